This is an optimization exercise on Yosys and OpenROAD, whose aim is small area, a short achievable clock period and few clock cycles per item, not a production implementation.
Where RTL was checked, it was by simulation tests only, not by an equivalence proof against the original.
Order is by start time. A run may have started before the one above it ended, and the first run may already hold edits.
Not every run is shown, and edits may drop behaviour that the tests do not exercise.
The RTL of runs 4 and 5 was laid out without a check of its function.
No activity file was given, so power comes from the tool's default toggle rates.

**config.mk**
```make
export PLATFORM = sky130hd
export DESIGN_NAME = timing_wheel_scheduler
export DESIGN_NICKNAME = timing_wheel_scheduler
export VERILOG_FILES = /design/flow/design.v
export SDC_FILE = /design/flow/constraint.sdc
export NUM_CORES = 4
export LEC_CHECK = 0
export CAP_MARGIN = 20
export CORE_MARGIN = 2
export CORE_UTILIZATION = 40
export SLEW_MARGIN = 20
```
**constraint.sdc**
```tcl
create_clock -name core_clock -period 8.0 [get_ports {clk_i}]
set_input_delay 1.6000 -clock core_clock [delete_from_list [all_inputs] [get_ports {clk_i}]]
set_output_delay 1.6000 -clock core_clock [all_outputs]
set_load 0.01 [all_outputs]
```
**run.sh**
```bash
#!/bin/bash
# synth_recipe.tcl (not shown) runs the flow's synth.tcl, then flattens the netlist and writes it again
# the make line also repeats each setting of config.mk as NAME=value (left out here)
make -C /OpenROAD-flow-scripts/flow DESIGN_CONFIG=/design/flow/config.mk WORK_HOME=/design/flow/orfs CLKGATE_MAP_FILE= SYNTH_SCRIPT=/design/flow/synth_recipe.tcl finish
```
**design.v**
```verilog
`timescale 1ns / 1ps
`default_nettype none
package tws_pkg;
  localparam logic [1:0] KIND_ADD    = 2'd0;
  localparam logic [1:0] KIND_REMOVE = 2'd1;
  localparam logic [1:0] KIND_TICK   = 2'd2;
  localparam logic [1:0] KIND_NONE   = 2'd3;
  localparam logic [2:0] ST_ADDED    = 3'd0;
  localparam logic [2:0] ST_REJECTED = 3'd1;
  localparam logic [2:0] ST_REMOVED  = 3'd2;
  localparam logic [2:0] ST_EXPIRED  = 3'd3;
  localparam logic [2:0] ST_DONE     = 3'd4;
  localparam int unsigned DelayW  = 24;
  localparam int unsigned PeriodW = 16;
  localparam int unsigned IdW     = 5;
  localparam int unsigned QW      = 23;
  localparam int unsigned NTimers = 32;
endpackage
`default_nettype wire
`timescale 1ns / 1ps
`default_nettype none
module tws_front #(
  parameter int unsigned B = 2
) (
  input  wire logic                         clk_i,
  input  wire logic                         rst_ni,
  input  wire logic                         load_i,
  input  wire logic [tws_pkg::QW-1:0]       ld_d_i,
  input  wire logic [tws_pkg::IdW-1:0]      ld_id_i,
  input  wire logic [15:0]                  pn_i,
  input  wire logic [3:0]                   pz_i,
  input  wire logic                         tick_i,
  output logic                              busy_o,
  output logic                              can_load_o,
  output logic                              tick_ok_o,
  output logic [tws_pkg::IdW-1:0]           id_o,
  output logic                              wv_o,
  output logic [tws_pkg::IdW-1:0]           wid_o,
  output logic [tws_pkg::QW-1:0]            wq_o,
  output logic [4:0]                        wn_o
);
  localparam int unsigned QW = tws_pkg::QW;
  logic                 dv_q;
  logic [4:0]           dj_q;
  logic [15:0]          rem_q;
  logic [7:0]           str_q;
  logic [QW-1:0]        quo_q;
  logic [tws_pkg::IdW-1:0] id_q;
  logic [4:0]           n_q;
  logic                 qnz_q;
  logic fin;
  assign fin        = dv_q && (dj_q <= 5'(B));
  assign can_load_o = !dv_q || fin;
  assign busy_o     = dv_q;
  assign id_o       = id_q;
  logic pow_gt_n;
  always_comb begin
    if (dj_q >= 5'd5) pow_gt_n = 1'b1;
    else pow_gt_n = (6'd1 << dj_q) > {1'b0, n_q};
  end
  assign tick_ok_o = !dv_q || (qnz_q && pow_gt_n);
  logic [15:0]   rem_n;
  logic [7:0]    str_n;
  logic [QW-1:0] quo_n;
  logic          qnz_n;
  always_comb begin
    logic [16:0] trial, diff;
    trial = '0;
    diff  = '0;
    rem_n = rem_q;
    str_n = str_q;
    quo_n = quo_q;
    qnz_n = qnz_q;
    for (int s = 0; s < B; s++) begin
      if (5'(s) < dj_q) begin
        trial = {rem_n, str_n[7]};
        diff  = trial - {1'b0, pn_i};
        str_n = {str_n[6:0], 1'b0};
        if (!diff[16]) begin
          rem_n = diff[15:0];
          quo_n = {quo_n[QW-2:0], 1'b1};
          qnz_n = 1'b1;
        end else begin
          rem_n = trial[15:0];
          quo_n = {quo_n[QW-2:0], 1'b0};
        end
      end
    end
  end
  logic [4:0]    lz;
  logic [QW-1:0] xn;
  logic [5:0] k0p;
  always_comb begin
    lz = 5'd23;
    for (int i = 0; i < QW; i++) if (ld_d_i[i]) lz = 5'(QW - 1 - i);
    xn = ld_d_i << lz;
    k0p = 6'd8 + {2'b0, pz_i};
  end
  always_ff @(posedge clk_i or negedge rst_ni) begin
    if (!rst_ni) begin
      dv_q <= 1'b0;
      wv_o <= 1'b0;
    end else begin
      if (load_i) dv_q <= 1'b1;
      else if (fin) dv_q <= 1'b0;
      wv_o <= fin;
    end
  end
  always_ff @(posedge clk_i) begin
    if (fin) begin
      wid_o <= id_q;
      wq_o  <= quo_n;
      wn_o  <= n_q + 5'(tick_i);
    end
    if (load_i) begin
      rem_q <= {1'b0, xn[QW-1:8]};
      str_q <= xn[7:0];
      quo_q <= '0;
      qnz_q <= 1'b0;
      dj_q  <= (k0p > {1'b0, lz}) ? 5'(k0p - {1'b0, lz}) : 5'd0;
      id_q  <= ld_id_i;
      n_q   <= '0;
    end else if (dv_q) begin
      rem_q <= rem_n;
      str_q <= str_n;
      quo_q <= quo_n;
      qnz_q <= qnz_n;
      dj_q  <= (dj_q > 5'(B)) ? dj_q - 5'(B) : 5'd0;
      n_q   <= n_q + 5'(tick_i);
    end
  end
endmodule
`default_nettype wire
`timescale 1ns / 1ps
`default_nettype none
module tws_back (
  input  wire logic                            clk_i,
  input  wire logic                            we_i,
  input  wire logic [tws_pkg::IdW-1:0]         wid_i,
  input  wire logic [tws_pkg::QW-1:0]          wdata_i,
  input  wire logic [tws_pkg::QW-1:0]          tick_i,
  output logic      [tws_pkg::NTimers-1:0]     match_o
);
  logic [tws_pkg::NTimers-1:0][tws_pkg::QW-1:0] exp_q;
  always_ff @(posedge clk_i) begin
    for (int i = 0; i < tws_pkg::NTimers; i++)
      if (we_i && wid_i == tws_pkg::IdW'(i)) exp_q[i] <= wdata_i;
  end
  always_comb begin
    for (int i = 0; i < tws_pkg::NTimers; i++) match_o[i] = (exp_q[i] == tick_i);
  end
endmodule
`default_nettype wire
`timescale 1ns / 1ps
`default_nettype none
module timing_wheel_scheduler #(
  parameter int unsigned WHEEL_SLOTS = 64,
  parameter int unsigned MAX_TIMERS  = 32
) (
  input  wire logic                        clk_i,
  input  wire logic                        rst_ni,
  input  wire logic                        push,
  output logic                             full,
  input  wire logic [1:0]                  kind_i,
  input  wire logic [tws_pkg::IdW-1:0]     timer_id_i,
  input  wire logic signed [tws_pkg::DelayW-1:0] delay_ms_i,
  output logic                             empty,
  input  wire logic                        pop,
  output logic [2:0]                       status_o,
  output logic [tws_pkg::IdW-1:0]          expired_id_o,
  output logic                             last_o,
  input  wire logic                        cfg_valid_i,
  output logic                             cfg_ready_o,
  input  wire logic [tws_pkg::PeriodW-1:0] cfg_data_i
);
  localparam int unsigned QW = tws_pkg::QW;
  localparam int unsigned NT = tws_pkg::NTimers;
  localparam int unsigned IW = tws_pkg::IdW;
  assign cfg_ready_o = 1'b1;
  logic          a_v, b_v;
  logic [1:0]    a_kind, b_kind;
  logic [IW-1:0] a_id, b_id;
  logic [23:0]   a_d, b_d;
  logic          a_take;
  logic          p_dirty_q;
  assign full = b_v || p_dirty_q;
  logic acc;
  assign acc = push && !full;
  always_ff @(posedge clk_i or negedge rst_ni) begin
    if (!rst_ni) begin
      a_v <= 1'b0;
      b_v <= 1'b0;
    end else begin
      if (a_take || !a_v) begin
        a_v <= b_v || acc;
        b_v <= 1'b0;
      end else if (acc) begin
        b_v <= 1'b1;
      end
    end
  end
  always_ff @(posedge clk_i) begin
    if (a_take || !a_v) begin
      if (b_v) begin
        a_kind <= b_kind; a_id <= b_id; a_d <= b_d;
      end else begin
        a_kind <= kind_i; a_id <= timer_id_i; a_d <= delay_ms_i;
      end
    end
    if (!b_v) begin
      b_kind <= kind_i; b_id <= timer_id_i; b_d <= delay_ms_i;
    end
  end
  logic [15:0] p_q, pn_q;
  logic [3:0]  pz_q;
  logic        inflight;
  logic        w_v;
  logic        div_busy;
  assign inflight = a_v || b_v || w_v || div_busy;
  always_ff @(posedge clk_i or negedge rst_ni) begin
    if (!rst_ni) begin
      p_q       <= 16'd10;
      pn_q      <= 16'hA000;
      pz_q      <= 4'd12;
      p_dirty_q <= 1'b0;
    end else begin
      if (cfg_valid_i) p_q <= cfg_data_i;
      p_dirty_q <= cfg_valid_i || (p_dirty_q && inflight);
      if (p_dirty_q && !inflight) begin
        pn_q <= (p_q == 16'd0) ? 16'd1 : p_q;
        pz_q <= 4'd0;
      end else if (!pn_q[15]) begin
        pn_q <= {pn_q[14:0], 1'b0};
        pz_q <= pz_q + 4'd1;
      end
    end
  end
  logic [NT-1:0]  active_q;
  logic [QW-1:0]  t_q;
  logic           tick_v;       
  logic [NT-1:0]  exp_q;        
  logic           h_v, s_v;
  logic [2:0]     h_st, s_st;
  logic [IW-1:0]  h_id, s_id;
  logic [QW-1:0]  w_d;
  logic [IW-1:0]  w_id;
  logic          div_can_load, div_tick_ok, div_load;
  logic [IW-1:0] div_id;
  logic          wv;
  logic [IW-1:0] wid;
  logic [QW-1:0] wq;
  logic [4:0]    wn;
  logic          tick_take;
  logic [QW-1:0] ld_d;
  logic [IW-1:0] ld_id;
  logic [NT-1:0] match;
  tws_back u_back (
    .clk_i,
    .we_i    (wv),
    .wid_i   (wid),
    .wdata_i (t_q - QW'(wn) + wq),
    .tick_i  (t_q),
    .match_o (match)
  );
  tws_front #(.B(2)) u_front (
    .clk_i, .rst_ni,
    .load_i     (div_load),
    .ld_d_i     (ld_d),
    .ld_id_i    (ld_id),
    .pn_i       (pn_q),
    .pz_i       (pz_q),
    .tick_i     (tick_take),
    .busy_o     (div_busy),
    .can_load_o (div_can_load),
    .tick_ok_o  (div_tick_ok),
    .id_o       (div_id),
    .wv_o       (wv),
    .wid_o      (wid),
    .wq_o       (wq),
    .wn_o       (wn)
  );
  logic can_emit;
  assign can_emit = !s_v;
  logic a_add, a_rem, a_tick, a_none, add_ok, add_go, tick_ok, ld_ok;
  assign a_add  = a_kind == tws_pkg::KIND_ADD;
  assign a_rem  = a_kind == tws_pkg::KIND_REMOVE;
  assign a_tick = a_kind == tws_pkg::KIND_TICK;
  assign a_none = a_kind == tws_pkg::KIND_NONE;
  assign add_ok = !a_d[23] && !active_q[a_id];
  assign ld_ok  = div_can_load && pn_q[15];
  assign add_go = !w_v || ld_ok;
  assign tick_ok = !w_v && div_tick_ok;
  assign a_take = a_v && !tick_v &&
                  (a_none || (can_emit && (a_rem || (a_add && (!add_ok || add_go)) ||
                                           (a_tick && tick_ok))));
  assign tick_take = a_take && a_tick;
  logic [NT-1:0] a_onehot;
  assign a_onehot = NT'(1) << a_id;
  logic add_take;
  assign add_take = a_take && a_add && add_ok;
  assign div_load = ld_ok && (w_v || add_take);
  assign ld_d     = w_v ? w_d : a_d[QW-1:0];
  assign ld_id    = w_v ? w_id : a_id;
  logic w_in;
  assign w_in = add_take && (w_v || !ld_ok);
  logic [NT-1:0] hits, pend_mask, wr_hit;
  always_comb begin
    pend_mask = '0;
    wr_hit    = '0;
    if (div_busy) pend_mask[div_id] = 1'b1;
    if (wv) begin
      pend_mask[wid] = 1'b1;
      wr_hit[wid]    = (wq == QW'(wn));
    end
    hits = active_q & ((match & ~pend_mask) | wr_hit);
  end
  logic [NT-1:0] pe_in, pe_rest;
  logic [IW-1:0] pe_idx;
  logic          pe_any;
  always_comb begin
    pe_in  = tick_v ? exp_q : hits;
    pe_any = |pe_in;
    pe_idx = '0;
    for (int i = NT - 1; i >= 0; i--) if (pe_in[i]) pe_idx = IW'(i);
    pe_rest = pe_in & (pe_in - NT'(1));
  end
  logic          em_v;
  logic [2:0]    em_st;
  logic [IW-1:0] em_id;
  always_comb begin
    em_v  = 1'b0;
    em_st = tws_pkg::ST_DONE;
    em_id = '0;
    if (tick_v) begin
      em_v = can_emit;
      if (pe_any) begin em_st = tws_pkg::ST_EXPIRED; em_id = pe_idx; end
    end else if (a_take && !a_none) begin
      em_v = 1'b1;
      if (a_rem) em_st = tws_pkg::ST_REMOVED;
      else if (a_add) em_st = add_ok ? tws_pkg::ST_ADDED : tws_pkg::ST_REJECTED;
      else if (pe_any) begin em_st = tws_pkg::ST_EXPIRED; em_id = pe_idx; end
    end
  end
  always_ff @(posedge clk_i or negedge rst_ni) begin
    if (!rst_ni) begin
      active_q <= '0;
      t_q      <= '0;
      tick_v   <= 1'b0;
      w_v      <= 1'b0;
      h_v      <= 1'b0;
      s_v      <= 1'b0;
    end else begin
      if (tick_v) begin
        if (can_emit && !pe_any) tick_v <= 1'b0;
      end else if (tick_take) begin
        t_q      <= t_q + QW'(1);
        active_q <= active_q & ~hits;
        tick_v   <= pe_any;
      end else if (add_take) begin
        active_q <= active_q | a_onehot;
      end else if (a_take && a_rem) begin
        active_q <= active_q & ~a_onehot;
      end
      if (w_in) w_v <= 1'b1;
      else if (div_load && w_v) w_v <= 1'b0;
      if (!h_v || pop) begin
        h_v <= s_v || em_v;
        s_v <= 1'b0;
      end else if (em_v) begin
        s_v <= 1'b1;
      end
    end
  end
  always_ff @(posedge clk_i) begin
    if (tick_v ? can_emit : tick_take) exp_q <= pe_rest;
    if (w_in) begin
      w_d  <= a_d[QW-1:0];
      w_id <= a_id;
    end
    if (!h_v || pop) begin
      if (s_v) begin h_st <= s_st; h_id <= s_id; end
      else begin h_st <= em_st; h_id <= em_id; end
    end
    if (!s_v) begin s_st <= em_st; s_id <= em_id; end
  end
  assign empty        = !h_v;
  assign status_o     = h_st;
  assign expired_id_o = h_id;
  assign last_o       = h_st != tws_pkg::ST_EXPIRED;
endmodule
`default_nettype wire
```
==> flow_summary.toml, run 1 <==
[die]
ios = 64
core_um2 = 131300
start_util_pct = 40.21
fp-row-count = 133
die_area_um2 = 134900
chipHeight_um = 367.3
fp.dieW_um = 367.3

[route]
vias_per_cell = 5.618
wirelength_mm = 155.5
post_drt_wl_per_cell_um = 25.54
vias = 34210
drtPass1Iterations = 6
ant_nets = 0
drcViolationCount = 0
drtIter0Drc = 3851

[grt]
antenna_found_initial = 2
grt.overflow.total = 0
grt_max_degree = 78
groute.usage.overall_pct = 22.74
grt_first_pass_wirelength_mm = 225.5
grt_pass1_vias = 33060

[finish]
drive_above_1_share_pct = 11.17
layout.cells.non_filler = 6089
fillers = 11910
regArea_um2 = 30950
synthToLayoutAreaGrowth_pct = 12.32
finalCoreUtilization_pct = 45.17
finalNetCount = 4398
multiInputGateArea_um2 = 20710

[synth]
synth.cell_area_um2 = 52800
ys_ff_latch = 1069
synth_flop_cell = "edfxtp_1"
synth_common_cells = "edfxtp_1, xnor2_1, xor2_1"
ys_seq_area_share_pct = 58.56
yosysWarnings = 3
synth.largest_area_cell = "edfxtp_1"
async_reset_ff_share_pct = 9.355
synth_cell_types = 107
synth_edf_count = 900
syn_avg_cell_area_um2 = 12.63
syn_inst = 4179
synth_top_area_share_pct = 51.19
syn-num-nets = 4340
yosysMostFrequentCell = "edfxtp_1"
synth.area.top_cells = "edfxtp_1, xnor2_1, dfrtp_1"

[clocking]
tritoncts = "built"
cts_setup_buffers = 0
cts_htree_levels = 3
cts_hold_repair.buffers = 0
cts-buffers-inserted = 109
clkSinkCount = 1069
cts.path.max_buffers = 3
post_cts_resized = 0
clock-root-buffer = "clkbuf_16"
clk_latency_ps = 760
clk_pin_slew_worst_paths_ps = 60

[sta]
slew_violations = 0
worstMarginPinSlew_ps = 1263
rsz0062_at_grt = "no"
fin_crit_sh_pct = 87.41
hold_viol = 0
hold_slack_ps = 453.5
skew_ps = 60.93
slew_headroom_pct = 15.06
setup_violations = 0
period_minus_slack_ps = 6993
fin_setup_tns_ps = 0
timing.fmax_mhz = 143.0
setup_ws_ps = 1008

[critical_path]
crit_type = "reg2reg"
cp_data_arrival_time_ps = 7440
regToRegStartpoint = "u_front.str_q[7]$_DFFE_PP_"
crit_fanout = 20
critPathCaptureType = "flip-flop"
startpoint = "u_front.str_q[7]$_DFFE_PP_"
worst_ep_required_time_ps = 8450
crit_path_start_kind = "flip-flop"

[pwr]
irDropWorstVdd_uv = 410.8
p_per_area_nw_per_um2 = 351.2
leakage_nw = 20.02

[placement]
dp_hpwl_mm = 94.80
finalWeightedCongestion = 0.9183
dpl.cell_count = 5881
place.port_buffers = 62
dp_slack_ps = 1033

[run_status]
status = "timing/DRC/antenna clean"

[min_path]
hold_path_class = "reg2reg"
hold_start = "s_st[1]$_DFF_P_"

[job]
drv_cap = 0
cells in the final DEF, fill, tap and decap left out, types with 74 or more instances in the layout:
cell type and count:
o21ai_0 141, nor2_1 213, edfxtp_1 900, xnor2_1 552
mux2_2 74, nand4_1 141, nor4_1 98, buf_4 84
nor3_1 90, inv_1 154, xor2_1 251, clkbuf_16 111
mux2i_1 142, nand3_1 91, ha_1 100, a21oi_1 137
nand2_1 173
logic make-up after synthesis:
group	count (synthesis)	share of synthesized area (%)
DFF	1069	58.56
and+or+nand+nor	1020	10.02
xor gates and xnor gates	824	13.68
AOI/OAI and AO/OA	565	7.022
buffers and inverters	359	3.062
muxes	232	4.953
adders and majority gates	109	2.697
other	1	0.007102
layer usage:
metal	share of wire (%)	up-vias	global-route usage, %
li1	-	15410	-
met1	42	17130	30.64
met2	46	1339	36.02
met3	7.7	323	4.295
met4	4.6	2	9.450
met5	0.0084	-	0
critical path, cell delays in order, from the launching register on:
cell and delay [ps]:
edfxtp_1 410, inv_1 80, ha_1 150, inv_1 50, fa_1 420, a211oi_1 330
o21a_1 200, or4b_1 130, nand4_1 150, a211o_1 310, nand3_1 550, mux2i_1 150
a21oi_1 320, ha_1 340, nor2b_1 160, o31a_1 270, o41ai_1 600, o2111ai_1 310
a21o_1 250, a21oi_1 270, o21a_1 230, o21ai_1 120, xor2_2 120, buf_4 340
mux2i_1 130, a221o_1 330
metrics by stage:
step / total power [mW] / area (um2)
after global placement: 15.64 / 55580
final: 20.83 / 59300
after floorplan: 13.14 / 52800
after detailed placement: 15.73 / 55650
after global routing: 21.90 / 59300
after CTS: 20.86 / 59210
power by group:
part	switching, mW	total [mW]	leakage, nW	internal, mW
clock network	2.25	5.12	1.72	2.88
logic	4.89	7.83	8.37	2.93
registers	0.537	7.88	9.93	7.34
area by class of cell:
class                           instances  area share (%)
Multi-Input combinational cell       2751           34.93
Timing Repair Buffer                  148           2.163
Antenna cell                            1        0.004220
Clock buffer                          148           5.019
Sequential cell                      1069           52.19
Clock inverter                         59          0.9916
Inverter                              158           1.000
Tap cell                             1755           3.703
state kept, by name, indices dropped and copies added, names as in the netlist, 8 cells and up, named ones only:
| register | cells |
|---|---|
| exp_q | 31 |
| u_front.wq_o | 23 |
| u_front.rem_q | 16 |
| p_q | 16 |
| u_front.quo_q | 23 |
| u_front.str_q | 8 |
| w_d | 23 |
| u_back.exp_q | 736 |
| b_d | 24 |
| pn_q | 16 |
| t_q | 23 |
| a_d | 24 |
final timing paths:
check                                        endpoint  slack [ps]  depth (start not counted)
max                        u_front.rem_q[0]$_DFFE_PP_        1010                         25
min reg2reg                           s_st[1]$_DFF_P_         450                          2
min                                   s_st[1]$_DFF_P_         450                          2
min in group asynchronous             h_v$_DFFE_PN0N_         870                          1
max reg2reg                u_front.rem_q[0]$_DFFE_PP_        1010                         25
max in group asynchronous                   async pin        6120                          2
Testbench counts, summed over its fixed seeds: cycles 4,345, items 3,200.
==> inputs of run 2 (changes only) <==
--- a/config.mk
+++ b/config.mk
@@ -5,7 +5,10 @@
 export SDC_FILE = /design/flow/constraint.sdc
 export NUM_CORES = 4
 export LEC_CHECK = 0
+export ABC_CLOCK_PERIOD_IN_PS = 3500
 export CAP_MARGIN = 20
 export CORE_MARGIN = 2
-export CORE_UTILIZATION = 40
+export CORE_UTILIZATION = 50
+export SETUP_SLACK_MARGIN = 4
 export SLEW_MARGIN = 20
+export TNS_END_PERCENT = 100
==> flow_summary.toml, run 2 <==
[critical_path]
regToRegStartpoint = "pn_q[0]$_DFFE_PN0P_"
crit_path_start_kind = "flip-flop"
r2r-end = "u_front.rem_q[3]$_DFFE_PP_"
crit_slowest_cell = "or4b_4"
critPathCaptureType = "flip-flop"
cp_data_arrival_time_ps = 5930
crit_fanout = 6
cp_top_family = "compound AO/OA/AOI/OAI gates"
r2r_slack_ps = 2480
critical_path_buf_inv_count = 3
reg2regPathDepth = 25
cpPeakStageDelay_ps = 480
worst_ep_required_time_ps = 8410
crit_type = "reg2reg"

[route]
wl_met3_mm = 10.82
drtPass1Iterations = 6
drcViolationCount = 0
ant_nets = 0
vias_per_cell = 5.980
drtIter0Drc = 3234
routed.top_layer = "met4"
wirelength_mm = 160.1
vias = 35440
m1WireLength_mm = 65.34
met2WireLength_mm = 76.32
post_drt_wl_per_cell_um = 27.02

[finish]
largest_register_ffs = 736
fillers = 8403
finalNetCount = 4601
finalCoreUtilization_pct = 59.85
mostFrequentLayoutCells = "edfxtp_1, xnor2_1, xor2_1"
final_common_cell = "edfxtp_1"
synthToLayoutAreaGrowth_pct = 18.98
top_register = "u_back.exp_q"
layout.cells.non_filler = 5927
drive_above_1_share_pct = 19.60
largestRegisters = "u_back.exp_q (736), exp_q (31)"

[synth]
synth_fa_ha_area_share_pct = 2.697
syn-num-nets = 4340
synth.largest_area_cell = "edfxtp_1"
synth.area.top_cells = "edfxtp_1, xnor2_1, dfrtp_1"
async_reset_ff_share_pct = 9.355
synth_comb_area_leader = "XOR/XNOR gates"
synth-xor-area-share_pct = 13.68
synth_common_cells = "edfxtp_1, xnor2_1, xor2_1"
muxShareOfSynthArea_pct = 4.953
synth_cell_types = 107
synth_flop_cell = "edfxtp_1"
synth_compound_area_share_pct = 7.021
synth.cell_area_um2 = 52800
synth_edf_count = 900
yosysMostFrequentCell = "edfxtp_1"
ys_seq_area_share_pct = 58.56
ys_ff_latch = 1069
syn_avg_cell_area_um2 = 12.63
synth_top_area_share_pct = 51.19
yosys.area_share.simple_pct = 10.02
syn_inst = 4179
yosysWarnings = 3

[grt]
groute.usage.overall_pct = 29.21
antenna_found_initial = 3
grt_first_pass_wirelength_mm = 229.9
grt_pass1_vias = 34040
grt.overflow.total = 0
grt_max_degree = 78

[sta]
fin_setup_tns_ps = 0
setup_ws_ps = 2481
setup_violations = 0
skew_ps = 64.89
slew_headroom_pct = 25.06
slew_violations = 0
fin_crit_sh_pct = 68.99
period_minus_slack_ps = 5519
worstMarginPinSlew_ps = 1123
timing.fmax_mhz = 181.2
rsz0062_at_grt = "yes"
hold_viol = 0

[die]
core_um2 = 105000
fp-row-count = 119
start_util_pct = 50.30
chipHeight_um = 329.0
die_area_um2 = 108200
fp.dieW_um = 329.0
ios = 64

[clocking]
cts_htree_levels = 3
cts.path.max_buffers = 3
tritoncts = "built"
clk_pin_slew_worst_paths_ps = 70
clkSinkCount = 1069
cts-buffers-inserted = 112
cts_hold_repair.buffers = 0
clock-root-buffer = "clkbuf_16"
clk_latency_ps = 740

[pwr]
power_frac_comb_pct = 42.7
p_int_mw = 14.41
clock_power_share_pct = 23.1
sw_frac_of_total_pct = 36.70
pwr-share-seq_pct = 34.3
irDropWorstVdd_uv = 702.0
leakage_nw = 21.61
p_per_area_nw_per_um2 = 362.5
power_switching_mw = 8.358

[min_path]
hold_end = "s_st[1]$_DFF_P_"
hold_path_class = "reg2reg"
hold_start = "s_st[1]$_DFF_P_"
hold_depth = 2

[run_status]
status = "timing/DRC/antenna clean"

[placement]
dpl.cell_count = 5513
dp_slack_ps = 1394
finalWeightedCongestion = 0.9143
place.port_buffers = 62
dp_hpwl_mm = 92.95

[job]
drv_cap = 0
## run 2: cell counts after synthesis
Identical to the previous run, type by type.
## run 2: power by group through the flow
stage	sequential, mW	combinational, mW	clock, mW
after global routing	7.86	10.4	5.52
after detailed placement	7.99	7.88	0
final	7.80	9.72	5.26
after CTS	7.78	9.31	5.32
after global placement	7.98	7.80	0
after floorplan	7.70	5.61	0
## run 2: what timing repair did
item | CTS | global route
gates cloned | 10 | 2
pin swaps | 65 | 81
gates resized for setup | 246 | 146
setup buffers | 101 | 91
setup endpoints to repair | 659 | 427
## run 2: how the worst max path moves through the flow
stage / start / endpoint / slack, ps / cells after the start
finish: pn_q[0]$_DFFE_PN0P_ / u_front.rem_q[3]$_DFFE_PP_ / 2480 / 25
global placement: pn_q[15]$_DFF_PN1_ / u_front.rem_q[0]$_DFFE_PP_ / 1490 / 22
floorplan: u_front.str_q[7]$_DFFE_PP_ / u_front.rem_q[0]$_DFFE_PP_ / 2820 / 26
detailed placement: pn_q[15]$_DFF_PN1_ / u_front.rem_q[0]$_DFFE_PP_ / 1390 / 22
CTS: u_front.str_q[7]$_DFFE_PP_ / u_front.rem_q[14]$_DFFE_PP_ / 2280 / 26
global route: u_front.str_q[7]$_DFFE_PP_ / u_front.rem_q[15]$_SDFFE_PP0P_ / 2210 / 26
## run 2: cell families (layout without fill, tap and decap cells)
| kind of cell | after synthesis | after routing |
|---|---|---|
| compound gates | 565 | 565 |
| xor+xnor | 824 | 824 |
| fa+ha+maj | 109 | 109 |
| buf+inv | 359 | 712 |
| flops | 1069 | 1069 |
| mux | 232 | 232 |
| other cells | 1 | 2 |
| simple gates | 1020 | 1023 |
## run 2: layer usage
metal,global-route usage (%),vias up
met2,48.19,1395
li1,-,15820
met1,39.12,17870
met3,4.227,365
met4,11.41,0
met5,0,-
## run 2: area by class of cell
type                            instances  area, um2  share of cell area (%)
Tap cell                             1391       1740                   2.770
Timing Repair Buffer                  344       3490                   5.555
Clock buffer                          130       2952                   4.698
Multi-Input combinational cell       2754      22250                   35.42
Clock inverter                         79      773.2                   1.231
Antenna cell                            1      2.502                0.003983
Timing Repair inverter                  1      5.005                0.007967
Sequential cell                      1069      31000                   49.34
Inverter                              158      606.8                  0.9659
## run 2: through the flow
stage	cell area, um2	hold WS (ps)	total power, mW
final	62820	447.9	22.77
after global routing	62820	471.3	23.78
after CTS	61320	450.3	22.41
after detailed placement	55350	444.0	15.88
after global placement	55300	436.8	15.78
after floorplan	53130	417.0	13.31
## run 2: worst register-to-register path, stage by stage, from the launching register on
cell	delay [ps]
dfrtp_1	410
ha_2	200
inv_2	50
fa_2	230
a211oi_2	80
o21a_1	190
or4b_4	480
nand4_1	180
a211o_1	210
nand3_4	140
mux2i_1	170
a21oi_2	270
ha_4	250
nor2b_4	120
o31a_1	290
o41ai_4	330
o2111ai_2	180
a21o_1	220
a21oi_2	170
o21a_1	200
o21ai_2	80
xor2_2	200
buf_4	170
buf_16	130
mux2i_1	190
a211oi_1	90
==> inputs of run 3 (changes only) <==
--- a/config.mk
+++ b/config.mk
@@ -5,10 +5,10 @@
 export SDC_FILE = /design/flow/constraint.sdc
 export NUM_CORES = 4
 export LEC_CHECK = 0
-export ABC_CLOCK_PERIOD_IN_PS = 3500
+export ABC_CLOCK_PERIOD_IN_PS = 2500
 export CAP_MARGIN = 20
 export CORE_MARGIN = 2
 export CORE_UTILIZATION = 50
-export SETUP_SLACK_MARGIN = 4
+export SETUP_SLACK_MARGIN = 5
 export SLEW_MARGIN = 20
 export TNS_END_PERCENT = 100
==> flow_summary.toml, run 3 <==
[finish]
final_common_cell = "edfxtp_1"
largestRegisters = "u_back.exp_q (736), exp_q (31)"
top_register = "u_back.exp_q"
mostFrequentLayoutCells = "edfxtp_1, xnor2_1, buf_4"
fillers = 7682
drive_above_1_share_pct = 28.66
largest_register_ffs = 736
synthToLayoutAreaGrowth_pct = 30.26
finalNetCount = 4843

[grt]
grt_pass1_vias = 35920
grt.overflow.total = 0
grt_first_pass_wirelength_mm = 250.7
antenna_found_initial = 6
grt_max_degree = 78
groute.usage.overall_pct = 32.06

[synth]
synth_flop_cell = "edfxtp_1"
yosysWarnings = 3
syn_avg_cell_area_um2 = 12.63
yosysMostFrequentCell = "edfxtp_1"
synth_common_cells = "edfxtp_1, xnor2_1, xor2_1"
synth-xor-area-share_pct = 13.68
synth.area.top_cells = "edfxtp_1, xnor2_1, dfrtp_1"
synth.largest_area_cell = "edfxtp_1"
async_reset_ff_share_pct = 9.355
synth.cell_area_um2 = 52800
synth_comb_area_leader = "XOR/XNOR gates"
synth_cell_types = 107
ys_ff_latch = 1069
synth_top_area_share_pct = 51.19
ys_seq_area_share_pct = 58.56
synth_fa_ha_area_share_pct = 2.697
synth_compound_area_share_pct = 7.021
syn-num-nets = 4340
yosys.area_share.simple_pct = 10.02
synth_edf_count = 900
syn_inst = 4179
muxShareOfSynthArea_pct = 4.953

[critical_path]
crit_type = "reg2reg"
r2r_slack_ps = 2440
r2r-end = "u_front.rem_q[13]$_DFFE_PP_"
critPathCaptureType = "flip-flop"
regToRegStartpoint = "u_front.str_q[7]$_DFFE_PP_"
crit_path_start_kind = "flip-flop"
crit_slowest_cell = "edfxtp_1"
cp_num_cells = 25
cp_data_arrival_time_ps = 6060
critical_path_buf_inv_count = 3
reg2regPathDepth = 25
crit_fanout = 7
worst_ep_required_time_ps = 8500
startpoint = "u_front.str_q[7]$_DFFE_PP_"
cp_top_family = "compound AO/OA/AOI/OAI gates"
endpoint = "u_front.rem_q[13]$_DFFE_PP_"
cpPeakStageDelay_ps = 390

[route]
vias = 38000
ant_nets = 0
vias_per_cell = 6.149
drtPass1Iterations = 6
drcViolationCount = 0
drtIter0Drc = 4561
wirelength_mm = 182.7
post_drt_wl_per_cell_um = 29.57

[sta]
hold_viol = 0
period_minus_slack_ps = 5556
timing.fmax_mhz = 180.0
slew_headroom_pct = 23.48
rsz0062_at_grt = "yes"
hold_slack_ps = 457.7
skew_ps = 38.30
fin_setup_tns_ps = 0
slew_violations = 0
setup_violations = 0
setup_ws_ps = 2444
fin_crit_sh_pct = 69.45
worstMarginPinSlew_ps = 1146

[die]
fp-row-count = 119
chipHeight_um = 329.0
die_area_um2 = 108200
fp.dieW_um = 329.0
start_util_pct = 50.30
core_um2 = 105000
ios = 64

[pwr]
pwr-share-seq_pct = 31.9
sw_frac_of_total_pct = 37.09
power_switching_mw = 9.101
irDropWorstVdd_uv = 517.2
power.total_mw = 24.53
p_int_mw = 15.43
power_frac_comb_pct = 46.3
clock_power_share_pct = 21.7
p_per_area_nw_per_um2 = 356.7
leakage_nw = 24.19

[clocking]
cts.path.max_buffers = 3
clk_latency_ps = 730
clock-root-buffer = "clkbuf_16"
cts_htree_levels = 3
tritoncts = "built"
cts_hold_repair.buffers = 0
clk_pin_slew_worst_paths_ps = 60
clkSinkCount = 1069
cts-buffers-inserted = 114

[placement]
dp_slack_ps = 1490
finalWeightedCongestion = 0.9151
place.port_buffers = 62
dp_hpwl_mm = 94.59

[run_status]
status = "timing/DRC/antenna clean"

[min_path]
hold_path_class = "reg2reg"

[job]
drv_cap = 0
==> run 3: cell types whose count changed in the layout (fill, tap and decap cells not counted), sizes merged, moves of 2 or more <==
cell	change
buf	+217
bufbuf	+4
clkbuf	+40
clkdlybuf4s15	+5
clkdlybuf4s50	-11
clkinv	-21
clkinvlp	-4
diode	+3
dlygate4sd2	+2
inv	+8
nand2	+4
nand2b	+4
==> run 3: worst register-to-register path: cells and delay by family (launching register included) <==
kind | cells | cell delay, ps
adder cells (fa/ha/maj) | 3 | 800
flip-flops | 1 | 390
XOR/XNOR | 1 | 180
multiplexers | 2 | 380
AND/OR/NAND/NOR | 4 | 560
buffers and inverters | 3 | 280
AO/OA/AOI/OAI | 12 | 2750
==> run 3: cells by family (layout without fill, tap and decap cells) <==
family	after synthesis	in the layout
compound gates	565	567
xor+xnor	824	824
simple gates	1020	1031
buf+inv	359	951
mux	232	232
fa+ha+maj	109	109
flops	1069	1069
other cells	1	5
==> run 3: timing repair <==
| item | CTS | global route |
|---|---|---|
| gates resized for setup | 646 | 294 |
| pin swaps | 146 | 197 |
| cloned | 53 | 25 |
| setup buffers | 254 | 114 |
| endpoints found under the setup margin | 940 | 893 |
==> run 3: metal layers <==
metal,share of wire (%),vias to the layer above,GRT usage [%]
met5,0.0071,-,0
met1,38,19200,41.49
met4,6.2,2,14.42
met3,8.4,510,5.215
li1,-,16390,-
met2,48,1889,53.22
==> run 3: cell type report <==
| type | count | area [um2] | share of cell area (%) |
|---|---|---|---|
| clock buffer | 156 | 3156 | 4.588 |
| timing repair buffer | 575 | 7293 | 10.60 |
| antenna | 4 | 10.01 | 0.01455 |
| inverter | 158 | 639.4 | 0.9296 |
| multi-input combinational | 2764 | 24380 | 35.44 |
| sequential | 1069 | 31010 | 45.09 |
| clock inverter | 62 | 553.0 | 0.8041 |
| tap | 1391 | 1740 | 2.531 |
==> run 3: power groups by stage <==
stage / Clock (mW) / Sequential, mW / Combinational (mW)
detailed placement: 0 / 8.01 / 7.98
finish: 5.33 / 7.84 / 11.4
global route: 5.57 / 7.88 / 12.0
CTS: 5.35 / 7.81 / 10.1
global placement: 0 / 8.00 / 7.93
floorplan: 0 / 7.70 / 5.81
==> run 3: worst min path at each step <==
stage	cells past startpoint	from	slack, ps	to
floorplan	2	s_id[4]$_DFF_P_	410	s_id[4]$_DFF_P_
global placement	2	s_id[4]$_DFF_P_	440	s_id[4]$_DFF_P_
detailed placement	2	s_id[4]$_DFF_P_	440	s_id[4]$_DFF_P_
CTS	2	s_id[2]$_DFF_P_	450	s_id[2]$_DFF_P_
global route	1	s_id[3]$_DFF_P_	480	s_id[3]$_DFF_P_
finish	2	s_st[1]$_DFF_P_	460	s_st[1]$_DFF_P_
==> run 3: metrics by stage <==
step	util, %	cell area [um2]	std cells
floorplan	-	54050	4179
global placement	53.27	55920	5511
detailed placement	53.29	55940	5511
CTS	62.60	65710	6036
global route	65.51	68760	6175
finish	65.52	68770	6179
==> inputs of run 4 (changes only) <==
--- a/design.v
+++ b/design.v
@@ -20,14 +20,16 @@
 `timescale 1ns / 1ps
 `default_nettype none
 module tws_front #(
-  parameter int unsigned B = 2
+  parameter int unsigned B = 2    
 ) (
   input  wire logic                         clk_i,
   input  wire logic                         rst_ni,
   input  wire logic                         load_i,
   input  wire logic [tws_pkg::QW-1:0]       ld_d_i,
   input  wire logic [tws_pkg::IdW-1:0]      ld_id_i,
+  input  wire logic                         ld_n_i,
   input  wire logic [15:0]                  pn_i,
+  input  wire logic [17:0]                  pn3_i,
   input  wire logic [3:0]                   pz_i,
   input  wire logic                         tick_i,
   output logic                              busy_o,
@@ -64,26 +66,34 @@
   logic [QW-1:0] quo_n;
   logic          qnz_n;
   always_comb begin
-    logic [16:0] trial, diff;
-    trial = '0;
-    diff  = '0;
+    logic [17:0] trial;
+    logic [18:0] d1, d2, d3;
+    trial = {rem_q, str_q[7:6]};
+    d1 = {1'b0, trial} - {3'b0, pn_i};
+    d2 = {1'b0, trial} - {2'b0, pn_i, 1'b0};
+    d3 = {1'b0, trial} - {1'b0, pn3_i};
     rem_n = rem_q;
     str_n = str_q;
     quo_n = quo_q;
     qnz_n = qnz_q;
-    for (int s = 0; s < B; s++) begin
-      if (5'(s) < dj_q) begin
-        trial = {rem_n, str_n[7]};
-        diff  = trial - {1'b0, pn_i};
-        str_n = {str_n[6:0], 1'b0};
-        if (!diff[16]) begin
-          rem_n = diff[15:0];
-          quo_n = {quo_n[QW-2:0], 1'b1};
-          qnz_n = 1'b1;
-        end else begin
-          rem_n = trial[15:0];
-          quo_n = {quo_n[QW-2:0], 1'b0};
-        end
+    if (dj_q >= 5'd2) begin
+      str_n = {str_q[5:0], 2'b00};
+      if (!d3[18]) begin
+        rem_n = d3[15:0]; quo_n = {quo_q[QW-3:0], 2'd3};
+      end else if (!d2[18]) begin
+        rem_n = d2[15:0]; quo_n = {quo_q[QW-3:0], 2'd2};
+      end else if (!d1[18]) begin
+        rem_n = d1[15:0]; quo_n = {quo_q[QW-3:0], 2'd1};
+      end else begin
+        rem_n = trial[15:0]; quo_n = {quo_q[QW-3:0], 2'd0};
+      end
+      qnz_n = qnz_q || !d1[18];
+    end else if (dj_q == 5'd1) begin
+      str_n = {str_q[6:0], 1'b0};
+      if (!d2[18]) begin
+        rem_n = d2[16:1]; quo_n = {quo_q[QW-2:0], 1'b1}; qnz_n = 1'b1;
+      end else begin
+        rem_n = trial[16:1]; quo_n = {quo_q[QW-2:0], 1'b0};
       end
     end
   end
@@ -116,10 +126,10 @@
       rem_q <= {1'b0, xn[QW-1:8]};
       str_q <= xn[7:0];
       quo_q <= '0;
-      qnz_q <= 1'b0;
+      qnz_q <= k0p >= {1'b0, lz} + 6'd2 + 6'(ld_n_i);
       dj_q  <= (k0p > {1'b0, lz}) ? 5'(k0p - {1'b0, lz}) : 5'd0;
       id_q  <= ld_id_i;
-      n_q   <= '0;
+      n_q   <= 5'(ld_n_i);
     end else if (dv_q) begin
       rem_q <= rem_n;
       str_q <= str_n;
@@ -212,6 +222,8 @@
     end
   end
   logic [15:0] p_q, pn_q;
+  logic [17:0] pn3_q;           
+  logic        pn_rdy_q;
   logic [3:0]  pz_q;
   logic        inflight;
   logic        w_v;
@@ -222,10 +234,12 @@
       p_q       <= 16'd10;
       pn_q      <= 16'hA000;
       pz_q      <= 4'd12;
+      pn_rdy_q  <= 1'b1;
       p_dirty_q <= 1'b0;
     end else begin
       if (cfg_valid_i) p_q <= cfg_data_i;
       p_dirty_q <= cfg_valid_i || (p_dirty_q && inflight);
+      pn_rdy_q <= pn_q[15] && !(p_dirty_q && !inflight);
       if (p_dirty_q && !inflight) begin
         pn_q <= (p_q == 16'd0) ? 16'd1 : p_q;
         pz_q <= 4'd0;
@@ -238,19 +252,20 @@
   logic [NT-1:0]  active_q;
   logic [QW-1:0]  t_q;
   logic           tick_v;       
-  logic [NT-1:0]  exp_q;        
   logic           h_v, s_v;
   logic [2:0]     h_st, s_st;
   logic [IW-1:0]  h_id, s_id;
   logic [QW-1:0]  w_d;
   logic [IW-1:0]  w_id;
+  logic           w_ge;         
+  logic           w_t;          
   logic          div_can_load, div_tick_ok, div_load;
   logic [IW-1:0] div_id;
   logic          wv;
   logic [IW-1:0] wid;
   logic [QW-1:0] wq;
   logic [4:0]    wn;
-  logic          tick_take;
+  logic          tick_take, tick_done;
   logic [QW-1:0] ld_d;
   logic [IW-1:0] ld_id;
   logic [NT-1:0] match;
@@ -267,9 +282,11 @@
     .load_i     (div_load),
     .ld_d_i     (ld_d),
     .ld_id_i    (ld_id),
+    .ld_n_i     (w_v && (w_t || tick_done)),
     .pn_i       (pn_q),
+    .pn3_i      (pn3_q),
     .pz_i       (pz_q),
-    .tick_i     (tick_take),
+    .tick_i     (tick_done),
     .busy_o     (div_busy),
     .can_load_o (div_can_load),
     .tick_ok_o  (div_tick_ok),
@@ -287,9 +304,9 @@
   assign a_tick = a_kind == tws_pkg::KIND_TICK;
   assign a_none = a_kind == tws_pkg::KIND_NONE;
   assign add_ok = !a_d[23] && !active_q[a_id];
-  assign ld_ok  = div_can_load && pn_q[15];
+  assign ld_ok  = div_can_load && pn_rdy_q;
   assign add_go = !w_v || ld_ok;
-  assign tick_ok = !w_v && div_tick_ok;
+  assign tick_ok = (!w_v || (w_ge && !w_t)) && div_tick_ok;
   assign a_take = a_v && !tick_v &&
                   (a_none || (can_emit && (a_rem || (a_add && (!add_ok || add_go)) ||
                                            (a_tick && tick_ok))));
@@ -303,27 +320,33 @@
   assign ld_id    = w_v ? w_id : a_id;
   logic w_in;
   assign w_in = add_take && (w_v || !ld_ok);
+  logic [QW-1:0] hi_mask;
+  always_comb begin
+    for (int i = 0; i < QW; i++) hi_mask[i] = (5'(i) + {1'b0, pz_q}) >= 5'd16;
+  end
   logic [NT-1:0] hits, pend_mask, wr_hit;
   always_comb begin
     pend_mask = '0;
     wr_hit    = '0;
     if (div_busy) pend_mask[div_id] = 1'b1;
+    if (w_v) pend_mask[w_id] = 1'b1;
     if (wv) begin
       pend_mask[wid] = 1'b1;
-      wr_hit[wid]    = (wq == QW'(wn));
+      wr_hit[wid]    = (wq == QW'(wn)) && !(div_busy && div_id == wid) &&
+                       !(w_v && w_id == wid);
     end
     hits = active_q & ((match & ~pend_mask) | wr_hit);
   end
-  logic [NT-1:0] pe_in, pe_rest;
+  logic [NT-1:0] pe_low;
   logic [IW-1:0] pe_idx;
   logic          pe_any;
   always_comb begin
-    pe_in  = tick_v ? exp_q : hits;
-    pe_any = |pe_in;
+    pe_any = |hits;
     pe_idx = '0;
-    for (int i = NT - 1; i >= 0; i--) if (pe_in[i]) pe_idx = IW'(i);
-    pe_rest = pe_in & (pe_in - NT'(1));
+    for (int i = NT - 1; i >= 0; i--) if (hits[i]) pe_idx = IW'(i);
+    pe_low = hits & ~(hits - NT'(1));
   end
+  assign tick_done = (tick_v ? can_emit : tick_take) && !pe_any;
   logic          em_v;
   logic [2:0]    em_st;
   logic [IW-1:0] em_id;
@@ -350,11 +373,9 @@
       h_v      <= 1'b0;
       s_v      <= 1'b0;
     end else begin
-      if (tick_v) begin
-        if (can_emit && !pe_any) tick_v <= 1'b0;
-      end else if (tick_take) begin
-        t_q      <= t_q + QW'(1);
-        active_q <= active_q & ~hits;
+      if (tick_done) t_q <= t_q + QW'(1);
+      if (tick_v ? can_emit : tick_take) begin
+        active_q <= active_q & ~pe_low;
         tick_v   <= pe_any;
       end else if (add_take) begin
         active_q <= active_q | a_onehot;
@@ -372,10 +393,13 @@
     end
   end
   always_ff @(posedge clk_i) begin
-    if (tick_v ? can_emit : tick_take) exp_q <= pe_rest;
+    pn3_q <= {2'b0, pn_q} + {1'b0, pn_q, 1'b0};
+    if (w_in) w_t <= 1'b0;
+    else if (tick_done) w_t <= 1'b1;
     if (w_in) begin
       w_d  <= a_d[QW-1:0];
       w_id <= a_id;
+      w_ge <= |(a_d[QW-1:0] & hi_mask);
     end
     if (!h_v || pop) begin
       if (s_v) begin h_st <= s_st; h_id <= s_id; end
--- a/config.mk
+++ b/config.mk
@@ -5,10 +5,10 @@
 export SDC_FILE = /design/flow/constraint.sdc
 export NUM_CORES = 4
 export LEC_CHECK = 0
-export ABC_CLOCK_PERIOD_IN_PS = 2500
+export ABC_CLOCK_PERIOD_IN_PS = 3000
 export CAP_MARGIN = 20
 export CORE_MARGIN = 2
-export CORE_UTILIZATION = 50
-export SETUP_SLACK_MARGIN = 5
+export CORE_UTILIZATION = 55
+export SETUP_SLACK_MARGIN = 4.5
 export SLEW_MARGIN = 20
 export TNS_END_PERCENT = 100
==> flow_summary.toml, run 4 <==
[route]
wirelength_mm = 231.0
vias_per_cell = 6.728
vias = 45430
drcViolationCount = 0
drtIter0Drc = 6765
ant_nets = 0
post_drt_wl_per_cell_um = 34.20
drtPass1Iterations = 8

[grt]
grt_pass1_vias = 41770
grt_first_pass_wirelength_mm = 309.7
groute.usage.overall_pct = 42.40
grt_max_degree = 65
antenna_found_initial = 19
grt.overflow.total = 0

[synth]
syn_avg_cell_area_um2 = 11.73
yosysWarnings = 3
synth.cell_area_um2 = 55810
syn-num-nets = 4964
yosysMostFrequentCell = "edfxtp_1"
synth_top_area_share_pct = 46.92
synth_edf_count = 872
synth.area.top_cells = "edfxtp_1, xnor2_1, xor2_1"
syn_inst = 4757
synth.largest_area_cell = "edfxtp_1"
synth_cell_types = 110
synth_common_cells = "edfxtp_1, xnor2_1, nor2_1"
async_reset_ff_share_pct = 9.537
ys_seq_area_share_pct = 54.55
synth_flop_cell = "edfxtp_1"
ys_ff_latch = 1059

[clocking]
clock-root-buffer = "clkbuf_16"
cts_hold_repair.buffers = 0
tritoncts = "built"
cts_htree_levels = 3
cts.path.max_buffers = 3
clk_latency_ps = 740
cts-buffers-inserted = 110
clkSinkCount = 1059
clk_pin_slew_worst_paths_ps = 70

[critical_path]
cpPeakStageDelay_ps = 570
crit_type = "reg2reg"
crit_path_start_kind = "flip-flop"
worst_ep_required_time_ps = 8500
critPathCaptureType = "flip-flop"
crit_fanout = 8
crit_slowest_cell = "dfrtp_4"
cp_data_arrival_time_ps = 5520
startpoint = "t_q[6]$_DFFE_PN0P_"
reg2regPathDepth = 25
regToRegStartpoint = "t_q[6]$_DFFE_PN0P_"
crit_top_cell = "buf_6"
critical_path_buf_inv_count = 15
cp_num_cells = 25
cp_top_family = "buffers and inverters"

[sta]
rsz0062_at_grt = "yes"
slew_violations = 0
fin_crit_sh_pct = 62.81
fin_setup_tns_ps = 0
timing.fmax_mhz = 199.0
slew_headroom_pct = 22.70
hold_viol = 0
skew_ps = 59.74
setup_violations = 0
worstMarginPinSlew_ps = 1156
period_minus_slack_ps = 5025

[die]
fp-row-count = 116
ios = 64
core_um2 = 100300
die_area_um2 = 104000
chipHeight_um = 322.6
fp.dieW_um = 322.6
start_util_pct = 55.65

[min_path]
hold_start = "b_d[16]$_DFF_P_"
hold_path_class = "reg2reg"
hold_depth = 1

[run_status]
status = "timing/DRC/antenna clean"

[finish]
synthToLayoutAreaGrowth_pct = 27.53
fillers = 6920
largest_register_ffs = 736
multiInputGateArea_um2 = 26960
mostFrequentLayoutCells = "edfxtp_1, xnor2_1, xor2_1"
top_register = "u_back.exp_q"
regArea_um2 = 30540
final_common_cell = "edfxtp_1"
finalNetCount = 5488
largestRegisters = "u_back.exp_q (736), a_d (24), b_d (24)"
drive_above_1_share_pct = 24.64

[pwr]
leakage_nw = 25.25
p_per_area_nw_per_um2 = 342.0
power.total_mw = 24.34
irDropWorstVdd_uv = 582.3

[job]
drv_cap = 0

[placement]
dp_hpwl_mm = 129.0
finalWeightedCongestion = 1.058
place.port_buffers = 62
-- run 4: cell families after synthesis --
logic type / share of synthesized area [%]
buffers and inverters: 3.208
xor gates and xnor gates: 13.49
AOI/OAI and AO/OA: 7.835
other: 0.006719
muxes: 3.513
DFF: 54.55
adders and majority gates: 3.627
and+or+nand+nor: 13.77
-- run 4: power by group --
group	total (mW)	switching, mW	internal [mW]
combinational	11.2	6.87	4.36
clock	5.20	2.30	2.90
sequential	7.91	0.706	7.21
-- run 4: final cells by class --
class / count / share of cell area, %
Multi-Input combinational cell: 3310 / 37.88
Sequential cell: 1059 / 42.91
Clock buffer: 135 / 4.145
Antenna cell: 19 / 0.06680
Timing Repair Buffer: 608 / 10.54
Inverter: 192 / 1.114
Tap cell: 1357 / 2.385
Clock inverter: 73 / 0.9686
-- run 4: repair_timing --
item                       CTS  global route
gates cloned                45            18
setup buffers              290            96
setup endpoints to repair  879           757
resized for setup          496           258
pin swaps                  103           100
-- run 4: stage by stage --
stage,area (um2),setup slack (ps),utilization [%],hold slack (ps),cells
6_report,71180,2975,70.97,474.3,6753
5_1_grt,71130,2978,70.93,487.9,6735
4_1_cts,68620,3199,68.42,475.6,6618
3_5_place_dp,58720,1880,58.54,456.5,6075
3_3_place_gp,58700,1873,58.53,455.2,6075
2_1_floorplan,56410,3204,-,411.7,4757
-- run 4: final timing paths --
kind	end	slack, ps
max	h_st[0]$_DFFE_PN_	2980
min	b_d[16]$_DFF_P_	470
max reg2reg	h_st[0]$_DFFE_PN_	2980
min reg2reg	b_d[16]$_DFF_P_	470
max in group asynchronous	t_q[7]$_DFFE_PN0P_	5510
min in group asynchronous	p_q[0]$_DFFE_PN0P_	1030
-- run 4: metal layers --
metal  up-vias  global-route usage [%]  share of wire, %
met3       930                   12.65                14
met4        10                   25.55               8.1
li1      18780                       -                 -
met1     22280                   56.59                37
met2      3432                   61.08                41
met5         -                       0             0.028
==> inputs of run 5 (changes only) <==
--- a/config.mk
+++ b/config.mk
@@ -5,10 +5,10 @@
 export SDC_FILE = /design/flow/constraint.sdc
 export NUM_CORES = 4
 export LEC_CHECK = 0
-export ABC_CLOCK_PERIOD_IN_PS = 3000
+export ABC_CLOCK_PERIOD_IN_PS = 3500
 export CAP_MARGIN = 20
 export CORE_MARGIN = 2
 export CORE_UTILIZATION = 55
-export SETUP_SLACK_MARGIN = 4.5
+export SETUP_SLACK_MARGIN = 4
 export SLEW_MARGIN = 20
 export TNS_END_PERCENT = 100
==> flow_summary.toml, run 5 <==
[run_status]
status = "timing/DRC/antenna clean"

[sta]
setup_violations = 0
skew_ps = 34.35
rsz0062_at_grt = "yes"
timing.fmax_mhz = 199.4
fin_crit_sh_pct = 62.69
hold_viol = 0
slew_violations = 0
fin_setup_tns_ps = 0
setup_ws_ps = 2984
worstMarginPinSlew_ps = 1346
period_minus_slack_ps = 5016
slew_headroom_pct = 10.02

[route]
drtPass1Iterations = 5
wirelength_mm = 212.1
routed.top_layer = "met5"
vias = 43460
drtIter0Drc = 6277
post_drt_wl_per_cell_um = 32.27
drcViolationCount = 0
ant_nets = 0
wl_met3_mm = 27.59
m1WireLength_mm = 84.67
vias_per_cell = 6.613
met2WireLength_mm = 88.74

[clocking]
clock-root-buffer = "clkbuf_16"
cts.path.max_buffers = 3
cts_htree_levels = 3
clkSinkCount = 1059
tritoncts = "built"
clk_pin_slew_worst_paths_ps = 60
cts-buffers-inserted = 110
clk_latency_ps = 720

[grt]
grt_first_pass_wirelength_mm = 291.4
groute.usage.overall_pct = 39.51
grt.overflow.total = 0
grt_pass1_vias = 40240
grt_max_degree = 65
antenna_found_initial = 14

[synth]
synth_edf_count = 872
syn_inst = 4757
synth_cell_types = 110
synth.cell_area_um2 = 55810
synth_flop_cell = "edfxtp_1"
syn-num-nets = 4964
synth.largest_area_cell = "edfxtp_1"
yosysWarnings = 3
synth_top_area_share_pct = 46.92
syn_avg_cell_area_um2 = 11.73
synth_common_cells = "edfxtp_1, xnor2_1, nor2_1"
synth.area.top_cells = "edfxtp_1, xnor2_1, xor2_1"
async_reset_ff_share_pct = 9.537
ys_seq_area_share_pct = 54.55
yosysMostFrequentCell = "edfxtp_1"
ys_ff_latch = 1059

[pwr]
power_frac_comb_pct = 42.4
clock_power_share_pct = 22.5
power_switching_mw = 8.930
leakage_nw = 23.65
sw_frac_of_total_pct = 39.76
pwr-share-seq_pct = 35.1
p_int_mw = 13.53
irDropWorstVdd_uv = 573.3
p_per_area_nw_per_um2 = 335.0

[die]
fp-row-count = 116
core_um2 = 100300
fp.dieW_um = 322.6
chipHeight_um = 322.6
start_util_pct = 55.65
die_area_um2 = 104000
ios = 64

[job]
drv_cap = 0

[critical_path]
critPathCaptureType = "flip-flop"
cpPeakStageDelay_ps = 440
crit_top_cell = "buf_4"
path_cells = "buf_4, buf_4, o21ai_1, nand3b_1, nand2b_1, o2111ai_4, mux2i_1, buf_4, nor4_4, nand3_2, nor3_4, and3_4, o21a_1, ha_2, ha_1, nand2b_4, a21oi_4, nor2b_4, o21ai_1, nand2b_1, a21oi_2, a21oi_1"
worst_ep_required_time_ps = 8440
cp_data_arrival_time_ps = 5460
crit_type = "reg2reg"
crit_path_start_kind = "flip-flop"
crit_fanout = 5
crit_slowest_cell = "edfxtp_1"

[finish]
top_register = "u_back.exp_q"
drive_above_1_share_pct = 19.41
largestRegisters = "u_back.exp_q (736), a_d (24), b_d (24)"
final_common_cell = "edfxtp_1"
largest_register_ffs = 736
mostFrequentLayoutCells = "edfxtp_1, xnor2_1, xor2_1"
synthToLayoutAreaGrowth_pct = 20.13
layout.cells.non_filler = 6571
finalCoreUtilization_pct = 66.85
finalNetCount = 5329

[placement]
dp_slack_ps = 2146
place.port_buffers = 62
finalWeightedCongestion = 1.083
dpl.cell_count = 6093
dp_hpwl_mm = 131.3

[min_path]
hold_path_class = "reg2reg"
-- run 5: routing by layer --
metal  GRT usage (%)  vias to the layer above
li1                -                    18390
met1           56.74                    21590
met2           57.01                     2895
met3           9.518                      571
met4           17.34                        8
met5               0                        -
-- run 5: power groups by stage --
stage / logic (mW) / registers, mW / clock network [mW]
floorplan: 5.29 / 7.63 / 0
global placement: 7.78 / 8.12 / 0
detailed placement: 7.87 / 8.12 / 0
CTS: 8.71 / 7.86 / 5.08
global route: 10.0 / 7.92 / 5.30
finish: 9.51 / 7.89 / 5.06
-- run 5: final cells by class --
type                       instances  area [um2]
antenna                            5       12.51
clock buffer                     144        3055
clock inverter                    55       442.9
fill                            7546       33250
inverter                         192       764.5
multi-input combinational       3309       25760
sequential                      1059       30520
tap                             1357        1698
timing repair buffer             449        4782
timing repair inverter             1       5.005
-- run 5: worst max-delay path: cells and delay by family, from the launching register on --
kind / cells / cell delay (ps)
fa+ha+maj: 2 / 540
compound gates: 7 / 1140
simple gates: 9 / 2030
flops: 1 / 440
mux: 1 / 110
buf+inv: 3 / 480
-- run 5: through the flow --
step	instance area [um2]	power (mW)	hold WS, ps
2_1_floorplan	56120	12.92	411.7
3_3_place_gp	58540	15.91	433.1
3_5_place_dp	58620	15.99	433.7
4_1_cts	65100	21.65	459.0
5_1_grt	67030	23.26	483.9
6_report	67040	22.46	463.3
-- run 5: path summary, 6_finish.rpt --
check	start	end	slack, ps	cells past startpoint
worst min-delay path	s_id[1]$_DFF_P_	s_id[1]$_DFF_P_	460	2
min in group asynchronous	rst_ni	p_q[10]$_DFFE_PN0P_	940	1
worst max-delay path	w_id[1]$_DFFE_PP_	u_front.qnz_q$_DFFE_PP_	2980	22
worst max register to register	w_id[1]$_DFFE_PP_	u_front.qnz_q$_DFFE_PP_	2980	22
worst min register to register	s_id[1]$_DFF_P_	s_id[1]$_DFF_P_	460	2
max in group asynchronous	rst_ni	w_v$_DFFE_PN0P_	5630	2
-- run 5: logic make-up (layout without fill, tap and decap cells) --
group           count (synthesis)  after routing  synth area share (%)
simple gates                 1452           1457                 13.77
flops                        1059           1059                 54.55
xor+xnor                      859            859                 13.49
compound gates                666            666                 7.835
buf+inv                       394            841                 3.208
mux                           170            170                 3.513
fa+ha+maj                     156            156                 3.627
other cells                     1              6              0.006719
-- run 5: timing repair --
| item | 4_1_cts | 5_1_grt |
|---|---|---|
| gates cloned | 11 | 18 |
| setup endpoints to repair | 768 | 597 |
| setup buffers | 161 | 84 |
| resized for setup | 263 | 195 |
| pin swaps | 48 | 71 |
| hold buffers | 0 | 0 |
==> inputs of run 6 (changes only) <==
--- a/design.v
+++ b/design.v
@@ -31,10 +31,12 @@
   input  wire logic [15:0]                  pn_i,
   input  wire logic [17:0]                  pn3_i,
   input  wire logic [3:0]                   pz_i,
+  input  wire logic                         p_one_i,    
   input  wire logic                         tick_i,
   output logic                              busy_o,
   output logic                              can_load_o,
   output logic                              tick_ok_o,
+  output logic                              zero_hit_o,
   output logic [tws_pkg::IdW-1:0]           id_o,
   output logic                              wv_o,
   output logic [tws_pkg::IdW-1:0]           wid_o,
@@ -60,7 +62,8 @@
     if (dj_q >= 5'd5) pow_gt_n = 1'b1;
     else pow_gt_n = (6'd1 << dj_q) > {1'b0, n_q};
   end
-  assign tick_ok_o = !dv_q || (qnz_q && pow_gt_n);
+  assign zero_hit_o = dv_q && (dj_q == 5'd0) && (quo_q == QW'(n_q));
+  assign tick_ok_o  = !dv_q || (dj_q == 5'd0) || (qnz_q && pow_gt_n);
   logic [15:0]   rem_n;
   logic [7:0]    str_n;
   logic [QW-1:0] quo_n;
@@ -125,9 +128,9 @@
     if (load_i) begin
       rem_q <= {1'b0, xn[QW-1:8]};
       str_q <= xn[7:0];
-      quo_q <= '0;
-      qnz_q <= k0p >= {1'b0, lz} + 6'd2 + 6'(ld_n_i);
-      dj_q  <= (k0p > {1'b0, lz}) ? 5'(k0p - {1'b0, lz}) : 5'd0;
+      quo_q <= p_one_i ? ld_d_i : '0;
+      qnz_q <= ld_n_i ? (k0p >= {1'b0, lz} + 6'd3) : (k0p >= {1'b0, lz} + 6'd2);
+      dj_q  <= (k0p > {1'b0, lz} && !p_one_i) ? 5'(k0p - {1'b0, lz}) : 5'd0;
       id_q  <= ld_id_i;
       n_q   <= 5'(ld_n_i);
     end else if (dv_q) begin
@@ -252,6 +255,7 @@
   logic [NT-1:0]  active_q;
   logic [QW-1:0]  t_q;
   logic           tick_v;       
+  logic [NT-1:0]  exp_q;        
   logic           h_v, s_v;
   logic [2:0]     h_st, s_st;
   logic [IW-1:0]  h_id, s_id;
@@ -259,13 +263,13 @@
   logic [IW-1:0]  w_id;
   logic           w_ge;         
   logic           w_t;          
-  logic          div_can_load, div_tick_ok, div_load;
+  logic          div_can_load, div_tick_ok, div_load, div_zero_hit;
   logic [IW-1:0] div_id;
   logic          wv;
   logic [IW-1:0] wid;
   logic [QW-1:0] wq;
   logic [4:0]    wn;
-  logic          tick_take, tick_done;
+  logic          tick_take;
   logic [QW-1:0] ld_d;
   logic [IW-1:0] ld_id;
   logic [NT-1:0] match;
@@ -282,14 +286,16 @@
     .load_i     (div_load),
     .ld_d_i     (ld_d),
     .ld_id_i    (ld_id),
-    .ld_n_i     (w_v && (w_t || tick_done)),
+    .ld_n_i     (w_v && (w_t || tick_take)),
     .pn_i       (pn_q),
     .pn3_i      (pn3_q),
     .pz_i       (pz_q),
-    .tick_i     (tick_done),
+    .p_one_i    (pz_q == 4'd15 && pn_q == 16'h8000),
+    .tick_i     (tick_take),
     .busy_o     (div_busy),
     .can_load_o (div_can_load),
     .tick_ok_o  (div_tick_ok),
+    .zero_hit_o (div_zero_hit),
     .id_o       (div_id),
     .wv_o       (wv),
     .wid_o      (wid),
@@ -324,29 +330,33 @@
   always_comb begin
     for (int i = 0; i < QW; i++) hi_mask[i] = (5'(i) + {1'b0, pz_q}) >= 5'd16;
   end
-  logic [NT-1:0] hits, pend_mask, wr_hit;
+  logic [NT-1:0] hits, pend_mask, wr_hit, dz_hit;
   always_comb begin
     pend_mask = '0;
     wr_hit    = '0;
-    if (div_busy) pend_mask[div_id] = 1'b1;
+    dz_hit    = '0;
+    if (div_busy) begin
+      pend_mask[div_id] = 1'b1;
+      dz_hit[div_id]    = div_zero_hit && !(w_v && w_id == div_id);
+    end
     if (w_v) pend_mask[w_id] = 1'b1;
     if (wv) begin
       pend_mask[wid] = 1'b1;
       wr_hit[wid]    = (wq == QW'(wn)) && !(div_busy && div_id == wid) &&
                        !(w_v && w_id == wid);
     end
-    hits = active_q & ((match & ~pend_mask) | wr_hit);
+    hits = active_q & ((match & ~pend_mask) | wr_hit | dz_hit);
   end
-  logic [NT-1:0] pe_low;
+  logic [NT-1:0] pe_in, pe_rest;
   logic [IW-1:0] pe_idx;
   logic          pe_any;
   always_comb begin
-    pe_any = |hits;
+    pe_in  = tick_v ? exp_q : hits;
+    pe_any = |pe_in;
     pe_idx = '0;
-    for (int i = NT - 1; i >= 0; i--) if (hits[i]) pe_idx = IW'(i);
-    pe_low = hits & ~(hits - NT'(1));
+    for (int i = NT - 1; i >= 0; i--) if (pe_in[i]) pe_idx = IW'(i);
+    pe_rest = pe_in & (pe_in - NT'(1));
   end
-  assign tick_done = (tick_v ? can_emit : tick_take) && !pe_any;
   logic          em_v;
   logic [2:0]    em_st;
   logic [IW-1:0] em_id;
@@ -373,9 +383,11 @@
       h_v      <= 1'b0;
       s_v      <= 1'b0;
     end else begin
-      if (tick_done) t_q <= t_q + QW'(1);
-      if (tick_v ? can_emit : tick_take) begin
-        active_q <= active_q & ~pe_low;
+      if (tick_v) begin
+        if (can_emit && !pe_any) tick_v <= 1'b0;
+      end else if (tick_take) begin
+        t_q      <= t_q + QW'(1);
+        active_q <= active_q & ~hits;
         tick_v   <= pe_any;
       end else if (add_take) begin
         active_q <= active_q | a_onehot;
@@ -395,7 +407,8 @@
   always_ff @(posedge clk_i) begin
     pn3_q <= {2'b0, pn_q} + {1'b0, pn_q, 1'b0};
     if (w_in) w_t <= 1'b0;
-    else if (tick_done) w_t <= 1'b1;
+    else if (tick_take) w_t <= 1'b1;
+    if (tick_v ? can_emit : tick_take) exp_q <= pe_rest;
     if (w_in) begin
       w_d  <= a_d[QW-1:0];
       w_id <= a_id;
==> flow_summary.toml, run 6 <==
[job]
drv_cap = 0

[sta]
slew_violations = 0
timing.fmax_mhz = 233.8
hold_viol = 0
worstMarginPinSlew_ps = 1171
skew_ps = 41.36
rsz0062_at_grt = "yes"
setup_violations = 0
fin_setup_tns_ps = 0
fin_crit_sh_pct = 53.47
period_minus_slack_ps = 4277
slew_headroom_pct = 21.85
hold_slack_ps = 470.5

[clocking]
cts-buffers-inserted = 110
tritoncts = "built"
cts_hold_repair.buffers = 0
cts.path.max_buffers = 3
clock-root-buffer = "clkbuf_16"
clkSinkCount = 1090
clk_latency_ps = 730
clk_pin_slew_worst_paths_ps = 70
cts_htree_levels = 3

[synth]
yosys.area_share.simple_pct = 10.85
syn_inst = 4623
synth_common_cells = "edfxtp_1, xnor2_1, xor2_1"
synth_flop_cell = "edfxtp_1"
syn_avg_cell_area_um2 = 12.19
synth_compound_area_share_pct = 8.475
async_reset_ff_share_pct = 9.266
yosysMostFrequentCell = "edfxtp_1"
synth.cell_area_um2 = 56370
syn-num-nets = 4842
muxShareOfSynthArea_pct = 4.067
ys_seq_area_share_pct = 56.07
synth_comb_area_leader = "XOR/XNOR gates"
synth_cell_types = 109
synth_top_area_share_pct = 49.33
ys_ff_latch = 1090
synth.area.top_cells = "edfxtp_1, xnor2_1, xor2_1"
synth.largest_area_cell = "edfxtp_1"
synth_edf_count = 926
yosysWarnings = 3
synth_fa_ha_area_share_pct = 3.871
synth-xor-area-share_pct = 13.60

[finish]
finalNetCount = 5190
fillers = 7529
top_register = "u_back.exp_q"
drive_above_1_share_pct = 21.26
largest_register_ffs = 736
mostFrequentLayoutCells = "edfxtp_1, xnor2_1, xor2_1"
largestRegisters = "u_back.exp_q (736), exp_q (31)"
final_common_cell = "edfxtp_1"
synthToLayoutAreaGrowth_pct = 20.70

[critical_path]
worst_ep_required_time_ps = 8450
critPathCaptureType = "flip-flop"
crit_type = "reg2reg"
crit_path_start_kind = "flip-flop"
cp_data_arrival_time_ps = 4730
crit_fanout = 5

[route]
drcViolationCount = 0
vias = 40620
vias_per_cell = 6.313
drtIter0Drc = 5298
ant_nets = 0
wirelength_mm = 189.3
post_drt_wl_per_cell_um = 29.42
drtPass1Iterations = 6

[pwr]
leakage_nw = 24.64
p_per_area_nw_per_um2 = 352.2
irDropWorstVdd_uv = 360.2

[die]
ios = 64
fp.dieW_um = 324.1
die_area_um2 = 105100
core_um2 = 101700
fp-row-count = 117
chipHeight_um = 324.1
start_util_pct = 55.40

[grt]
grt_pass1_vias = 37710
groute.usage.overall_pct = 34.89
grt_max_degree = 74
antenna_found_initial = 7
grt.overflow.total = 0
grt_first_pass_wirelength_mm = 263.2

[placement]
dp_hpwl_mm = 111.3
place.port_buffers = 62
finalWeightedCongestion = 0.9673

[run_status]
status = "timing/DRC/antenna clean"

[min_path]
hold_path_class = "reg2reg"
[run 6: cell count changes after synthesis, moves of 33 or more]
cell	previous run	this run
a21oi_1	133	168
a31oi_1	66	29
edfxtp_1	872	926
nand4_1	222	118
nor2_1	326	224
nor3_1	80	113
nor4_1	179	122
o22ai_1	84	37
o31ai_1	7	43
xnor2_1	533	461
xor2_1	325	411
[run 6: final cells by class]
class | count | area [um2] | area share, %
sequential | 1090 | 31690 | 46.57
multi-input combinational | 3122 | 25390 | 37.31
timing repair buffer | 458 | 4875 | 7.165
clock buffer | 135 | 2867 | 4.213
tap | 1368 | 1712 | 2.516
clock inverter | 71 | 755.7 | 1.111
inverter | 186 | 733.2 | 1.078
timing repair inverter | 3 | 21.27 | 0.03126
antenna | 1 | 2.502 | 0.003678
[run 6: worst paths after layout]
kind                                       startpoint                  end  slack (ps)  cells past startpoint
max                        u_front.wid_o[2]$_DFFE_PP_  exp_q[25]$_DFFE_PP_        3720                     14
min                                   s_id[1]$_DFF_P_      s_id[1]$_DFF_P_         470                      2
max reg2reg                u_front.wid_o[2]$_DFFE_PP_  exp_q[25]$_DFFE_PP_        3720                     14
min reg2reg                           s_id[1]$_DFF_P_      s_id[1]$_DFF_P_         470                      2
max in group asynchronous                      rst_ni      w_v$_DFFE_PN0P_        5510                      2
min in group asynchronous                      rst_ni  p_q[12]$_DFFE_PN0P_         950                      1
[run 6: repair_timing]
action	4_1_cts	5_1_grt
gates cloned	14	14
setup buffers	171	107
gates resized for setup	321	171
setup endpoints to repair	699	485
pin swaps	66	80
[run 6: cell families (layout without fill, tap and decap cells)]
group           count (synthesis)  count (layout)
xor+xnor                      873             873
fa+ha+maj                     168             168
flops                        1090            1090
simple gates                 1165            1166
other cells                     1               2
buf+inv                       412             853
mux                           204             204
compound gates                710             710
[run 6: layer usage]
layer  vias up  routed length (um)  global-route usage (%)
met4         4               10450                   15.86
met2      2124               86820                   55.36
met3       501               16800                   5.401
met1     20320               75200                   47.50
met5         -                  22                       0
li1      17670                   -                       -
[run 6: critical path, cell delays in order (launching register included)]
cell	delay, ps
edfxtp_1	470
or2_4	310
nor2_4	150
ha_4	190
buf_4	130
buf_12	100
nand3_4	110
o211ai_1	690
o32ai_2	270
o21a_2	330
nor4b_4	350
nand4_4	180
buf_12	170
nor3_1	400
a21boi_0	170
[run 6: stage by stage]
stage	std cells	setup WS, ps	power (mW)	instance area (um2)	utilization, %
CTS	6312	3855	23.12	66070	64.94
global route	6433	3701	24.91	68040	66.87
detailed placement	5921	2332	17.23	59050	58.03
floorplan	4623	3776	13.96	56800	-
finish	6434	3723	23.97	68040	66.87
global placement	5921	2408	17.21	59010	58.00
[run 6: where the power goes]
part           internal (mW)  leakage (nW)  switching, mW  total [mW]
clock                   2.94          1.75           2.28        5.22
sequential              7.70          10.2          0.703        8.40
combinational           3.84          12.7           6.50        10.3
total                   14.5          24.6           9.48        24.0
Testbench counts for the RTL of run 6, summed over its fixed seeds: cycles 3,711, items 3,200.
==> inputs of run 7 (changes only) <==
--- a/design.v
+++ b/design.v
@@ -19,32 +19,34 @@
 `default_nettype wire
 `timescale 1ns / 1ps
 `default_nettype none
-module tws_front #(
-  parameter int unsigned B = 2    
-) (
+module tws_front (
   input  wire logic                         clk_i,
   input  wire logic                         rst_ni,
   input  wire logic                         load_i,
   input  wire logic [tws_pkg::QW-1:0]       ld_d_i,
   input  wire logic [tws_pkg::IdW-1:0]      ld_id_i,
   input  wire logic                         ld_n_i,
+  input  wire logic                         ld_dead_i,
+  input  wire logic                         kill_i,
   input  wire logic [15:0]                  pn_i,
   input  wire logic [17:0]                  pn3_i,
   input  wire logic [3:0]                   pz_i,
   input  wire logic                         p_one_i,    
   input  wire logic                         tick_i,
-  output logic                              busy_o,
+  input  wire logic [tws_pkg::QW-1:0]       t_i,
+  output logic                              busy_o,     
   output logic                              can_load_o,
   output logic                              tick_ok_o,
   output logic                              zero_hit_o,
   output logic [tws_pkg::IdW-1:0]           id_o,
-  output logic                              wv_o,
+  output logic                              wv_o,       
   output logic [tws_pkg::IdW-1:0]           wid_o,
   output logic [tws_pkg::QW-1:0]            wq_o,
-  output logic [4:0]                        wn_o
+  output logic [4:0]                        wn_o,
+  output logic [tws_pkg::QW-1:0]            wbase_o
 );
   localparam int unsigned QW = tws_pkg::QW;
-  logic                 dv_q;
+  logic                 dv_q, dead_q;
   logic [4:0]           dj_q;
   logic [15:0]          rem_q;
   logic [7:0]           str_q;
@@ -52,18 +54,20 @@
   logic [tws_pkg::IdW-1:0] id_q;
   logic [4:0]           n_q;
   logic                 qnz_q;
+  logic                 wv_q, wdead_q;
   logic fin;
-  assign fin        = dv_q && (dj_q <= 5'(B));
+  assign fin        = dv_q && (dj_q <= 5'd2);
   assign can_load_o = !dv_q || fin;
-  assign busy_o     = dv_q;
+  assign busy_o     = dv_q && !dead_q;
   assign id_o       = id_q;
+  assign wv_o       = wv_q && !wdead_q;
   logic pow_gt_n;
   always_comb begin
     if (dj_q >= 5'd5) pow_gt_n = 1'b1;
     else pow_gt_n = (6'd1 << dj_q) > {1'b0, n_q};
   end
-  assign zero_hit_o = dv_q && (dj_q == 5'd0) && (quo_q == QW'(n_q));
-  assign tick_ok_o  = !dv_q || (dj_q == 5'd0) || (qnz_q && pow_gt_n);
+  assign zero_hit_o = busy_o && (dj_q == 5'd0) && (quo_q == QW'(n_q));
+  assign tick_ok_o  = !busy_o || (dj_q == 5'd0) || (qnz_q && pow_gt_n);
   logic [15:0]   rem_n;
   logic [7:0]    str_n;
   logic [QW-1:0] quo_n;
@@ -102,7 +106,7 @@
   end
   logic [4:0]    lz;
   logic [QW-1:0] xn;
-  logic [5:0] k0p;
+  logic [5:0]    k0p;
   always_comb begin
     lz = 5'd23;
     for (int i = 0; i < QW; i++) if (ld_d_i[i]) lz = 5'(QW - 1 - i);
@@ -112,34 +116,38 @@
   always_ff @(posedge clk_i or negedge rst_ni) begin
     if (!rst_ni) begin
       dv_q <= 1'b0;
-      wv_o <= 1'b0;
+      wv_q <= 1'b0;
     end else begin
       if (load_i) dv_q <= 1'b1;
       else if (fin) dv_q <= 1'b0;
-      wv_o <= fin;
+      wv_q <= fin;
     end
   end
   always_ff @(posedge clk_i) begin
     if (fin) begin
-      wid_o <= id_q;
-      wq_o  <= quo_n;
-      wn_o  <= n_q + 5'(tick_i);
+      wdead_q <= dead_q || kill_i;
+      wid_o   <= id_q;
+      wq_o    <= quo_n;
+      wn_o    <= n_q + 5'(tick_i);
+      wbase_o <= t_i - QW'(n_q);
     end
     if (load_i) begin
-      rem_q <= {1'b0, xn[QW-1:8]};
-      str_q <= xn[7:0];
-      quo_q <= p_one_i ? ld_d_i : '0;
-      qnz_q <= ld_n_i ? (k0p >= {1'b0, lz} + 6'd3) : (k0p >= {1'b0, lz} + 6'd2);
-      dj_q  <= (k0p > {1'b0, lz} && !p_one_i) ? 5'(k0p - {1'b0, lz}) : 5'd0;
-      id_q  <= ld_id_i;
-      n_q   <= 5'(ld_n_i);
+      rem_q  <= {1'b0, xn[QW-1:8]};
+      str_q  <= xn[7:0];
+      quo_q  <= p_one_i ? ld_d_i : '0;
+      qnz_q  <= ld_n_i ? (k0p >= {1'b0, lz} + 6'd3) : (k0p >= {1'b0, lz} + 6'd2);
+      dj_q   <= (k0p > {1'b0, lz} && !p_one_i && !ld_dead_i) ? 5'(k0p - {1'b0, lz}) : 5'd0;
+      id_q   <= ld_id_i;
+      n_q    <= 5'(ld_n_i);
+      dead_q <= ld_dead_i;
     end else if (dv_q) begin
-      rem_q <= rem_n;
-      str_q <= str_n;
-      quo_q <= quo_n;
-      qnz_q <= qnz_n;
-      dj_q  <= (dj_q > 5'(B)) ? dj_q - 5'(B) : 5'd0;
-      n_q   <= n_q + 5'(tick_i);
+      rem_q  <= rem_n;
+      str_q  <= str_n;
+      quo_q  <= quo_n;
+      qnz_q  <= qnz_n;
+      dj_q   <= (dj_q > 5'd2) ? dj_q - 5'd2 : 5'd0;
+      n_q    <= n_q + 5'(tick_i);
+      dead_q <= dead_q || kill_i;
     end
   end
 endmodule
@@ -261,37 +269,44 @@
   logic [IW-1:0]  h_id, s_id;
   logic [QW-1:0]  w_d;
   logic [IW-1:0]  w_id;
+  logic           w_dead;       
   logic           w_ge;         
   logic           w_t;          
+  logic           w_live;
+  assign w_live = w_v && !w_dead;
   logic          div_can_load, div_tick_ok, div_load, div_zero_hit;
   logic [IW-1:0] div_id;
   logic          wv;
   logic [IW-1:0] wid;
-  logic [QW-1:0] wq;
+  logic [QW-1:0] wq, wbase;
   logic [4:0]    wn;
   logic          tick_take;
   logic [QW-1:0] ld_d;
   logic [IW-1:0] ld_id;
+  logic          ld_dead, div_kill;
   logic [NT-1:0] match;
   tws_back u_back (
     .clk_i,
     .we_i    (wv),
     .wid_i   (wid),
-    .wdata_i (t_q - QW'(wn) + wq),
+    .wdata_i (wbase + wq),
     .tick_i  (t_q),
     .match_o (match)
   );
-  tws_front #(.B(2)) u_front (
+  tws_front u_front (
     .clk_i, .rst_ni,
     .load_i     (div_load),
     .ld_d_i     (ld_d),
     .ld_id_i    (ld_id),
-    .ld_n_i     (w_v && (w_t || tick_take)),
+    .ld_n_i     (w_live && (w_t || tick_take)),
+    .ld_dead_i  (ld_dead),
+    .kill_i     (div_kill),
     .pn_i       (pn_q),
     .pn3_i      (pn3_q),
     .pz_i       (pz_q),
     .p_one_i    (pz_q == 4'd15 && pn_q == 16'h8000),
     .tick_i     (tick_take),
+    .t_i        (t_q),
     .busy_o     (div_busy),
     .can_load_o (div_can_load),
     .tick_ok_o  (div_tick_ok),
@@ -300,62 +315,62 @@
     .wv_o       (wv),
     .wid_o      (wid),
     .wq_o       (wq),
-    .wn_o       (wn)
+    .wn_o       (wn),
+    .wbase_o    (wbase)
   );
   logic can_emit;
   assign can_emit = !s_v;
-  logic a_add, a_rem, a_tick, a_none, add_ok, add_go, tick_ok, ld_ok;
+  logic a_add, a_rem, a_tick, a_none, a_neg, a_act, add_go, tick_ok, ld_ok;
   assign a_add  = a_kind == tws_pkg::KIND_ADD;
   assign a_rem  = a_kind == tws_pkg::KIND_REMOVE;
   assign a_tick = a_kind == tws_pkg::KIND_TICK;
   assign a_none = a_kind == tws_pkg::KIND_NONE;
-  assign add_ok = !a_d[23] && !active_q[a_id];
+  assign a_neg  = a_d[23];
+  assign a_act  = active_q[a_id];
   assign ld_ok  = div_can_load && pn_rdy_q;
-  assign add_go = !w_v || ld_ok;
-  assign tick_ok = (!w_v || (w_ge && !w_t)) && div_tick_ok;
+  assign add_go = !w_live || ld_ok;
+  assign tick_ok = (!w_live || (w_ge && !w_t)) && div_tick_ok;
   assign a_take = a_v && !tick_v &&
-                  (a_none || (can_emit && (a_rem || (a_add && (!add_ok || add_go)) ||
+                  (a_none || (can_emit && (a_rem || (a_add && (a_neg || add_go)) ||
                                            (a_tick && tick_ok))));
   assign tick_take = a_take && a_tick;
   logic [NT-1:0] a_onehot;
-  assign a_onehot = NT'(1) << a_id;
-  logic add_take;
-  assign add_take = a_take && a_add && add_ok;
-  assign div_load = ld_ok && (w_v || add_take);
-  assign ld_d     = w_v ? w_d : a_d[QW-1:0];
-  assign ld_id    = w_v ? w_id : a_id;
+  always_comb begin
+    for (int i = 0; i < NT; i++) a_onehot[i] = a_id == IW'(i);
+  end
+  logic add_take, live_take;
+  assign add_take  = a_take && a_add && !a_neg;    
+  assign live_take = add_take && !a_act;           
+  assign div_load = ld_ok && (w_live || add_take);
+  assign ld_d     = w_live ? w_d : a_d[QW-1:0];
+  assign ld_id    = w_live ? w_id : a_id;
+  assign ld_dead  = w_live ? (live_take && a_id == w_id) : a_act;
+  assign div_kill = live_take && a_id == div_id;
   logic w_in;
-  assign w_in = add_take && (w_v || !ld_ok);
+  assign w_in = add_take && (w_live || !ld_ok);
   logic [QW-1:0] hi_mask;
   always_comb begin
     for (int i = 0; i < QW; i++) hi_mask[i] = (5'(i) + {1'b0, pz_q}) >= 5'd16;
   end
   logic [NT-1:0] hits, pend_mask, wr_hit, dz_hit;
   always_comb begin
-    pend_mask = '0;
-    wr_hit    = '0;
-    dz_hit    = '0;
-    if (div_busy) begin
-      pend_mask[div_id] = 1'b1;
-      dz_hit[div_id]    = div_zero_hit && !(w_v && w_id == div_id);
-    end
-    if (w_v) pend_mask[w_id] = 1'b1;
-    if (wv) begin
-      pend_mask[wid] = 1'b1;
-      wr_hit[wid]    = (wq == QW'(wn)) && !(div_busy && div_id == wid) &&
-                       !(w_v && w_id == wid);
+    for (int i = 0; i < NT; i++) begin
+      pend_mask[i] = (div_busy && div_id == IW'(i)) || (w_live && w_id == IW'(i)) ||
+                     (wv && wid == IW'(i));
+      dz_hit[i]    = div_zero_hit && div_id == IW'(i);
+      wr_hit[i]    = wv && wid == IW'(i) && wq == QW'(wn);
     end
     hits = active_q & ((match & ~pend_mask) | wr_hit | dz_hit);
   end
-  logic [NT-1:0] pe_in, pe_rest;
+  logic [NT-1:0] pe_in, exp_rest;
   logic [IW-1:0] pe_idx;
   logic          pe_any;
   always_comb begin
-    pe_in  = tick_v ? exp_q : hits;
+    exp_rest = exp_q & (exp_q - NT'(1));
+    pe_in  = tick_v ? exp_rest : hits;
     pe_any = |pe_in;
     pe_idx = '0;
     for (int i = NT - 1; i >= 0; i--) if (pe_in[i]) pe_idx = IW'(i);
-    pe_rest = pe_in & (pe_in - NT'(1));
   end
   logic          em_v;
   logic [2:0]    em_st;
@@ -370,7 +385,7 @@
     end else if (a_take && !a_none) begin
       em_v = 1'b1;
       if (a_rem) em_st = tws_pkg::ST_REMOVED;
-      else if (a_add) em_st = add_ok ? tws_pkg::ST_ADDED : tws_pkg::ST_REJECTED;
+      else if (a_add) em_st = (a_neg || a_act) ? tws_pkg::ST_REJECTED : tws_pkg::ST_ADDED;
       else if (pe_any) begin em_st = tws_pkg::ST_EXPIRED; em_id = pe_idx; end
     end
   end
@@ -395,7 +410,7 @@
         active_q <= active_q & ~a_onehot;
       end
       if (w_in) w_v <= 1'b1;
-      else if (div_load && w_v) w_v <= 1'b0;
+      else if (w_dead || div_load) w_v <= 1'b0;
       if (!h_v || pop) begin
         h_v <= s_v || em_v;
         s_v <= 1'b0;
@@ -408,11 +423,12 @@
     pn3_q <= {2'b0, pn_q} + {1'b0, pn_q, 1'b0};
     if (w_in) w_t <= 1'b0;
     else if (tick_take) w_t <= 1'b1;
-    if (tick_v ? can_emit : tick_take) exp_q <= pe_rest;
+    if (tick_v ? can_emit : tick_take) exp_q <= tick_v ? exp_rest : hits;
     if (w_in) begin
-      w_d  <= a_d[QW-1:0];
-      w_id <= a_id;
-      w_ge <= |(a_d[QW-1:0] & hi_mask);
+      w_d    <= a_d[QW-1:0];
+      w_id   <= a_id;
+      w_ge   <= |(a_d[QW-1:0] & hi_mask);
+      w_dead <= a_act;
     end
     if (!h_v || pop) begin
       if (s_v) begin h_st <= s_st; h_id <= s_id; end
==> flow_summary.toml, run 7 <==
[run_status]
status = "timing/DRC/antenna clean"

[die]
chipHeight_um = 322.7
start_util_pct = 55.63
fp-row-count = 116
fp.dieW_um = 322.7
core_um2 = 100400
die_area_um2 = 104100
ios = 64

[placement]
finalWeightedCongestion = 0.9220
place.port_buffers = 62
dp_hpwl_mm = 113.1
post_dp_cell_area_um2 = 58830

[sta]
slew_violations = 0
skew_ps = 69.02
rsz0062_at_grt = "yes"
hold_viol = 0
period_minus_slack_ps = 4207
setup_violations = 0
fin_setup_tns_ps = 0
fin_crit_sh_pct = 52.58
worstMarginPinSlew_ps = 1081
timing.fmax_mhz = 237.7
hold_slack_ps = 459.9
slew_headroom_pct = 27.83

[grt]
antenna_found_initial = 10
grt_first_pass_wirelength_mm = 259.1
grt_pass1_vias = 36600
groute.usage.overall_pct = 34.74
grt_max_degree = 64
grt.overflow.total = 0

[clocking]
clk_pin_slew_worst_paths_ps = 60
clk_latency_ps = 760
cts_htree_levels = 3
tritoncts = "built"
cts.path.max_buffers = 3
clock-root-buffer = "clkbuf_16"
cts-buffers-inserted = 117
cts_hold_repair.buffers = 0
clkSinkCount = 1117

[synth]
syn-num-nets = 4732
synth_top_area_share_pct = 51.22
yosysMostFrequentCell = "edfxtp_1"
syn_inst = 4540
synth_cell_types = 99
synth.cell_area_um2 = 55870
syn_avg_cell_area_um2 = 12.31
ys_ff_latch = 1117
synth_flop_cell = "edfxtp_1"
synth_edf_count = 953
synth.largest_area_cell = "edfxtp_1"
ys_seq_area_share_pct = 58.02
yosysWarnings = 3
synth_common_cells = "edfxtp_1, xnor2_1, xor2_1"
async_reset_ff_share_pct = 9.042
synth.area.top_cells = "edfxtp_1, xnor2_1, xor2_1"

[finish]
top_register = "u_back.exp_q"
final_common_cell = "edfxtp_1"
finalNetCount = 4957
finalCoreUtilization_pct = 64.81
drive_above_1_share_pct = 16.38
n_antenna_cell = 0
fillers = 7759
synthToLayoutAreaGrowth_pct = 16.51
stdcell_area_um2 = 65090
mostFrequentLayoutCells = "edfxtp_1, xnor2_1, xor2_1"
largest_register_ffs = 736
largestRegisters = "u_back.exp_q (736), exp_q (32)"

[route]
vias = 39450
wirelength_mm = 183.2
drcViolationCount = 0
post_drt_wl_per_cell_um = 29.44
drtPass1Iterations = 6
ant_nets = 0
drtIter0Drc = 4682
vias_per_cell = 6.339

[pwr]
p_per_area_nw_per_um2 = 338.4
power.total_mw = 22.03
pwr-share-seq_pct = 37.3
power_switching_mw = 8.411
power_frac_comb_pct = 38.3
leakage_nw = 22.78
p_int_mw = 13.61
clock_power_share_pct = 24.4
sw_frac_of_total_pct = 38.19
irDropWorstVdd_uv = 282.7

[critical_path]
crit_type = "reg2reg"
cp_top_family = "simple AND/OR/NAND/NOR gates"
path_cells = "buf_4, and3b_4, nand2_1, o2111ai_1, o21bai_1, a22oi_2, o21ai_0, nor2_1, nand4_1, or4_4, and3_4, a22o_1"
crit_path_start_kind = "flip-flop"
critical_path_buf_inv_count = 1
worst_ep_required_time_ps = 8450
critPathCaptureType = "flip-flop"
crit_slowest_cell = "or4_4"
crit_fanout = 8
cp_data_arrival_time_ps = 4650
cpPeakStageDelay_ps = 610

[min_path]
hold_path_class = "reg2reg"

[job]
drv_cap = 0
## run 7: changes by cell type in the layout (fill, tap and decap cells not counted), moves of 28 or more
cell	change
xnor2_1	+107
xor2_1	-99
buf_4	-71
o21ai_0	+60
inv_1	-57
nand2_1	+46
nor2_4	-31
nand4_1	+28
## run 7: power groups by stage
| stage | sequential, mW | clock, mW | combinational (mW) |
|---|---|---|---|
| 3_5_place_dp | 8.30 | 0 | 7.56 |
| 5_1_grt | 8.27 | 5.64 | 9.05 |
| 4_1_cts | 8.19 | 5.41 | 7.92 |
| 3_3_place_gp | 8.30 | 0 | 7.50 |
| 6_report | 8.23 | 5.37 | 8.43 |
| 2_1_floorplan | 7.91 | 0 | 5.20 |
## run 7: worst register-to-register path: cells and delay by family, from the launching register on
| family | cells | cell delay, ps |
|---|---|---|
| compound gates | 5 | 1280 |
| buf+inv | 1 | 200 |
| flops | 1 | 510 |
| simple gates | 6 | 1930 |
## run 7: metal layers
layer	vias to the layer above	GRT usage (%)	wire length (um)
met5	-	0	0
met4	0	12.20	6910
met3	335	5.795	17650
met2	2023	51.75	79650
met1	19840	51.62	79040
li1	17250	-	-
## run 7: layout make-up
cell class	instances	area [um2]	share of cell area, %
Clock buffer	148	3094	4.754
Clock inverter	73	660.6	1.015
Inverter	123	524.3	0.8054
Multi-Input combinational cell	3082	23570	36.21
Sequential cell	1117	32490	49.92
Tap cell	1357	1698	2.609
Timing Repair Buffer	320	3025	4.648
Timing Repair inverter	4	23.77	0.03652
## run 7: through the flow
step           std cells  setup WS (ps)
3_5_place_dp        5871           2215
5_1_grt             6224           3703
6_report            6224           3793
3_3_place_gp        5871           2236
4_1_cts             6178           3829
2_1_floorplan       4540           3669
## run 7: logic make-up (layout without fill, tap and decap cells)
family,Yosys count,after routing,share of synthesized area (%)
DFF,1117,1117,58.02
other,1,1,0.006712
AOI/OAI and AO/OA,696,696,8.170
muxes,178,178,3.556
and+or+nand+nor,1189,1190,10.83
buffers and inverters,342,668,2.419
adders and majority gates,141,141,3.261
xor gates and xnor gates,876,876,13.73
## run 7: worst paths after layout
path | startpoint | to | slack, ps | cells after the start
max in group asynchronous | rst_ni | t_q[8]$_DFFE_PN0P_ | 5770 | 2
max reg2reg | w_dead$_DFFE_PP_ | h_id[2]$_DFFE_PN_ | 3790 | 12
min | s_st[2]$_DFF_P_ | s_st[2]$_DFF_P_ | 460 | 1
min reg2reg | s_st[2]$_DFF_P_ | s_st[2]$_DFF_P_ | 460 | 1
max | w_dead$_DFFE_PP_ | h_id[2]$_DFFE_PN_ | 3790 | 12
min in group asynchronous | rst_ni | tick_v$_DFF_PN0_ | 890 | 1
## run 7: what timing repair did
item                       in CTS  in global routing
setup buffers                  79                 45
cloned                          7                  1
resized for setup             186                110
setup endpoints to repair     332                330
pin swaps                      23                 33
Testbench counts for the RTL of run 7, summed over its fixed seeds: cycles 3,713, items 3,200.
==> inputs of run 8 (changes only) <==
--- a/config.mk
+++ b/config.mk
@@ -8,7 +8,10 @@
 export ABC_CLOCK_PERIOD_IN_PS = 3500
 export CAP_MARGIN = 20
 export CORE_MARGIN = 2
-export CORE_UTILIZATION = 55
+export CORE_UTILIZATION = 70
+export CTS_BUF_LIST = sky130_fd_sc_hd__clkbuf_16
+export CTS_CLUSTER_DIAMETER = 70
+export CTS_CLUSTER_SIZE = 24
 export SETUP_SLACK_MARGIN = 4
 export SLEW_MARGIN = 20
 export TNS_END_PERCENT = 100
==> flow_summary.toml, run 8 <==
[run_status]
status = "timing/DRC/antenna clean"

[synth]
async_reset_ff_share_pct = 9.042
synth.cell_area_um2 = 55870
ys_seq_area_share_pct = 58.02
synth_common_cells = "edfxtp_1, xnor2_1, xor2_1"
syn_avg_cell_area_um2 = 12.31
syn_inst = 4540
ys_ff_latch = 1117
yosysWarnings = 3
synth.area.top_cells = "edfxtp_1, xnor2_1, xor2_1"
yosysMostFrequentCell = "edfxtp_1"
syn-num-nets = 4732
synth_edf_count = 953
synth_cell_types = 99
synth.largest_area_cell = "edfxtp_1"
synth_top_area_share_pct = 51.22
synth_flop_cell = "edfxtp_1"

[route]
drtPass1Iterations = 6
vias = 39610
wirelength_mm = 171.4
drtIter0Drc = 5800
vias_per_cell = 6.843
drcViolationCount = 0
ant_nets = 0
post_drt_wl_per_cell_um = 29.60

[die]
fp.dieW_um = 286.5
ios = 64
fp-row-count = 103
core_um2 = 79000
start_util_pct = 70.72
die_area_um2 = 82090
chipHeight_um = 286.5

[sta]
period_minus_slack_ps = 4172
rsz0062_at_grt = "yes"
setup_violations = 0
skew_ps = 37.67
slew_violations = 0
fin_crit_sh_pct = 52.15
setup_ws_ps = 3828
slew_headroom_pct = 29.31
timing.fmax_mhz = 239.7
fin_setup_tns_ps = 0
hold_slack_ps = 468.0
worstMarginPinSlew_ps = 1059
hold_viol = 0

[finish]
top_register = "u_back.exp_q"
finalCoreUtilization_pct = 79.15
layout.cells.non_filler = 5788
fillers = 4774
largestRegisters = "u_back.exp_q (736), exp_q (32)"
mostFrequentLayoutCells = "edfxtp_1, xnor2_1, xor2_1"
n_antenna_cell = 0
synthToLayoutAreaGrowth_pct = 11.91
finalNetCount = 4882
stdcell_area_um2 = 62530
largest_register_ffs = 736
final_common_cell = "edfxtp_1"
drive_above_1_share_pct = 14.33

[critical_path]
critPathCaptureType = "flip-flop"
crit_path_start_kind = "flip-flop"
cp_data_arrival_time_ps = 4600
regToRegStartpoint = "w_dead$_DFFE_PP_"
reg2regPathDepth = 12
startpoint = "w_dead$_DFFE_PP_"
r2r_slack_ps = 3830
worst_ep_required_time_ps = 8430
crit_fanout = 8
endpoint = "h_id[2]$_DFFE_PN_"
r2r-end = "h_id[2]$_DFFE_PN_"
crit_type = "reg2reg"

[clocking]
cts_hold_repair.buffers = 0
clkSinkCount = 1117
tritoncts = "built"
cts-buffers-inserted = 57
clk_pin_slew_worst_paths_ps = 100
cts.path.max_buffers = 3
cts_htree_levels = 2
clock-root-buffer = "clkbuf_16"
clk_latency_ps = 710

[grt]
groute.usage.overall_pct = 41.16
grt_max_degree = 64
grt.overflow.total = 0
antenna_found_initial = 9
grt_first_pass_wirelength_mm = 244.9
grt_pass1_vias = 37300

[min_path]
hold_path_class = "reg2reg"

[job]
drv_cap = 0

[pwr]
power.total_mw = 19.61
leakage_nw = 21.88
irDropWorstVdd_uv = 245.3
p_per_area_nw_per_um2 = 313.6

[placement]
dp_slack_ps = 2418
dp_hpwl_mm = 107.7
finalWeightedCongestion = 1.007
dpl.cell_count = 5557
place.port_buffers = 62
post_dp_cell_area_um2 = 58350
==> run 8: timing repair <==
item / in CTS / in global routing
gates resized for setup: 157 / 118
setup buffers: 66 / 44
pin swaps: 16 / 43
cloned: 7 / 5
endpoints found under the setup margin: 319 / 332
==> run 8: worst min path at each step <==
stage / startpoint / endpoint / slack [ps] / depth (start not counted)
after floorplan: s_id[4]$_DFF_P_ / s_id[4]$_DFF_P_ / 420 / 2
after global placement: s_st[2]$_DFF_P_ / s_st[2]$_DFF_P_ / 430 / 1
after detailed placement: s_st[2]$_DFF_P_ / s_st[2]$_DFF_P_ / 450 / 1
after CTS: s_st[2]$_DFF_P_ / s_st[2]$_DFF_P_ / 470 / 1
after global routing: s_st[2]$_DFF_P_ / s_st[2]$_DFF_P_ / 490 / 1
final: s_st[2]$_DFF_P_ / s_st[2]$_DFF_P_ / 470 / 1
==> run 8: area by class of cell <==
class                      instances  area, um2  share of cell area [%]
timing repair inverter             4      21.27                 0.03402
clock buffer                      58       1451                   2.321
inverter                         123      496.7                  0.7944
timing repair buffer             304       2913                   4.659
sequential                      1117      32490                   51.96
multi-input combinational       3083      23500                   37.58
tap                             1050       1314                   2.101
clock inverter                    49      341.6                  0.5463
==> run 8: logic make-up (layout without fill, tap and decap cells) <==
logic type | count (synthesis) | count (layout) | share of synthesized area (%)
other | 1 | 1 | 0.006712
muxes | 178 | 178 | 3.556
buffers and inverters | 342 | 538 | 2.419
AOI/OAI and AO/OA | 696 | 696 | 8.170
xor gates and xnor gates | 876 | 876 | 13.73
and+or+nand+nor | 1189 | 1191 | 10.83
adders and majority gates | 141 | 141 | 3.261
DFF | 1117 | 1117 | 58.02
==> run 8: metal layers <==
metal | vias to the layer above | wire length [um] | global-route usage [%]
li1 | 17040 | - | -
met1 | 19280 | 62810 | 57.16
met2 | 2751 | 74730 | 60.75
met3 | 535 | 23540 | 10.88
met4 | 4 | 10240 | 20.21
met5 | - | 27 | 0
==> run 8: critical path, cell delays in order (launching register included) <==
cell and delay (ps):
edfxtp_1 480, buf_4 190, and3b_2 490, nand2_1 180, o2111ai_1 350, o21bai_1 140, a22oi_2 400, o21ai_0 320
nor2_1 210, nand4_1 160, or4_4 610, and3_4 190, a22o_1 200
==> run 8: power breakdown <==
part	leakage, nW	total, mW	internal, mW	switching (mW)
clock	1.00	3.32	1.40	1.92
sequential	10.4	8.18	7.45	0.724
combinational	10.4	8.11	3.03	5.08
total	21.9	19.6	11.9	7.72
==> inputs of run 9 (changes only) <==
--- a/design.v
+++ b/design.v
@@ -24,6 +24,7 @@
   input  wire logic                         rst_ni,
   input  wire logic                         load_i,
   input  wire logic [tws_pkg::QW-1:0]       ld_d_i,
+  input  wire logic [4:0]                   ld_lz_i,    
   input  wire logic [tws_pkg::IdW-1:0]      ld_id_i,
   input  wire logic                         ld_n_i,
   input  wire logic                         ld_dead_i,
@@ -54,6 +55,7 @@
   logic [tws_pkg::IdW-1:0] id_q;
   logic [4:0]           n_q;
   logic                 qnz_q;
+  logic                 zhit_q;     
   logic                 wv_q, wdead_q;
   logic fin;
   assign fin        = dv_q && (dj_q <= 5'd2);
@@ -63,10 +65,16 @@
   assign wv_o       = wv_q && !wdead_q;
   logic pow_gt_n;
   always_comb begin
-    if (dj_q >= 5'd5) pow_gt_n = 1'b1;
-    else pow_gt_n = (6'd1 << dj_q) > {1'b0, n_q};
+    unique case (dj_q)
+      5'd0:    pow_gt_n = n_q == 5'd0;
+      5'd1:    pow_gt_n = n_q[4:1] == 4'd0;
+      5'd2:    pow_gt_n = n_q[4:2] == 3'd0;
+      5'd3:    pow_gt_n = n_q[4:3] == 2'd0;
+      5'd4:    pow_gt_n = !n_q[4];
+      default: pow_gt_n = 1'b1;
+    endcase
   end
-  assign zero_hit_o = busy_o && (dj_q == 5'd0) && (quo_q == QW'(n_q));
+  assign zero_hit_o = dv_q && zhit_q;
   assign tick_ok_o  = !busy_o || (dj_q == 5'd0) || (qnz_q && pow_gt_n);
   logic [15:0]   rem_n;
   logic [7:0]    str_n;
@@ -106,12 +114,13 @@
   end
   logic [4:0]    lz;
   logic [QW-1:0] xn;
-  logic [5:0]    k0p;
+  logic [5:0]    k0p, k0p2, k0p3;
   always_comb begin
-    lz = 5'd23;
-    for (int i = 0; i < QW; i++) if (ld_d_i[i]) lz = 5'(QW - 1 - i);
-    xn = ld_d_i << lz;
-    k0p = 6'd8 + {2'b0, pz_i};
+    lz   = ld_lz_i;
+    xn   = ld_d_i << lz;
+    k0p  = 6'd8 + {2'b0, pz_i};
+    k0p2 = 6'd6 + {2'b0, pz_i};
+    k0p3 = 6'd5 + {2'b0, pz_i};
   end
   always_ff @(posedge clk_i or negedge rst_ni) begin
     if (!rst_ni) begin
@@ -135,12 +144,15 @@
       rem_q  <= {1'b0, xn[QW-1:8]};
       str_q  <= xn[7:0];
       quo_q  <= p_one_i ? ld_d_i : '0;
-      qnz_q  <= ld_n_i ? (k0p >= {1'b0, lz} + 6'd3) : (k0p >= {1'b0, lz} + 6'd2);
+      qnz_q  <= ld_n_i ? ({1'b0, lz} <= k0p3) : ({1'b0, lz} <= k0p2);
       dj_q   <= (k0p > {1'b0, lz} && !p_one_i && !ld_dead_i) ? 5'(k0p - {1'b0, lz}) : 5'd0;
       id_q   <= ld_id_i;
       n_q    <= 5'(ld_n_i);
       dead_q <= ld_dead_i;
+      zhit_q <= !ld_dead_i && !ld_n_i && (p_one_i ? (ld_d_i == '0) : (k0p <= {1'b0, lz})) ||
+                !ld_dead_i && ld_n_i && p_one_i && (ld_d_i == QW'(1));
     end else if (dv_q) begin
+      zhit_q <= 1'b0;
       rem_q  <= rem_n;
       str_q  <= str_n;
       quo_q  <= quo_n;
@@ -268,6 +280,7 @@
   logic [2:0]     h_st, s_st;
   logic [IW-1:0]  h_id, s_id;
   logic [QW-1:0]  w_d;
+  logic [4:0]     w_lz;         
   logic [IW-1:0]  w_id;
   logic           w_dead;       
   logic           w_ge;         
@@ -297,6 +310,7 @@
     .clk_i, .rst_ni,
     .load_i     (div_load),
     .ld_d_i     (ld_d),
+    .ld_lz_i    (w_live ? w_lz : a_lz),
     .ld_id_i    (ld_id),
     .ld_n_i     (w_live && (w_t || tick_take)),
     .ld_dead_i  (ld_dead),
@@ -334,6 +348,8 @@
                   (a_none || (can_emit && (a_rem || (a_add && (a_neg || add_go)) ||
                                            (a_tick && tick_ok))));
   assign tick_take = a_take && a_tick;
+  logic [QW-1:0] t_inc;
+  assign t_inc = t_q + QW'(1);
   logic [NT-1:0] a_onehot;
   always_comb begin
     for (int i = 0; i < NT; i++) a_onehot[i] = a_id == IW'(i);
@@ -348,6 +364,11 @@
   assign div_kill = live_take && a_id == div_id;
   logic w_in;
   assign w_in = add_take && (w_live || !ld_ok);
+  logic [4:0] a_lz;
+  always_comb begin
+    a_lz = 5'd23;
+    for (int i = 0; i < QW; i++) if (a_d[i]) a_lz = 5'(QW - 1 - i);
+  end
   logic [QW-1:0] hi_mask;
   always_comb begin
     for (int i = 0; i < QW; i++) hi_mask[i] = (5'(i) + {1'b0, pz_q}) >= 5'd16;
@@ -401,7 +422,7 @@
       if (tick_v) begin
         if (can_emit && !pe_any) tick_v <= 1'b0;
       end else if (tick_take) begin
-        t_q      <= t_q + QW'(1);
+        t_q      <= t_inc;
         active_q <= active_q & ~hits;
         tick_v   <= pe_any;
       end else if (add_take) begin
@@ -426,6 +447,7 @@
     if (tick_v ? can_emit : tick_take) exp_q <= tick_v ? exp_rest : hits;
     if (w_in) begin
       w_d    <= a_d[QW-1:0];
+      w_lz   <= a_lz;
       w_id   <= a_id;
       w_ge   <= |(a_d[QW-1:0] & hi_mask);
       w_dead <= a_act;
==> flow_summary.toml, run 9 <==
[run_status]
status = "timing/DRC/antenna clean"

[synth]
ys_seq_area_share_pct = 58.26
synth.cell_area_um2 = 55950
synth-xor-area-share_pct = 13.67
synth_edf_count = 959
yosysMostFrequentCell = "edfxtp_1"
ys_ff_latch = 1123
syn_avg_cell_area_um2 = 12.43
syn_inst = 4500
synth.area.top_cells = "edfxtp_1, xnor2_1, xor2_1"
yosys.area_share.simple_pct = 10.22
synth_common_cells = "edfxtp_1, xnor2_1, xor2_1"
synth_flop_cell = "edfxtp_1"
synth_cell_types = 91
syn-num-nets = 4686
muxShareOfSynthArea_pct = 4.012
synth.largest_area_cell = "edfxtp_1"
async_reset_ff_share_pct = 8.994
synth_compound_area_share_pct = 8.270
synth_fa_ha_area_share_pct = 3.111
synth_top_area_share_pct = 51.47
yosysWarnings = 3
synth_comb_area_leader = "XOR/XNOR gates"

[route]
post_drt_wl_per_cell_um = 30.42
drcViolationCount = 0
vias_per_cell = 6.929
drtIter0Drc = 6161
vias = 39820
ant_nets = 0
drtPass1Iterations = 7
wirelength_mm = 174.8

[critical_path]
path_cells = "nand2b_4, or2_4, nor2_4, buf_4, a21oi_1, o21ai_2, a31o_2, or4_1, or4_4, and2b_4, o22ai_1, mux2_4"
cp_num_cells = 12
r2r_slack_ps = 3810
cpPeakStageDelay_ps = 530
reg2regPathDepth = 12
cp_top_family = "simple AND/OR/NAND/NOR gates"
regToRegStartpoint = "u_front.wid_o[3]$_DFFE_PP_"
r2r-end = "h_st[0]$_DFFE_PN_"
worst_ep_required_time_ps = 8460
crit_slowest_cell = "or4_1"
critPathCaptureType = "flip-flop"
crit_path_start_kind = "flip-flop"
crit_type = "reg2reg"
critical_path_buf_inv_count = 1
crit_fanout = 12
cp_data_arrival_time_ps = 4650

[clocking]
cts.path.max_buffers = 3
clk_latency_ps = 710
cts-buffers-inserted = 57
tritoncts = "built"
cts_htree_levels = 2
clk_pin_slew_worst_paths_ps = 100
cts_hold_repair.buffers = 0
clkSinkCount = 1123
clock-root-buffer = "clkbuf_16"

[grt]
groute.usage.overall_pct = 41.98
grt.overflow.total = 0
grt_first_pass_wirelength_mm = 249.4
antenna_found_initial = 4
grt_pass1_vias = 38160
grt_max_degree = 70

[sta]
worstMarginPinSlew_ps = 1085
rsz0062_at_grt = "yes"
fin_crit_sh_pct = 52.40
period_minus_slack_ps = 4192
slew_headroom_pct = 27.27
setup_violations = 0
skew_ps = 51.10
hold_slack_ps = 470.4
setup_ws_ps = 3808
slew_violations = 0
timing.fmax_mhz = 238.6
hold_viol = 0
fin_setup_tns_ps = 0

[die]
ios = 64
die_area_um2 = 82200
start_util_pct = 70.82
chipHeight_um = 286.7
fp.dieW_um = 286.7
fp-row-count = 103
core_um2 = 79000

[finish]
finalNetCount = 4832
fillers = 4823
largest_register_ffs = 736
drive_above_1_share_pct = 13.65
final_common_cell = "edfxtp_1"
top_register = "u_back.exp_q"
layout.cells.non_filler = 5746
synthToLayoutAreaGrowth_pct = 11.32
largestRegisters = "u_back.exp_q (736), exp_q (32)"
mostFrequentLayoutCells = "edfxtp_1, xnor2_1, xor2_1"

[pwr]
p_per_area_nw_per_um2 = 307.5
irDropWorstVdd_uv = 321.7
leakage_nw = 22.33
power.total_mw = 19.15

[placement]
finalWeightedCongestion = 0.9569
dp_hpwl_mm = 104.4
place.port_buffers = 62
dp_slack_ps = 3000
dpl.cell_count = 5492

[min_path]
hold_start = "s_id[3]$_DFF_P_"
hold_end = "s_id[3]$_DFF_P_"
hold_path_class = "reg2reg"
hold_depth = 1

[job]
drv_cap = 0
[run 9: cell count changes after synthesis, sizes merged, moves of 13 or more]
cell / delta
clkbuf: -13
nor4: +23
o2111ai: +13
xor2: +89
nand2: -61
xnor2: -92
buf: +20
mux2i: +19
o21ai: +15
or2: +14
nand3: -20
nor3: -20
nand4: -27
o211ai: -22
[run 9: area by class of cell]
cell class                 count  area (um2)  area share, %
sequential                  1123       32680          52.47
multi-input combinational   3047       23300          37.41
timing repair buffer         291        2720          4.368
clock buffer                  58        1451          2.331
tap                         1050        1314          2.110
inverter                     125       476.7         0.7655
clock inverter                50       334.1         0.5364
timing repair inverter         1       5.005       0.008036
antenna                        1       2.502       0.004018
[run 9: power by group]
part	internal, mW	switching [mW]	total (mW)
Sequential	7.37	0.652	8.03
Clock	1.39	1.93	3.32
Combinational	2.97	4.84	7.81
[run 9: routing by layer]
layer	GRT usage (%)	share of wire, %	vias up
met5	0	0	-
met4	26.09	7.9	0
met3	9.587	13	699
met2	67.28	46	2974
met1	52.10	33	19230
li1	-	-	16910
[run 9: metrics by stage]
stage               cell area [um2]  util [%]
detailed placement            58320     73.83
CTS                           61410     77.73
finish                        62280     78.83
floorplan                     56190         -
global placement              58320     73.82
global route                  62270     78.83
[run 9: how the worst max path moves through the flow]
stage / start / to / slack (ps)
after floorplan: u_front.wid_o[1]$_DFFE_PP_ / h_st[0]$_DFFE_PN_ / 3990
after global placement: u_front.wdead_q$_DFFE_PP_ / h_st[0]$_DFFE_PN_ / 3110
after detailed placement: u_front.wdead_q$_DFFE_PP_ / h_st[0]$_DFFE_PN_ / 3000
after CTS: exp_q[2]$_DFFE_PP_ / h_st[0]$_DFFE_PN_ / 3920
after global routing: exp_q[2]$_DFFE_PP_ / h_st[0]$_DFFE_PN_ / 3790
final: u_front.wid_o[3]$_DFFE_PP_ / h_st[0]$_DFFE_PN_ / 3810
[run 9: cells by family after synthesis]
group / after synthesis
AO/OA/AOI/OAI: 706
XOR/XNOR: 873
adder cells (fa/ha/maj): 135
buffers and inverters: 350
flip-flops: 1123
multiplexers: 201
other: 1
AND/OR/NAND/NOR: 1111
[run 9: repair_timing]
action,in CTS,in global routing
gates resized for setup,141,81
setup buffers,65,59
gates cloned,17,4
pin swaps,28,15
endpoints found under the setup margin,225,257
Testbench counts for the RTL of run 9, summed over its fixed seeds: cycles 3,713, items 3,200.
==> inputs of run 10 (changes only) <==
--- a/config.mk
+++ b/config.mk
@@ -5,13 +5,13 @@
 export SDC_FILE = /design/flow/constraint.sdc
 export NUM_CORES = 4
 export LEC_CHECK = 0
-export ABC_CLOCK_PERIOD_IN_PS = 3500
+export ABC_CLOCK_PERIOD_IN_PS = 3300
 export CAP_MARGIN = 20
 export CORE_MARGIN = 2
 export CORE_UTILIZATION = 70
 export CTS_BUF_LIST = sky130_fd_sc_hd__clkbuf_16
 export CTS_CLUSTER_DIAMETER = 70
 export CTS_CLUSTER_SIZE = 24
-export SETUP_SLACK_MARGIN = 4
+export SETUP_SLACK_MARGIN = 4.2
 export SLEW_MARGIN = 20
 export TNS_END_PERCENT = 100
==> flow_summary.toml, run 10 <==
[synth]
synth_edf_count = 959
synth.area.top_cells = "edfxtp_1, xnor2_1, xor2_1"
synth.cell_area_um2 = 55950
ys_seq_area_share_pct = 58.26
syn_avg_cell_area_um2 = 12.43
yosysWarnings = 3
yosys.area_share.simple_pct = 10.22
async_reset_ff_share_pct = 8.994
synth_flop_cell = "edfxtp_1"
syn-num-nets = 4686
ys_ff_latch = 1123
yosysMostFrequentCell = "edfxtp_1"
synth-xor-area-share_pct = 13.67
synth_top_area_share_pct = 51.47
synth_comb_area_leader = "XOR/XNOR gates"
synth_common_cells = "edfxtp_1, xnor2_1, xor2_1"
synth_fa_ha_area_share_pct = 3.111
muxShareOfSynthArea_pct = 4.012
synth.largest_area_cell = "edfxtp_1"
synth_compound_area_share_pct = 8.270
synth_cell_types = 91
syn_inst = 4500

[critical_path]
r2r-end = "h_st[0]$_DFFE_PN_"
cp_data_arrival_time_ps = 4580
crit_type = "reg2reg"
worst_ep_required_time_ps = 8450
cpPeakStageDelay_ps = 780
path_cells = "nor2_1, nand4_1, o211ai_1, nor3_4, o41a_1, nor2_2, nand4b_1, nor3_4, and2b_4, o22ai_2, mux2_4"
crit_fanout = 6
crit_slowest_cell = "nor2_1"
r2r_slack_ps = 3870
crit_path_start_kind = "flip-flop"
crit_top_cell = "nor3_4"
reg2regPathDepth = 11
regToRegStartpoint = "w_id[0]$_DFFE_PP_"
critPathCaptureType = "flip-flop"

[sta]
slew_headroom_pct = 22.32
timing.fmax_mhz = 241.9
fin_setup_tns_ps = 0
rsz0062_at_grt = "yes"
fin_crit_sh_pct = 51.68
setup_violations = 0
slew_violations = 0
skew_ps = 47.13
period_minus_slack_ps = 4135
hold_viol = 0
worstMarginPinSlew_ps = 1159

[finish]
fillers = 4450
final_common_cell = "edfxtp_1"
finalNetCount = 4925
mostFrequentLayoutCells = "edfxtp_1, xnor2_1, xor2_1"
largestRegisters = "u_back.exp_q (736), exp_q (32)"
synthToLayoutAreaGrowth_pct = 14.30
regArea_um2 = 32680
top_register = "u_back.exp_q"
largest_register_ffs = 736
drive_above_1_share_pct = 17.07
layout.cells.non_filler = 5831
multiInputGateArea_um2 = 23920

[grt]
grt.overflow.total = 0
grt_max_degree = 70
grt_first_pass_wirelength_mm = 258.8
grt_pass1_vias = 39380
antenna_found_initial = 7
groute.usage.overall_pct = 43.57

[die]
ios = 64
fp-row-count = 103
core_um2 = 79000
die_area_um2 = 82200
chipHeight_um = 286.7
start_util_pct = 70.82
fp.dieW_um = 286.7

[route]
vias = 41440
drcViolationCount = 0
drtIter0Drc = 6427
drtPass1Iterations = 6
vias_per_cell = 7.107
ant_nets = 0
wirelength_mm = 184.7
post_drt_wl_per_cell_um = 31.68

[clocking]
tritoncts = "built"
clock-root-buffer = "clkbuf_16"
cts_hold_repair.buffers = 0
cts-buffers-inserted = 57
clkSinkCount = 1123
cts.path.max_buffers = 3
clk_pin_slew_worst_paths_ps = 100
cts_htree_levels = 2
clk_latency_ps = 710

[placement]
finalWeightedCongestion = 1.008
place.port_buffers = 62
dpl.cell_count = 5485
dp_hpwl_mm = 105.7

[min_path]
hold_path_class = "reg2reg"
hold_end = "s_id[4]$_DFF_P_"
hold_depth = 2
hold_start = "s_id[4]$_DFF_P_"

[pwr]
p_per_area_nw_per_um2 = 306.6
power.total_mw = 19.61
irDropWorstVdd_uv = 308.8
leakage_nw = 22.96

[job]
drv_cap = 0

[run_status]
status = "timing/DRC/antenna clean"
==> run 10: stage by stage <==
step	setup WS (ps)	area, um2	hold WS [ps]	util, %
after floorplan	4067	56240	417.0	-
after global placement	3018	58310	447.9	73.81
after detailed placement	3075	58340	459.4	73.85
after CTS	3980	62740	470.1	79.41
after global routing	3877	63930	492.9	80.92
final	3865	63950	474.9	80.94
==> run 10: what timing repair did <==
action,CTS,global route
resized for setup,237,105
gates cloned,26,6
setup endpoints to repair,409,329
setup buffers,139,73
pin swaps,64,50
==> run 10: logic make-up after synthesis <==
family | after synthesis
compound gates | 706
xor+xnor | 873
fa+ha+maj | 135
buf+inv | 350
flops | 1123
mux | 201
other cells | 1
simple gates | 1111
==> run 10: worst max-delay path by stage <==
stage                                           from                end  slack [ps]  cells past startpoint
after CTS                         exp_q[2]$_DFFE_PP_  h_id[1]$_DFFE_PN_        3980                     11
after floorplan            u_front.wdead_q$_DFFE_PP_  h_st[0]$_DFFE_PN_        4070                     11
after global routing              exp_q[6]$_DFFE_PP_  h_st[0]$_DFFE_PN_        3880                     11
final                              w_id[0]$_DFFE_PP_  h_st[0]$_DFFE_PN_        3870                     11
after detailed placement  u_front.wid_o[0]$_DFFE_PP_  h_st[0]$_DFFE_PN_        3080                     10
after global placement            t_q[6]$_DFFE_PN0P_  h_id[0]$_DFFE_PN_        3020                     12
==> run 10: layer usage <==
metal,track usage (%),routed length (um),vias up
li1,-,-,17120
met1,54.72,59170,19910
met2,68.09,83350,3458
met3,9.642,26120,949
met4,29.83,16060,4
met5,0,26,-
==> run 10: area by class of cell <==
class,instances,share of cell area [%]
multi-input cells,3052,37.41
diodes,6,0.02348
inverters,125,0.7514
flip-flops and latches,1123,51.10
repair inverters,1,0.007827
well taps,1050,2.055
clock buffers,57,2.231
clock inverters,38,0.4872
repair buffers,379,5.927
==> run 10: worst max-delay path: cells and delay by family (launching register included) <==
kind | cells | cell delay [ps]
flops | 1 | 560
compound gates | 3 | 820
mux | 1 | 290
simple gates | 7 | 2230
==> run 10: report_power, final <==
group | internal (mW) | switching, mW | total (mW)
Sequential | 7.37 | 0.654 | 8.03
Combinational | 3.16 | 5.09 | 8.25
Clock | 1.40 | 1.93 | 3.33
Total | 11.9 | 7.67 | 19.6

-- re-timing with driven ports --
How much do the figures lean on ideal ports? The routed layouts below were timed once more, with nothing changed but the port constraints. Step 1: set_driving_cell puts a clkbuf_16 on clk_i and a buf_2 on each other input, an assumption about the parent block. Step 2 adds t to the input delays and takes it off the output delays; t is the mean of the earliest and latest rising clock arrival at the registers after step 1. Input paths then give back, and output paths get back, about the clock's delay inside the block. Slacks: no drivers / after step 1 / after step 2; pairs: no drivers / after step 1.
run	t, ns	setup WS [ns]	worst hold slack (ns)
run 1	0.794	1.008 / 1.008 / 1.008	0.454 / 0.454 / 0.454
run 2	0.780	2.481 / 2.481 / 2.481	0.448 / 0.448 / 0.448
run 3	0.788	2.444 / 2.444 / 2.444	0.458 / 0.458 / 0.458
run 4	0.796	2.975 / 2.975 / 2.975	0.474 / 0.474 / 0.474
run 5	0.778	2.984 / 2.984 / 2.984	0.463 / 0.463 / 0.463
run 6	0.776	3.723 / 3.723 / 3.723	0.471 / 0.471 / 0.471
run 7	0.796	3.793 / 3.793 / 3.793	0.460 / 0.460 / 0.460
run 8	0.752	3.828 / 3.828 / 3.828	0.468 / 0.468 / 0.468
run 9	0.750	3.808 / 3.808 / 3.808	0.470 / 0.470 / 0.470
run 10	0.752	3.865 / 3.865 / 3.865	0.475 / 0.475 / 0.475
After both steps every run listed still meets setup and hold.
